Source: an optimization exercise on an open RTL-to-GDS flow (aim: small area, a short achievable clock period and few clock cycles per item). Production flows keep margins and buffers that such runs may drop.
In this exercise RTL edits were held to simulation tests only and were not proved equivalent to the original.
Order is by start time. A run may have started before the one above it ended, and the first run may already hold edits.
The series may have gaps, and a smaller design here may also do less where the tests do not look.
No activity file was given, so power comes from the tool's default toggle rates.

<file path="flow/run.sh">
#!/bin/bash
# synth_recipe.tcl (not shown) runs the flow's synth.tcl, then flattens the netlist and writes it again
# the make line also repeats each setting of config.mk as NAME=value (left out here)
make -C /OpenROAD-flow-scripts/flow DESIGN_CONFIG=/design/flow/config.mk WORK_HOME=/design/flow/orfs CLKGATE_MAP_FILE= SYNTH_SCRIPT=/design/flow/synth_recipe.tcl finish
</file>
<file path="flow/config.mk">
export PLATFORM = sky130hd
export DESIGN_NAME = rank_transform_top
export DESIGN_NICKNAME = rank_transform_top
export VERILOG_FILES = /design/flow/design.v
export SDC_FILE = /design/flow/constraint.sdc
export NUM_CORES = 4
export LEC_CHECK = 0
export CAP_MARGIN = 20
export CORE_MARGIN = 2
export CORE_UTILIZATION = 40
export SLEW_MARGIN = 20
</file>
<file path="flow/constraint.sdc">
create_clock -name core_clock -period 6.0 [get_ports {clk}]
set_input_delay 1.2000 -clock core_clock [delete_from_list [all_inputs] [get_ports {clk}]]
set_output_delay 1.2000 -clock core_clock [all_outputs]
set_load 0.01 [all_outputs]
</file>
<file path="flow/design.v">
package rt_pkg;
    localparam int VALUE_W          = 32;
    localparam int RANK_W           = 6;
    localparam int MAX_ELEMENTS_DEF = 64;
    typedef struct packed {
        logic store;     
        logic close;     
        logic scan_rd;   
        logic pick;      
        logic emit_ld;   
    } rt_cmd_t;
    typedef struct packed {
        logic scan_last;   
        logic rank_last;   
        logic emit_last;   
        logic out_free;    
    } rt_stat_t;
endpackage
module rt_ctrl (
    input  logic             clk,
    input  logic             rst_n,
    input  logic             item_valid,
    input  logic             last,
    output logic             item_stall,
    input  rt_pkg::rt_stat_t stat,
    output rt_pkg::rt_cmd_t  cmd
);
    localparam logic [2:0] ST_IDLE     = 3'd0;
    localparam logic [2:0] ST_SCAN     = 3'd1;
    localparam logic [2:0] ST_SCAN_END = 3'd2;
    localparam logic [2:0] ST_PICK     = 3'd3;
    localparam logic [2:0] ST_EMIT_RD  = 3'd4;
    localparam logic [2:0] ST_EMIT_LD  = 3'd5;
    logic [2:0] state_reg;
    logic [2:0] state_next;
    assign item_stall = (state_reg != ST_IDLE);
    always_comb
    begin
        state_next  = state_reg;
        cmd         = '0;
        unique case (state_reg)
            ST_IDLE:
            begin
                if (item_valid)
                begin
                    cmd.store = 1'b1;
                    if (last)
                    begin
                        cmd.close  = 1'b1;
                        state_next = ST_SCAN;
                    end
                end
            end
            ST_SCAN:
            begin
                cmd.scan_rd = 1'b1;
                if (stat.scan_last)
                begin
                    state_next = ST_SCAN_END;
                end
            end
            ST_SCAN_END:
            begin
                state_next = ST_PICK;
            end
            ST_PICK:
            begin
                cmd.pick   = 1'b1;
                state_next = stat.rank_last ? ST_EMIT_RD : ST_SCAN;
            end
            ST_EMIT_RD:
            begin
                state_next = ST_EMIT_LD;
            end
            ST_EMIT_LD:
            begin
                if (stat.out_free)
                begin
                    cmd.emit_ld = 1'b1;
                    state_next  = stat.emit_last ? ST_IDLE : ST_EMIT_RD;
                end
            end
            default:
            begin
                state_next = ST_IDLE;
            end
        endcase
    end
    always_ff @(posedge clk or negedge rst_n)
    begin
        if (!rst_n)
        begin
            state_reg <= ST_IDLE;
        end
        else
        begin
            state_reg <= state_next;
        end
    end
endmodule
module rt_datapath #(
    parameter int MAX_ELEMENTS = rt_pkg::MAX_ELEMENTS_DEF
) (
    input  logic                             clk,
    input  logic                             rst_n,
    input  rt_pkg::rt_cmd_t                  cmd,
    output rt_pkg::rt_stat_t                 stat,
    input  logic signed [rt_pkg::VALUE_W-1:0] value,
    output logic                             res_valid,
    input  logic                             res_stall,
    output logic [rt_pkg::RANK_W-1:0]        rank,
    output logic                             final_res,
    output logic                             overflow
);
    localparam int IDX_W = (MAX_ELEMENTS > 1) ? $clog2(MAX_ELEMENTS) : 1;
    localparam int CNT_W = $clog2(MAX_ELEMENTS + 1);
    logic signed [rt_pkg::VALUE_W-1:0] value_mem [MAX_ELEMENTS];
    logic [rt_pkg::RANK_W-1:0]         rank_mem  [MAX_ELEMENTS];
    logic signed [rt_pkg::VALUE_W-1:0] val_rd_reg;
    logic [rt_pkg::RANK_W-1:0]         rank_rd_reg;
    logic [MAX_ELEMENTS-1:0]   chosen_reg;
    logic [CNT_W-1:0]          count_reg;
    logic                      dropped_reg;
    logic [IDX_W-1:0]          j_reg;
    logic [IDX_W-1:0]          j_d_reg;
    logic                      cmp_valid_reg;
    logic [CNT_W-1:0]          r_reg;
    logic [IDX_W-1:0]          k_reg;
    logic                      have_reg;
    logic [IDX_W-1:0]          best_reg;
    logic signed [rt_pkg::VALUE_W-1:0] best_val_reg;
    logic                      room;
    logic                      better;
    logic                      clear_set;
    logic                      out_valid_reg;
    logic [rt_pkg::RANK_W-1:0]         rank_reg;
    logic                      final_reg;
    logic                      overflow_reg;
    assign room      = (count_reg < CNT_W'(MAX_ELEMENTS));
    assign clear_set = cmd.emit_ld && stat.emit_last;
    assign better    = cmp_valid_reg && !chosen_reg[j_d_reg]
                       && (!have_reg || (val_rd_reg < best_val_reg));
    assign stat.scan_last = ((CNT_W'(j_reg) + CNT_W'(1)) == count_reg);
    assign stat.rank_last = ((r_reg + CNT_W'(1)) == count_reg);
    assign stat.emit_last = ((CNT_W'(k_reg) + CNT_W'(1)) == count_reg);
    assign stat.out_free  = !out_valid_reg || !res_stall;
    always_ff @(posedge clk)
    begin
        if (cmd.store && room)
        begin
            value_mem[count_reg[IDX_W-1:0]] <= value;
        end
        val_rd_reg <= value_mem[j_reg];
    end
    always_ff @(posedge clk)
    begin
        if (cmd.pick)
        begin
            rank_mem[best_reg] <= rt_pkg::RANK_W'(r_reg);
        end
        rank_rd_reg <= rank_mem[k_reg];
    end
    always_ff @(posedge clk)
    begin
        if (better)
        begin
            best_reg     <= j_d_reg;
            best_val_reg <= val_rd_reg;
        end
    end
    always_ff @(posedge clk or negedge rst_n)
    begin
        if (!rst_n)
        begin
            chosen_reg    <= '0;
            count_reg     <= '0;
            dropped_reg   <= 1'b0;
            j_reg         <= '0;
            j_d_reg       <= '0;
            cmp_valid_reg <= 1'b0;
            r_reg         <= '0;
            k_reg         <= '0;
            have_reg      <= 1'b0;
        end
        else
        begin
            cmp_valid_reg <= cmd.scan_rd;
            j_d_reg       <= j_reg;
            if (cmd.store)
            begin
                if (room)
                begin
                    count_reg <= count_reg + CNT_W'(1);
                end
                else
                begin
                    dropped_reg <= 1'b1;
                end
            end
            if (cmd.close)
            begin
                j_reg    <= '0;
                r_reg    <= '0;
                k_reg    <= '0;
                have_reg <= 1'b0;
            end
            if (cmd.scan_rd)
            begin
                j_reg <= j_reg + IDX_W'(1);
            end
            if (better)
            begin
                have_reg <= 1'b1;
            end
            if (cmd.pick)
            begin
                chosen_reg[best_reg] <= 1'b1;
                r_reg                <= r_reg + CNT_W'(1);
                j_reg                <= '0;
                have_reg             <= 1'b0;
            end
            if (cmd.emit_ld)
            begin
                k_reg <= k_reg + IDX_W'(1);
            end
            if (clear_set)
            begin
                chosen_reg  <= '0;
                count_reg   <= '0;
                dropped_reg <= 1'b0;
                k_reg       <= '0;
            end
        end
    end
    always_ff @(posedge clk or negedge rst_n)
    begin
        if (!rst_n)
        begin
            out_valid_reg <= 1'b0;
        end
        else if (cmd.emit_ld)
        begin
            out_valid_reg <= 1'b1;
        end
        else if (!res_stall)
        begin
            out_valid_reg <= 1'b0;
        end
    end
    always_ff @(posedge clk)
    begin
        if (cmd.emit_ld)
        begin
            rank_reg     <= rank_rd_reg;
            final_reg    <= stat.emit_last;
            overflow_reg <= dropped_reg;
        end
    end
    assign res_valid = out_valid_reg;
    assign rank      = rank_reg;
    assign final_res = final_reg;
    assign overflow  = overflow_reg;
endmodule
module rank_transform_top #(
    parameter int MAX_ELEMENTS = rt_pkg::MAX_ELEMENTS_DEF
) (
    input  logic                              clk,
    input  logic                              rst_n,
    input  logic                              item_valid,
    output logic                              item_stall,
    input  logic signed [rt_pkg::VALUE_W-1:0] value,
    input  logic                              last,
    output logic                              res_valid,
    input  logic                              res_stall,
    output logic [rt_pkg::RANK_W-1:0]         rank,
    output logic                              final_res,
    output logic                              overflow
);
    rt_pkg::rt_cmd_t cmd;
    rt_pkg::rt_stat_t stat;
    rt_ctrl u_ctrl (
        .clk        (clk),
        .rst_n      (rst_n),
        .item_valid (item_valid),
        .last       (last),
        .item_stall (item_stall),
        .stat       (stat),
        .cmd        (cmd)
    );
    rt_datapath #(
        .MAX_ELEMENTS (MAX_ELEMENTS)
    ) u_datapath (
        .clk       (clk),
        .rst_n     (rst_n),
        .cmd       (cmd),
        .stat      (stat),
        .value     (value),
        .res_valid (res_valid),
        .res_stall (res_stall),
        .rank      (rank),
        .final_res (final_res),
        .overflow  (overflow)
    );
endmodule
</file>
==> results of run 1 <==
worst max-delay path, stage by stage, from the launching register on:
cell and delay (ns):
dfrtp_4 0.84, ha_1 0.41, and3_1 0.26, xnor2_1 0.08, a211oi_1 0.34, o211a_1 0.33, and2_2 0.71, buf_4 0.46
nor2_1 0.11
cells in the final DEF (no fill, tap or decap), types with 39 or more instances in the layout:
cell and instances:
edfxtp_1 2478, ha_1 39, nor2_4 64, a21oi_1 82
mux4_2 814, dfrtp_1 87, clkinv_1 52, inv_1 40
clkbuf_16 297, nor2_1 165, nand2_1 42, clkbuf_1 51
buf_4 122, clkinv_2 52
power by group through the flow:
stage	Combinational (mW)	Sequential [mW]	Clock (mW)
after floorplan	7.47	21.1	0
after global placement	11.0	21.5	0
after detailed placement	11.0	21.5	0
after CTS	11.0	21.1	17.4
after global routing	11.6	21.2	18.1
final	10.9	21.1	17.0
metrics by stage:
| stage | setup WS [ns] | util [%] | std cells | hold WS [ns] | area (µm²) |
|---|---|---|---|---|---|
| after floorplan | 0.852 | - | 4317 | 0.352 | 101000 |
| after global placement | 1.49 | 42.3 | 7627 | 0.417 | 106000 |
| after detailed placement | 1.48 | 42.3 | 7630 | 0.425 | 106000 |
| after CTS | 2.17 | 45.9 | 8128 | 0.294 | 115000 |
| after global routing | 1.96 | 46.0 | 8132 | 0.345 | 115000 |
| final | 2.26 | 46.0 | 8135 | 0.333 | 115000 |
synth_stat cells, drive strengths merged (23+ instances only):
cell type  number
nand3          23
buf           107
mux4          814
dfxtp          38
nand2          42
a21oi          82
ha             39
xnor2          23
edfxtp       2478
clkbuf        116
dfrtp         103
nor2          229
o21ai          27
inv            40
final cells by class:
cell class,count,area [µm²],share of cell area (%)
flip-flops and latches,2619,77800,67.4
multi-input cells,1434,22400,19.4
clock buffers,354,7710,6.68
well taps,3348,4190,3.63
repair buffers,190,1780,1.54
clock inverters,144,1320,1.14
inverters,41,161,0.140
diodes,5,12.5,0.0108
path summary, 6_finish.rpt:
| check | endpoint | slack (ns) | from | depth (start not counted) |
|---|---|---|---|---|
| min in group core_clock | u_datapath.best_val_reg[31] | 0.43 | u_datapath.val_rd_reg[31] | 0 |
| worst min register to register | u_datapath.best_val_reg[31] | 0.43 | u_datapath.val_rd_reg[31] | 0 |
| worst max register to register | u_datapath.chosen_reg[51] | 2.26 | u_datapath.k_reg[0] | 8 |
| worst min-delay path | u_datapath.chosen_reg[37] | 0.33 | rst_n | 1 |
| max in group asynchronous | u_datapath.r_reg[3] | 4.40 | rst_n | 2 |
| worst max-delay path | u_datapath.chosen_reg[51] | 2.26 | u_datapath.k_reg[0] | 8 |
kinds of logic (layout without fill, tap and decap cells):
| logic type | Yosys count | in the layout | synth area share, % |
|---|---|---|---|
| xor+xnor | 39 | 39 | 0.407 |
| compound gates | 152 | 152 | 0.879 |
| mux | 817 | 817 | 18.2 |
| simple gates | 387 | 387 | 1.74 |
| buf+inv | 264 | 729 | 1.10 |
| fa+ha+maj | 39 | 39 | 0.484 |
| other cells | 0 | 5 | 0 |
| flops | 2619 | 2619 | 77.2 |
routing by layer:
metal	vias to the layer above	wire length [µm]	track usage (%)
li1	18900	-	-
met1	24800	98300	25.6
met2	1559	112000	28.4
met3	363	16300	3.92
met4	2	4810	4.16
met5	-	7	0
==> impl_metrics.csv, run 1 <==
group,metric,value,unit
global_route,gr-total-overflow,0,
cells_and_area,finalNetCount,4654,
cells_and_area,largest_register_ff_count,2048,
pwr,p_per_area,425,nW/µm²
timing,fmax,267,MHz
critical_path,cp-end-kind,"register",
timing,maxSlewHeadroom,22.4,%
yosys,yosysWarnings,2,
die,initial_core_util,40.1,%
cells_and_area,fillers,20600,
timing,finClkSkew,0.111,ns
die,die_w,506,µm
cts,cts-root-buf,"clkbuf_16",
critical_path,worstSetupPathType,"register to register",
yosys,ys_ff_latch,2619,
timing,setup-violations-final,0,
pwr,p_switching,13.2,mW
route,vias,45600,
cts,clkTransAtPathRegs,0.06,ns
pwr,seq_power_share,43.1,%
yosys,synth_area_leader_cell,"edfxtp_1",
yosys,ys_async_sr_fraction,3.93,%
pwr,p_comb_share,22.2,%
cells_and_area,area_growth,14.5,%
timing,tightest_slew,1.16,ns
global_route,first_global_vias,46300,
timing,slew_viol_final,0,
yosys,syn_area,101000,µm²
route,drtIter0Drc,5142,
cts,cts_buffer_depth,4,
die,rows,184,
die,io_pins,47,
cts,postCtsHoldBufs,0,
route,drc,0,
placed_design,port_buffers,46,
die,core,251000,µm²
yosys,synth_edf_count,2478,
placed_design,dp_hpwl,137000,µm
route,dr.pass1.iters,5,
cts,numCtsBuffers,292,
route,routed_wl,231000,µm
die,die_y,506,µm
yosys,synth_area_per_cell,23.3,µm²
cts,clock-sinks,2619,
yosys,yosys-top-cells-area,"edfxtp_1 (74%), mux4_2 (18%), dfrtp_1 (2.6%)",
yosys,ys_seq_area_share,77.2,%
timing,setup_tns,0,ns
pwr,p_total,49.0,mW
pwr,switching_share,27.0,%
global_route,grt_start_max_net_pins,87,
route,vias_per_cell,5.61,
cells_and_area,drive_above_1_share,30.9,%
cts,cts_tree,"built",
yosys,synthFlopType,"edfxtp_1",
timing,rsz0062_at_grt,"no",
timing,finalCritPeriodShare,62.4,%
timing,final_hold_viol_count,0,
critical_path,critPathLaunchType,"register",
global_route,grt_pass1_wl,335000,µm
placed_design,place_congestion,0.793,
global_route,grtUsageTotal,18.0,%
pwr,intPower,35.8,mW
global_route,antenna_found_initial,18,
timing,period_minus_slack,3.74,ns
critical_path,cp_max_fo,41,
run,drv_cap,0,
cts,post-cts-setup-buffers,0,
route,antenna_left,0,
yosys,ys_types,58,
run_status,outcome,"timing/DRC/antenna clean",
cts,post_cts_resized,0,
pwr,leakage,35.4,nW
min_path,hp-class,"input port to asynchronous set/reset pin",
yosys,synth_top_area_share,73.9,%
pwr,clock_power_share,34.7,%
yosys,synth_nets,4393,
route,wl_per_cell,28.4,µm
critical_path,critPathArrivalTime,4.49,ns
die,dieArea,256000,µm²
cts,clk_latency,0.97,ns
critical_path,required,6.75,ns
yosys,netlist_instances,4317,
cts,htree_levels,5,
pwr,ir_drop,309,µV
Testbench counts, summed over its fixed seeds: cycles 308,880, items 6,357.
==> run 2: changes to the inputs <==
==> flow/design.v (replaced) <==
package rt_pkg;
    localparam int VALUE_W          = 32;
    localparam int RANK_W           = 6;
    localparam int MAX_ELEMENTS_DEF = 64;
    typedef struct packed {
        logic store;     
        logic close;     
        logic scan_rd;   
        logic pick;      
        logic emit_ld;   
    } rt_cmd_t;
    typedef struct packed {
        logic scan_last;   
        logic rank_last;   
        logic emit_last;   
        logic out_free;    
    } rt_stat_t;
endpackage
module rt_popcnt (
    input  logic        clk,
    input  logic [63:0] nb,
    input  logic [5:0]  pos,
    output logic [5:0]  sum_a,
    output logic [5:0]  sum_b
);
    logic s1;
    logic c2;
    logic s3;
    logic c4;
    logic s5;
    logic c6;
    logic s7;
    logic c8;
    logic s9;
    logic c10;
    logic s11;
    logic c12;
    logic s13;
    logic c14;
    logic s15;
    logic c16;
    logic s17;
    logic c18;
    logic s19;
    logic c20;
    logic s21;
    logic c22;
    logic s23;
    logic c24;
    logic s25;
    logic c26;
    logic s27;
    logic c28;
    logic s29;
    logic c30;
    logic s31;
    logic c32;
    logic s33;
    logic c34;
    logic s35;
    logic c36;
    logic s37;
    logic c38;
    logic s39;
    logic c40;
    logic s41;
    logic c42;
    logic s43;
    logic c44;
    logic s45;
    logic c46;
    logic s47;
    logic c48;
    logic s49;
    logic c50;
    logic s51;
    logic c52;
    logic s53;
    logic c54;
    logic r55;
    logic r56;
    logic r57;
    logic r58;
    logic r59;
    logic r60;
    logic r61;
    logic r62;
    logic r63;
    logic r64;
    logic r65;
    logic r66;
    logic r67;
    logic r68;
    logic r69;
    logic r70;
    logic r71;
    logic r72;
    logic r73;
    logic r74;
    logic r75;
    logic r76;
    logic r77;
    logic r78;
    logic r79;
    logic r80;
    logic r81;
    logic r82;
    logic r83;
    logic r84;
    logic r85;
    logic r86;
    logic r87;
    logic r88;
    logic r89;
    logic r90;
    logic r91;
    logic r92;
    logic r93;
    logic r94;
    logic r95;
    logic r96;
    logic r97;
    logic r98;
    logic r99;
    logic s100;
    logic c101;
    logic s102;
    logic c103;
    logic s104;
    logic c105;
    logic s106;
    logic c107;
    logic s108;
    logic c109;
    logic s110;
    logic c111;
    logic s112;
    logic c113;
    logic s114;
    logic c115;
    logic s116;
    logic c117;
    logic s118;
    logic c119;
    logic s120;
    logic c121;
    logic s122;
    logic c123;
    logic s124;
    logic c125;
    logic s126;
    logic c127;
    logic s128;
    logic c129;
    logic s130;
    logic c131;
    logic s132;
    logic c133;
    logic s134;
    logic c135;
    logic s136;
    logic c137;
    logic s138;
    logic c139;
    logic s140;
    logic c141;
    logic s142;
    logic c143;
    logic s144;
    logic c145;
    logic s146;
    logic c147;
    logic s148;
    logic c149;
    logic s150;
    logic c151;
    logic s152;
    logic c153;
    logic s154;
    logic c155;
    logic s156;
    logic c157;
    logic s158;
    logic c159;
    logic r160;
    logic r161;
    logic r162;
    logic r163;
    logic r164;
    logic r165;
    logic r166;
    logic r167;
    logic r168;
    logic r169;
    logic r170;
    logic r171;
    logic r172;
    logic r173;
    logic r174;
    logic r175;
    logic r176;
    logic r177;
    logic r178;
    logic r179;
    logic s180;
    logic c181;
    logic s182;
    logic c183;
    logic s184;
    logic c185;
    logic s186;
    logic c187;
    logic s188;
    logic c189;
    logic s190;
    logic c191;
    logic s192;
    logic c193;
    logic s194;
    logic c195;
    logic s196;
    logic c197;
    logic s198;
    logic c199;
    logic s200;
    assign s1 = nb[0] ^ nb[1] ^ nb[2];
    assign c2 = (nb[0] & nb[1]) | (nb[0] & nb[2]) | (nb[1] & nb[2]);
    assign s3 = s1 ^ nb[3] ^ nb[4];
    assign c4 = (s1 & nb[3]) | (s1 & nb[4]) | (nb[3] & nb[4]);
    assign s5 = nb[5] ^ nb[6] ^ nb[7];
    assign c6 = (nb[5] & nb[6]) | (nb[5] & nb[7]) | (nb[6] & nb[7]);
    assign s7 = nb[8] ^ nb[9] ^ nb[10];
    assign c8 = (nb[8] & nb[9]) | (nb[8] & nb[10]) | (nb[9] & nb[10]);
    assign s9 = nb[11] ^ nb[12] ^ nb[13];
    assign c10 = (nb[11] & nb[12]) | (nb[11] & nb[13]) | (nb[12] & nb[13]);
    assign s11 = nb[14] ^ nb[15] ^ nb[16];
    assign c12 = (nb[14] & nb[15]) | (nb[14] & nb[16]) | (nb[15] & nb[16]);
    assign s13 = nb[17] ^ nb[18] ^ nb[19];
    assign c14 = (nb[17] & nb[18]) | (nb[17] & nb[19]) | (nb[18] & nb[19]);
    assign s15 = nb[20] ^ nb[21] ^ nb[22];
    assign c16 = (nb[20] & nb[21]) | (nb[20] & nb[22]) | (nb[21] & nb[22]);
    assign s17 = nb[23] ^ nb[24] ^ nb[25];
    assign c18 = (nb[23] & nb[24]) | (nb[23] & nb[25]) | (nb[24] & nb[25]);
    assign s19 = nb[26] ^ nb[27] ^ nb[28];
    assign c20 = (nb[26] & nb[27]) | (nb[26] & nb[28]) | (nb[27] & nb[28]);
    assign s21 = nb[29] ^ nb[30] ^ nb[31];
    assign c22 = (nb[29] & nb[30]) | (nb[29] & nb[31]) | (nb[30] & nb[31]);
    assign s23 = nb[32] ^ nb[33];
    assign c24 = nb[32] & nb[33];
    assign s25 = s3 ^ s5 ^ s7;
    assign c26 = (s3 & s5) | (s3 & s7) | (s5 & s7);
    assign s27 = s9 ^ s11 ^ s13;
    assign c28 = (s9 & s11) | (s9 & s13) | (s11 & s13);
    assign s29 = s15 ^ s17 ^ s19;
    assign c30 = (s15 & s17) | (s15 & s19) | (s17 & s19);
    assign s31 = s21 ^ s23 ^ nb[34];
    assign c32 = (s21 & s23) | (s21 & nb[34]) | (s23 & nb[34]);
    assign s33 = nb[35] ^ nb[36] ^ nb[37];
    assign c34 = (nb[35] & nb[36]) | (nb[35] & nb[37]) | (nb[36] & nb[37]);
    assign s35 = nb[38] ^ nb[39] ^ nb[40];
    assign c36 = (nb[38] & nb[39]) | (nb[38] & nb[40]) | (nb[39] & nb[40]);
    assign s37 = nb[41] ^ nb[42] ^ nb[43];
    assign c38 = (nb[41] & nb[42]) | (nb[41] & nb[43]) | (nb[42] & nb[43]);
    assign s39 = s25 ^ s27 ^ s29;
    assign c40 = (s25 & s27) | (s25 & s29) | (s27 & s29);
    assign s41 = s31 ^ s33 ^ s35;
    assign c42 = (s31 & s33) | (s31 & s35) | (s33 & s35);
    assign s43 = s37 ^ nb[44] ^ nb[45];
    assign c44 = (s37 & nb[44]) | (s37 & nb[45]) | (nb[44] & nb[45]);
    assign s45 = nb[46] ^ nb[47] ^ nb[48];
    assign c46 = (nb[46] & nb[47]) | (nb[46] & nb[48]) | (nb[47] & nb[48]);
    assign s47 = nb[49] ^ nb[50];
    assign c48 = nb[49] & nb[50];
    assign s49 = c26 ^ c28 ^ c30;
    assign c50 = (c26 & c28) | (c26 & c30) | (c28 & c30);
    assign s51 = c32 ^ c34 ^ c36;
    assign c52 = (c32 & c34) | (c32 & c36) | (c34 & c36);
    assign s53 = c38 ^ c4 ^ c6;
    assign c54 = (c38 & c4) | (c38 & c6) | (c4 & c6);
    assign s100 = r55 ^ r56 ^ r57;
    assign c101 = (r55 & r56) | (r55 & r57) | (r56 & r57);
    assign s102 = r58 ^ r59 ^ r60;
    assign c103 = (r58 & r59) | (r58 & r60) | (r59 & r60);
    assign s104 = r61 ^ r62 ^ r63;
    assign c105 = (r61 & r62) | (r61 & r63) | (r62 & r63);
    assign s106 = r74 ^ r75 ^ r76;
    assign c107 = (r74 & r75) | (r74 & r76) | (r75 & r76);
    assign s108 = r77 ^ r78 ^ r79;
    assign c109 = (r77 & r78) | (r77 & r79) | (r78 & r79);
    assign s110 = r80 ^ r81 ^ r82;
    assign c111 = (r80 & r81) | (r80 & r82) | (r81 & r82);
    assign s112 = r83 ^ r84 ^ r85;
    assign c113 = (r83 & r84) | (r83 & r85) | (r84 & r85);
    assign s114 = r86 ^ r87;
    assign c115 = r86 & r87;
    assign s116 = s100 ^ s102 ^ s104;
    assign c117 = (s100 & s102) | (s100 & s104) | (s102 & s104);
    assign s118 = r64 ^ r65 ^ r66;
    assign c119 = (r64 & r65) | (r64 & r66) | (r65 & r66);
    assign s120 = c101 ^ c103 ^ c105;
    assign c121 = (c101 & c103) | (c101 & c105) | (c103 & c105);
    assign s122 = s106 ^ s108 ^ s110;
    assign c123 = (s106 & s108) | (s106 & s110) | (s108 & s110);
    assign s124 = s112 ^ s114 ^ r88;
    assign c125 = (s112 & s114) | (s112 & r88) | (s114 & r88);
    assign s126 = c107 ^ c109 ^ c111;
    assign c127 = (c107 & c109) | (c107 & c111) | (c109 & c111);
    assign s128 = c113 ^ c115;
    assign c129 = c113 & c115;
    assign s130 = s116 ^ s118 ^ r67;
    assign c131 = (s116 & s118) | (s116 & r67) | (s118 & r67);
    assign s132 = r68 ^ r69;
    assign c133 = r68 & r69;
    assign s134 = c117 ^ c119 ^ s120;
    assign c135 = (c117 & c119) | (c117 & s120) | (c119 & s120);
    assign s136 = s122 ^ s124 ^ r89;
    assign c137 = (s122 & s124) | (s122 & r89) | (s124 & r89);
    assign s138 = r90 ^ r91;
    assign c139 = r90 & r91;
    assign s140 = c121 ^ c123 ^ c125;
    assign c141 = (c121 & c123) | (c121 & c125) | (c123 & c125);
    assign s142 = s126 ^ s128 ^ r93;
    assign c143 = (s126 & s128) | (s126 & r93) | (s128 & r93);
    assign s144 = r94 ^ r95 ^ r96;
    assign c145 = (r94 & r95) | (r94 & r96) | (r95 & r96);
    assign s146 = s130 ^ s132 ^ r70;
    assign c147 = (s130 & s132) | (s130 & r70) | (s132 & r70);
    assign s148 = c131 ^ c133 ^ s134;
    assign c149 = (c131 & c133) | (c131 & s134) | (c133 & s134);
    assign s150 = s136 ^ s138;
    assign c151 = s136 & s138;
    assign s152 = c135 ^ c137 ^ c139;
    assign c153 = (c135 & c137) | (c135 & c139) | (c137 & c139);
    assign s154 = s140 ^ s142 ^ s144;
    assign c155 = (s140 & s142) | (s140 & s144) | (s142 & s144);
    assign s156 = c141 ^ c143 ^ c145;
    assign c157 = (c141 & c143) | (c141 & c145) | (c143 & c145);
    assign s158 = c127 ^ c129 ^ r97;
    assign c159 = (c127 & c129) | (c127 & r97) | (c129 & r97);
    assign s180 = r160 ^ r161;
    assign c181 = r160 & r161;
    assign s182 = r164 ^ r165 ^ r166;
    assign c183 = (r164 & r165) | (r164 & r166) | (r165 & r166);
    assign s184 = r168 ^ r169 ^ r170;
    assign c185 = (r168 & r169) | (r168 & r170) | (r169 & r170);
    assign s186 = r172 ^ r173 ^ r174;
    assign c187 = (r172 & r173) | (r172 & r174) | (r173 & r174);
    assign s188 = r176 ^ r177;
    assign c189 = r176 & r177;
    assign s190 = s180 ^ r162;
    assign c191 = s180 & r162;
    assign s192 = c181 ^ s182 ^ r167;
    assign c193 = (c181 & s182) | (c181 & r167) | (s182 & r167);
    assign s194 = c183 ^ s184 ^ r171;
    assign c195 = (c183 & s184) | (c183 & r171) | (s184 & r171);
    assign s196 = c185 ^ s186 ^ r175;
    assign c197 = (c185 & s186) | (c185 & r175) | (s186 & r175);
    assign s198 = c187 ^ s188 ^ r178;
    assign c199 = (c187 & s188) | (c187 & r178) | (s188 & r178);
    assign s200 = c189 ^ r179;
    always_ff @(posedge clk)
    begin
        r55 <= s39;
        r56 <= s41;
        r57 <= s43;
        r58 <= s45;
        r59 <= s47;
        r60 <= nb[51];
        r61 <= nb[52];
        r62 <= nb[53];
        r63 <= nb[54];
        r64 <= nb[55];
        r65 <= nb[56];
        r66 <= nb[57];
        r67 <= nb[58];
        r68 <= nb[59];
        r69 <= nb[60];
        r70 <= nb[61];
        r71 <= nb[62];
        r72 <= nb[63];
        r73 <= pos[0];
        r74 <= c40;
        r75 <= c42;
        r76 <= c44;
        r77 <= c46;
        r78 <= c48;
        r79 <= s49;
        r80 <= s51;
        r81 <= s53;
        r82 <= c8;
        r83 <= c10;
        r84 <= c12;
        r85 <= c14;
        r86 <= c16;
        r87 <= c18;
        r88 <= c20;
        r89 <= c22;
        r90 <= c24;
        r91 <= c2;
        r92 <= pos[1];
        r93 <= c50;
        r94 <= c52;
        r95 <= c54;
        r96 <= pos[2];
        r97 <= pos[3];
        r98 <= pos[4];
        r99 <= pos[5];
        r160 <= s146;
        r161 <= r71;
        r162 <= r72;
        r163 <= r73;
        r164 <= c147;
        r165 <= s148;
        r166 <= s150;
        r167 <= r92;
        r168 <= c149;
        r169 <= c151;
        r170 <= s152;
        r171 <= s154;
        r172 <= c153;
        r173 <= c155;
        r174 <= s156;
        r175 <= s158;
        r176 <= c157;
        r177 <= c159;
        r178 <= r98;
        r179 <= r99;
    end
    assign sum_a = {c199, c197, c195, c193, c191, s190};
    assign sum_b = {s200, s198, s196, s194, s192, r163};
endmodule
module rt_renc (
    input  logic [5:0] b,
    output logic [5:0] c
);
    localparam logic [63:0] T0 = 64'h07eacdda4e2f28c2;
    localparam logic [63:0] T1 = 64'h0fd59bb49c5e5184;
    localparam logic [63:0] T2 = 64'h1fab376938bca308;
    localparam logic [63:0] T3 = 64'h3f566ed271794610;
    localparam logic [63:0] T4 = 64'h7eacdda4e2f28c20;
    localparam logic [63:0] T5 = 64'hfd59bb49c5e51840;
    assign c[0] = T0[b];
    assign c[1] = T1[b];
    assign c[2] = T2[b];
    assign c[3] = T3[b];
    assign c[4] = T4[b];
    assign c[5] = T5[b];
endmodule
module rt_rdec (
    input  logic [5:0] c,
    output logic [5:0] b
);
    localparam logic [63:0] T0 = 64'h693e502198fbb2ba;
    localparam logic [63:0] T1 = 64'hce3f28ab2f94849c;
    localparam logic [63:0] T2 = 64'h375d3c075af14d28;
    localparam logic [63:0] T3 = 64'hdbcfd10db31254e0;
    localparam logic [63:0] T4 = 64'hf7358fc9d4aae080;
    localparam logic [63:0] T5 = 64'hd9e9fc71aee42a00;
    assign b[0] = T0[c];
    assign b[1] = T1[c];
    assign b[2] = T2[c];
    assign b[3] = T3[c];
    assign b[4] = T4[c];
    assign b[5] = T5[c];
endmodule
module rank_transform_top #(
    parameter int MAX_ELEMENTS = rt_pkg::MAX_ELEMENTS_DEF
) (
    input  logic                              clk,
    input  logic                              rst_n,
    input  logic                              item_valid,
    output logic                              item_stall,
    input  logic signed [rt_pkg::VALUE_W-1:0] value,
    input  logic                              last,
    output logic                              res_valid,
    input  logic                              res_stall,
    output logic [rt_pkg::RANK_W-1:0]         rank,
    output logic                              final_res,
    output logic                              overflow
);
    function automatic logic [1:0] gp16(input logic [15:0] a, input logic [15:0] b);
        logic [15:0] g;
        logic [15:0] p;
        g = a & ~b;
        p = a | ~b;
        for (int w = 1; w < 16; w = w * 2)
        begin
            for (int i = 0; i < 16; i = i + 2 * w)
            begin
                g[i] = g[i + w] | (p[i + w] & g[i]);
                p[i] = p[i + w] & p[i];
            end
        end
        gp16 = {g[0], p[0]};
    endfunction
    function automatic logic [5:0] add6(input logic [5:0] a, input logic [5:0] b,
                                        input logic ci);
        logic [5:0] g;
        logic [5:0] t;
        logic [5:0] c;
        g = a & b;
        t = a | b;
        for (int i = 0; i < 6; i++)
        begin
            logic acc;
            logic run;
            acc = 1'b0;
            run = 1'b1;
            for (int k = i - 1; k >= 0; k--)
            begin
                acc = acc | (run & g[k]);
                run = run & t[k];
            end
            c[i] = acc | (run & ci);
        end
        add6 = a ^ b ^ c;
    endfunction
    function automatic logic [5:0] cstep(input logic [5:0] s);
        cstep = {s[4:0], s[5] ^ s[4] ^ (s[4:0] == 5'd0)};
    endfunction
    localparam int N  = 64;    
    localparam int FD = 8;     
    localparam int PD = 3;     
    logic                stall_reg;
    logic                in_v;
    logic                in_last;
    logic signed [31:0]  in_x;
    logic                take;
    logic [6:0]          acnt;       
    logic [5:0]          actr;       
    logic [6:0]          acnt_nx;
    logic                alloc;      
    logic [6:0]          occ;        
    logic [7:0]          we_row;     
    logic [7:0]          we_col;     
    assign item_stall = stall_reg;
    assign take       = item_valid && !stall_reg;
    assign alloc = take && !acnt[6];
    always_comb
    begin
        acnt_nx = acnt;
        if (take)
        begin
            if (!acnt[6])
                acnt_nx = acnt + 7'd1;
            if (last)
                acnt_nx = '0;
        end
    end
    always_ff @(posedge clk or negedge rst_n)
    begin
        if (!rst_n)
        begin
            in_v   <= 1'b0;
            acnt   <= '0;
            actr   <= '0;
            we_row <= '0;
        end
        else
        begin
            in_v <= take;
            acnt <= acnt_nx;
            if (alloc)
                actr <= actr + 6'd1;
            for (int k = 0; k < 8; k++)
                we_row[k] <= alloc && (actr[5:3] == 3'(k));
        end
    end
    always_ff @(posedge clk)
    begin
        for (int k = 0; k < 8; k++)
            we_col[k] <= (actr[2:0] == 3'(k));
    end
    always_ff @(posedge clk)
    begin
        in_x    <= value;
        in_last <= last;
    end
    logic signed [31:0]  vals [N];
    logic [N-1:0]        vmask;      
    logic [6:0]          cnt;        
    logic [5:0]          wctr;       
    logic                s1_store;
    logic                s1_close;
    logic                s1_drop;
    logic [N-1:0]        ga;         
    logic [N-1:0]        pa;         
    logic [N-1:0]        ga_r;
    logic [N-1:0]        pa_r;
    logic [15:0]         xl_r;       
    logic [N-1:0]        gt;
    logic [N-1:0]        we;
    assign s1_store = in_v && !cnt[6];
    assign s1_close = in_v && in_last;
    assign s1_drop  = in_v && cnt[6];
    always_comb
    begin
        for (int j = 0; j < N; j++)
        begin
            logic [1:0] h;
            h     = gp16({~vals[j][31], vals[j][30:16]}, {~in_x[31], in_x[30:16]});
            ga[j] = s1_store && vmask[j] && h[1];
            pa[j] = s1_store && vmask[j] && h[0];
            we[j] = we_row[j / 8] && we_col[j % 8];
        end
    end
    always_ff @(posedge clk)
    begin
        for (int j = 0; j < N; j++)
        begin
            if (we[j])
                vals[j] <= in_x;
        end
    end
    always_ff @(posedge clk or negedge rst_n)
    begin
        if (!rst_n)
        begin
            vmask <= '0;
            cnt   <= '0;
            wctr  <= '0;
        end
        else
        begin
            if (s1_store)
            begin
                cnt  <= cnt + 7'd1;
                wctr <= wctr + 6'd1;
            end
            if (s1_close)
            begin
                vmask <= '0;
                cnt   <= '0;
            end
            else
            begin
                vmask <= vmask | we;
            end
        end
    end
    logic                s2_store;
    logic                s2_close;
    logic [5:0]          s2_pos;
    logic [5:0]          s2_ent;
    logic [5:0]          s2_le;
    always_ff @(posedge clk or negedge rst_n)
    begin
        if (!rst_n)
        begin
            s2_store <= 1'b0;
            s2_close <= 1'b0;
        end
        else
        begin
            s2_store <= s1_store;
            s2_close <= s1_close;
        end
    end
    always_ff @(posedge clk)
    begin
        ga_r   <= ga;
        pa_r   <= pa;
        xl_r   <= in_x[15:0];
        s2_pos <= cnt[5:0];
        s2_ent <= wctr;
        s2_le  <= s1_store ? wctr : (wctr - 6'd1);
    end
    always_comb
    begin
        for (int j = 0; j < N; j++)
        begin
            logic [1:0] l;
            l     = gp16(vals[j][15:0], xl_r);
            gt[j] = ga_r[j] || (pa_r[j] && l[1]);
        end
    end
    logic [N-1:0]        g_r;        
    logic [5:0]          pos_r;      
    logic [5:0]          ent_p [PD+1];
    logic [PD:0]         st_p;       
    logic [PD:0]         cl_p;       
    logic [5:0]          le_p [PD+1];   
    logic [5:0]          sum_a;
    logic [5:0]          sum_b;
    logic [5:0]          pcb_r;      
    logic [5:0]          pcc;        
    logic [5:0]          pcx;        
    logic                incb_r;     
    logic                inc2_r;     
    logic                inc3;       
    logic [7:0]          wr_row;     
    logic [7:0]          wr_col;     
    logic [N-1:0]        inc;
    logic [N-1:0]        wr;
    logic [5:0]          rank_mem [N];
    always_ff @(posedge clk or negedge rst_n)
    begin
        if (!rst_n)
        begin
            st_p <= '0;
            cl_p <= '0;
        end
        else
        begin
            st_p <= {st_p[PD-1:0], s2_store};
            cl_p <= {cl_p[PD-1:0], s2_close};
        end
    end
    always_ff @(posedge clk)
    begin
        g_r      <= gt;
        pos_r    <= s2_pos;
        ent_p[0] <= s2_ent;
        le_p[0]  <= s2_le;
        for (int k = 1; k <= PD; k++)
        begin
            ent_p[k] <= ent_p[k-1];
            le_p[k]  <= le_p[k-1];
        end
        incb_r <= g_r[ent_p[1]];
        pcb_r  <= add6(sum_a, sum_b, incb_r);
        inc2_r <= g_r[ent_p[2]];
        for (int k = 0; k < 8; k++)
        begin
            wr_row[k] <= st_p[PD-1] && (ent_p[PD-1][5:3] == 3'(k));
            wr_col[k] <= (ent_p[PD-1][2:0] == 3'(k));
        end
    end
    rt_popcnt u_cnt (
        .clk   (clk),
        .nb    (~g_r),
        .pos   (pos_r),
        .sum_a (sum_a),
        .sum_b (sum_b)
    );
    rt_renc u_enc (
        .b (pcb_r),
        .c (pcc)
    );
    assign inc3 = |(g_r & wr);
    always_comb
    begin
        case ({inc2_r, inc3})
            2'b00:   pcx = pcc;
            2'b11:   pcx = cstep(cstep(pcc));
            default: pcx = cstep(pcc);
        endcase
    end
    assign inc = g_r;
    always_comb
    begin
        for (int r = 0; r < N; r++)
            wr[r] = wr_row[r / 8] && wr_col[r % 8];
    end
    always_ff @(posedge clk)
    begin
        for (int r = 0; r < N; r++)
        begin
            if (wr[r] || inc[r])
                rank_mem[r] <= wr[r] ? pcx : cstep(rank_mem[r]);
        end
    end
    logic [5:0]          fq_last [FD];
    logic [2:0]          fq_wp;
    logic [2:0]          fq_rp;
    logic [3:0]          fq_n;       
    logic [3:0]          nsets;      
    logic                hd_v;
    logic [5:0]          hd_last;
    logic                push;
    logic                pop;
    logic                hd_load;
    logic                emit;
    logic [5:0]          optr;
    logic                ovf_flag;   
    assign push    = cl_p[PD];
    assign hd_load = !hd_v || pop;
    always_ff @(posedge clk)
    begin
        if (push && !(hd_load && (fq_n == 4'd0)))
            fq_last[fq_wp] <= le_p[PD];
        if (hd_load)
            hd_last <= (fq_n != 4'd0) ? fq_last[fq_rp] : le_p[PD];
    end
    logic [7:0]          rs_lo;      
    logic [7:0]          rs_hi;      
    logic                r_v;
    logic [5:0]          r_code;
    logic                r_final;
    logic                r_ovf;
    logic [5:0]          rd_code;
    logic [5:0]          rd_bin;
    logic                o_load;
    logic                out_v;
    logic [5:0]          out_rank;
    logic                out_final;
    logic                out_ovf;
    logic                head_last;
    assign head_last = (optr == hd_last);
    assign o_load    = r_v && (!out_v || !res_stall);
    assign emit      = hd_v && (!r_v || o_load);
    assign pop       = emit && head_last;
    always_comb
    begin
        rd_code = '0;
        for (int r = 0; r < N; r++)
            rd_code = rd_code | (rank_mem[r] & {6{rs_hi[r / 8] && rs_lo[r % 8]}});
    end
    rt_rdec u_dec (
        .c (r_code),
        .b (rd_bin)
    );
    always_ff @(posedge clk or negedge rst_n)
    begin
        if (!rst_n)
        begin
            fq_wp     <= '0;
            fq_rp     <= '0;
            fq_n      <= '0;
            hd_v      <= 1'b0;
            nsets     <= '0;
            occ       <= '0;
            optr      <= '0;
            rs_lo     <= 8'd1;
            rs_hi     <= 8'd1;
            r_v       <= 1'b0;
            out_v     <= 1'b0;
            stall_reg <= 1'b0;
            ovf_flag  <= 1'b0;
        end
        else
        begin
            if (hd_load)
            begin
                if (fq_n != 4'd0)
                begin
                    hd_v  <= 1'b1;
                    fq_rp <= fq_rp + 3'd1;
                end
                else
                begin
                    hd_v <= push;
                end
            end
            if (push && !(hd_load && (fq_n == 4'd0)))
                fq_wp <= fq_wp + 3'd1;
            fq_n <= fq_n + 4'(push && !(hd_load && (fq_n == 4'd0)))
                         - 4'(hd_load && (fq_n != 4'd0));
            nsets <= nsets + 4'(take && last) - 4'(pop);
            if (emit)
            begin
                optr  <= optr + 6'd1;
                rs_lo <= {rs_lo[6:0], rs_lo[7]};
                if (rs_lo[7])
                    rs_hi <= {rs_hi[6:0], rs_hi[7]};
            end
            if (emit)
                r_v <= 1'b1;
            else if (o_load)
                r_v <= 1'b0;
            if (o_load)
                out_v <= 1'b1;
            else if (!res_stall)
                out_v <= 1'b0;
            if (s1_drop)
                ovf_flag <= 1'b1;
            else if (pop)
                ovf_flag <= 1'b0;
            occ <= occ + 7'(alloc) - 7'(emit);
            stall_reg <= (nsets >= 4'(FD - 2))
                         || (!acnt_nx[6] && ((occ == 7'(N)) || ((occ == 7'(N - 1)) && alloc)));
        end
    end
    always_ff @(posedge clk)
    begin
        if (emit)
        begin
            r_code  <= rd_code;
            r_final <= head_last;
            r_ovf   <= ovf_flag;
        end
        if (o_load)
        begin
            out_rank  <= rd_bin;
            out_final <= r_final;
            out_ovf   <= r_ovf;
        end
        else
        begin
            out_rank  <= out_rank & {6{out_v && res_stall}};
            out_final <= out_final && out_v && res_stall;
            out_ovf   <= out_ovf && out_v && res_stall;
        end
    end
    assign res_valid = out_v;
    assign rank      = out_rank;
    assign final_res = out_final;
    assign overflow  = out_ovf;
endmodule
--- a/flow/config.mk
+++ b/flow/config.mk
@@ -8,4 +8,7 @@
 export CAP_MARGIN = 20
 export CORE_MARGIN = 2
 export CORE_UTILIZATION = 40
+export CTS_CLUSTER_DIAMETER = 100
+export CTS_CLUSTER_SIZE = 20
+export SETUP_SLACK_MARGIN = 3.3
 export SLEW_MARGIN = 20
==> run 2 against run 1 <==
- still clean on timing, DRC and antenna
- total power up 11%
- flip-flop and latch count up 443
- synthesized cell count rose to 2.5 times the previous value
- register-to-register slack improved by 0.34 ns
- largest cell class unchanged
- via count rose by 120%
- wire length is 110% higher
- combinational power rose by 52%
- critical path depth rose by 9
- maximum frequency up 10%
- clock skew decreased by 0.030 ns
- die area increased by 34%
- cell count is 94% higher
==> impl_metrics.csv, run 2 <==
group,metric,value,unit
critical_path,cp_max_fo,8,
cts,cts_buffer_depth,4,
timing,timing.hold.ws,0.168,ns
critical_path,crit_path_top_delay_cell,"dfxtp_4",
die,core,337000,µm²
route,vias_per_cell,6.29,
route,antenna_left,0,
global_route,antenna_found_initial,47,
global_route,grt_pass1_wl,672000,µm
critical_path,critical_path.top_delay_family,"buffers and inverters",
yosys,yosysWarnings,6,
yosys,netlist_instances,11000,
placed_design,dp_slack,1.33,ns
timing,finalCritPeriodShare,56.7,%
timing,slew_viol_final,0,
yosys,synth_nets,11100,
cells_and_area,final_cell_count_no_fill,15800,
route,wl_per_cell,30.9,µm
global_route,grtUsageTotal,27.0,%
run_status,outcome,"timing/DRC/antenna clean",
die,initial_core_util,40.2,%
yosys,netlist_top_cells_count,"edfxtp_1 (2494), nand2_1 (921), o21ai_0 (716)",
route,routed_wl,488000,µm
critical_path,crit_start,"wr_col[1]",
cts,cts_tree,"built",
yosys,synth_area_per_cell,12.4,µm²
yosys,yosys.cell_count.top_type,"edfxtp_1",
cells_and_area,layout.cells.most_common,"edfxtp_1",
die,dieArea,344000,µm²
timing,finClkSkew,0.0816,ns
yosys,ys_types,83,
cells_and_area,finalNetCount,11300,
route,dr.pass1.iters,8,
yosys,syn_area,136000,µm²
die,die_y,586,µm
route,drc,0,
timing,maxSlewHeadroom,27.5,%
pwr,p_total,54.6,mW
timing,final_hold_viol_count,0,
critical_path,critPathLaunchType,"register",
pwr,leakage,53.1,nW
global_route,first_global_vias,94300,
critical_path,cp_cell_sequence,"nand2_8, o21a_1, o221ai_2, nor4_2, nand4_1, buf_6, inv_4, ha_4, buf_6, a2111oi_4, mux2i_1, buf_4, o211ai_4, buf_12, buf_12, buf_16, o21ai_2",
yosys,ys_seq_area_share,64.2,%
timing,setup-violations-final,0,
die,die_w,586,µm
yosys,synth_edf_count,2494,
timing,setup_slack,2.60,ns
cts,htree_levels,4,
critical_path,crit_path_max_incr_delay,0.48,ns
placed_design,place_congestion,0.972,
cells_and_area,fin_util,46.8,%
yosys,yosys-top-cells-area,"edfxtp_1 (55%), dfxtp_1 (6.1%), maj3_1 (3.9%)",
timing,fmax,294,MHz
cells_and_area,final_cell_mix,"edfxtp_1 (2494), nand2_1 (867), inv_1 (566), nor2_1 (557)",
cells_and_area,area_growth,16.2,%
timing,setup_tns,0,ns
min_path,hp-class,"input port to asynchronous set/reset pin",
pwr,p_per_area,347,nW/µm²
critical_path,cp-end-kind,"register",
timing,tightest_slew,1.09,ns
critical_path,timing.rr.start,"wr_col[1]",
route,vias,99300,
critical_path,crit_buf_inv,7,
cells_and_area,drive_above_1_share,16.7,%
run,drv_cap,0,
cts,cts-root-buf,"clkbuf_16",
global_route,gr-total-overflow,0,
cells_and_area,largest_register_ff_count,2048,
pwr,ir_drop,530,µV
yosys,synth_top_area_share,55.2,%
global_route,grt_start_max_net_pins,124,
placed_design,place_inst,15100,
critical_path,required,6.65,ns
cts,postCtsHoldBufs,0,
cells_and_area,final_area,157000,µm²
cts,numCtsBuffers,175,
yosys,ys_ff_latch,3062,
yosys,synth_compound_area_share,13.7,%
die,rows,213,
placed_design,post_dp_cell_area,142000,µm²
cts,clock-sinks,3062,
yosys,synth_comb_area_leader,"compound AO/OA/AOI/OAI gates",
yosys,synthFlopType,"edfxtp_1",
yosys,muxShareOfSynthArea,1.27,%
critical_path,worstSetupPathType,"register to register",
placed_design,dp_hpwl,276000,µm
cts,clkTransAtPathRegs,0.09,ns
yosys,ys_async_sr_fraction,5.09,%
critical_path,critPathArrivalTime,4.05,ns
yosys,synth_area_leader_cell,"edfxtp_1",
die,io_pins,47,
yosys,synthAdderAreaFrac,5.47,%
yosys,synthXorXnorAreaFrac,0.342,%
timing,rsz0062_at_grt,"yes",
placed_design,port_buffers,46,
yosys,synth-simple-area-share,11.5,%
route,drtIter0Drc,14000,
timing,period_minus_slack,3.40,ns
cts,clk_latency,0.94,ns
[run 2: cell count changes after synthesis, sizes merged, moves of 374 or more]
| cell | before | now |
|---|---|---|
| clkbuf | 116 | 567 |
| dfxtp | 38 | 412 |
| inv | 40 | 604 |
| maj3 | 0 | 529 |
| mux4 | 814 | 67 |
| nand2 | 42 | 923 |
| nor2b | 15 | 433 |
| o21ai | 27 | 810 |
[run 2: repair_timing]
| item | in CTS | in global routing |
|---|---|---|
| hold endpoints to repair | 0 | 0 |
| gates resized for setup | 1191 | 589 |
| endpoints found under the setup margin | 637 | 503 |
| pin swaps | 209 | 283 |
| setup buffers | 205 | 79 |
| gates cloned | 47 | 17 |
[run 2: worst paths after layout]
kind	end	slack, ns	cells after the start
min in group core_clock	le_p[3][2]	0.33	0
max in group asynchronous	rs_hi[3]	4.44	2
hold reg to reg	le_p[3][2]	0.33	0
hold / removal	vmask[47]	0.17	1
setup / recovery	rank_mem[6][0]	2.60	17
setup reg to reg	rank_mem[6][0]	2.60	17
[run 2: area by class of cell]
cell class	instances	area, µm²
Clock inverter	9	123
Multi-Input combinational cell	6636	48700
Antenna cell	26	65.1
Clock buffer	306	4950
Inverter	615	2550
Tap cell	4515	5650
Sequential cell	3062	87300
Fill cell	29600	179000
Timing Repair inverter	3	30.0
Timing Repair Buffer	620	8110
[run 2: logic make-up (layout without fill, tap and decap cells)]
group,count (synthesis),in the layout
AND/OR/NAND/NOR,3140,3140
flip-flops,3062,3062
AO/OA/AOI/OAI,2689,2694
buffers and inverters,1268,1553
adder cells (fa/ha/maj),662,662
multiplexers,87,87
XOR/XNOR,53,53
other,0,26
[run 2: power breakdown]
group	total (mW)	internal, mW	switching (mW)
registers	25.2	23.9	1.25
clock network	12.8	5.70	7.10
logic	16.6	7.21	9.40
total	54.6	36.8	17.8
[run 2: worst reg2reg max path, cell delays in order, from the launching register on]
cell and delay, ns:
dfxtp_4 0.48, nand2_8 0.12, o21a_1 0.17, o221ai_2 0.12, nor4_2 0.35, nand4_1 0.15, buf_6 0.17, inv_4 0.07
ha_4 0.23, buf_6 0.13, a2111oi_4 0.20, mux2i_1 0.13, buf_4 0.17, o211ai_4 0.11, buf_12 0.21, buf_12 0.15
buf_16 0.13, o21ai_2 0.05
[run 2: layer usage]
metal / GRT usage [%] / vias up / share of wire (%)
met5: 0 / - / 0.028
li1: - / 42000 / -
met4: 13.0 / 22 / 5.7
met3: 4.90 / 1344 / 11
met2: 43.1 / 6051 / 46
met1: 35.6 / 50000 / 38
Testbench counts for the RTL of run 2, summed over its fixed seeds: cycles 7,007, items 6,357.
==> run 3: changes to the inputs <==
--- a/flow/design.v
+++ b/flow/design.v
@@ -520,7 +520,7 @@
     endfunction
     localparam int N  = 64;    
     localparam int FD = 8;     
-    localparam int PD = 3;     
+    localparam int PD = 4;     
     logic                stall_reg;
     logic                in_v;
     logic                in_last;
@@ -588,6 +588,7 @@
     logic [N-1:0]        ga_r;
     logic [N-1:0]        pa_r;
     logic [15:0]         xl_r;       
+    logic [15:0]         xln_r;      
     logic [N-1:0]        gt;
     logic [N-1:0]        we;
     assign s1_store = in_v && !cnt[6];
@@ -642,7 +643,6 @@
     logic                s2_close;
     logic [5:0]          s2_pos;
     logic [5:0]          s2_ent;
-    logic [5:0]          s2_le;
     always_ff @(posedge clk or negedge rst_n)
     begin
         if (!rst_n)
@@ -661,16 +661,16 @@
         ga_r   <= ga;
         pa_r   <= pa;
         xl_r   <= in_x[15:0];
+        xln_r  <= ~in_x[15:0];
         s2_pos <= cnt[5:0];
         s2_ent <= wctr;
-        s2_le  <= s1_store ? wctr : (wctr - 6'd1);
     end
     always_comb
     begin
         for (int j = 0; j < N; j++)
         begin
             logic [1:0] l;
-            l     = gp16(vals[j][15:0], xl_r);
+            l     = gp16(vals[j][15:0], (j < N / 2) ? xl_r : ~xln_r);
             gt[j] = ga_r[j] || (pa_r[j] && l[1]);
         end
     end
@@ -679,7 +679,6 @@
     logic [5:0]          ent_p [PD+1];
     logic [PD:0]         st_p;       
     logic [PD:0]         cl_p;       
-    logic [5:0]          le_p [PD+1];   
     logic [5:0]          sum_a;
     logic [5:0]          sum_b;
     logic [5:0]          pcb_r;      
@@ -687,7 +686,9 @@
     logic [5:0]          pcx;        
     logic                incb_r;     
     logic                inc2_r;     
-    logic                inc3;       
+    logic [5:0]          pcc_r;      
+    logic                inc3_r;     
+    logic [N-1:0]        g_d;        
     logic [7:0]          wr_row;     
     logic [7:0]          wr_col;     
     logic [N-1:0]        inc;
@@ -711,15 +712,16 @@
         g_r      <= gt;
         pos_r    <= s2_pos;
         ent_p[0] <= s2_ent;
-        le_p[0]  <= s2_le;
         for (int k = 1; k <= PD; k++)
         begin
             ent_p[k] <= ent_p[k-1];
-            le_p[k]  <= le_p[k-1];
         end
+        g_d    <= g_r;
         incb_r <= g_r[ent_p[1]];
         pcb_r  <= add6(sum_a, sum_b, incb_r);
         inc2_r <= g_r[ent_p[2]];
+        pcc_r  <= inc2_r ? cstep(pcc) : pcc;
+        inc3_r <= g_r[ent_p[3]];
         for (int k = 0; k < 8; k++)
         begin
             wr_row[k] <= st_p[PD-1] && (ent_p[PD-1][5:3] == 3'(k));
@@ -737,16 +739,8 @@
         .b (pcb_r),
         .c (pcc)
     );
-    assign inc3 = |(g_r & wr);
-    always_comb
-    begin
-        case ({inc2_r, inc3})
-            2'b00:   pcx = pcc;
-            2'b11:   pcx = cstep(cstep(pcc));
-            default: pcx = cstep(pcc);
-        endcase
-    end
-    assign inc = g_r;
+    assign pcx = inc3_r ? cstep(pcc_r) : pcc_r;
+    assign inc = g_d;
     always_comb
     begin
         for (int r = 0; r < N; r++)
@@ -768,19 +762,21 @@
     logic                hd_v;
     logic [5:0]          hd_last;
     logic                push;
+    logic [5:0]          push_last;
     logic                pop;
     logic                hd_load;
     logic                emit;
     logic [5:0]          optr;
     logic                ovf_flag;   
     assign push    = cl_p[PD];
+    assign push_last = ent_p[PD] - 6'(!st_p[PD]);
     assign hd_load = !hd_v || pop;
     always_ff @(posedge clk)
     begin
         if (push && !(hd_load && (fq_n == 4'd0)))
-            fq_last[fq_wp] <= le_p[PD];
+            fq_last[fq_wp] <= push_last;
         if (hd_load)
-            hd_last <= (fq_n != 4'd0) ? fq_last[fq_rp] : le_p[PD];
+            hd_last <= (fq_n != 4'd0) ? fq_last[fq_rp] : push_last;
     end
     logic [7:0]          rs_lo;      
     logic [7:0]          rs_hi;      
--- a/flow/config.mk
+++ b/flow/config.mk
@@ -8,6 +8,7 @@
 export CAP_MARGIN = 20
 export CORE_MARGIN = 2
 export CORE_UTILIZATION = 40
+export CTS_BUF_LIST = sky130_fd_sc_hd__clkbuf_8 sky130_fd_sc_hd__clkbuf_16
 export CTS_CLUSTER_DIAMETER = 100
 export CTS_CLUSTER_SIZE = 20
 export SETUP_SLACK_MARGIN = 3.3
==> run 3 against run 2 <==
- flip-flop and latch count up 72
- clock power about the same
- wire length down 11%
- cell count down 3.2%
- final area down 6.2%
- synthesized cell count down 1.4%
- utilization down 2.9 points
- first-iteration DRC count down 8.0%
- critical path type unchanged
- critical endpoint is now r_code[0]
- largest power group unchanged
- highest routed layer unchanged
==> impl_metrics.csv, run 3 <==
group,metric,value,unit
die,die_w,587,µm
route,wl_per_cell,28.3,µm
die,dieArea,344000,µm²
cts,cts_tree,"built",
critical_path,required,6.60,ns
die,die_y,587,µm
timing,rsz0062_at_grt,"yes",
die,rows,213,
global_route,use_met1,32.2,%
critical_path,timing.rr.start,"rs_hi[5]",
global_route,use_met3,3.67,%
global_route,grt_start_max_net_pins,103,
pwr,clock_power_share,28.6,%
cells_and_area,finalNetCount,10800,
pwr,seq_power_share,57.7,%
yosys,netlist_instances,10800,
cells_and_area,final_cell_mix,"edfxtp_1 (2494), nand2_1 (794), nor2_1 (783), a21oi_1 (662), inv_1 (579)",
die,io_pins,47,
timing,fmax,363,MHz
cells_and_area,layout.cells.most_common,"edfxtp_1",
timing,finClkSkew,0.0934,ns
yosys,synth_nets,11000,
pwr,intPower,32.2,mW
cts,numCtsBuffers,181,
critical_path,cp_cell_sequence,"buf_4, a22oi_1, o21ai_0, or4_1, a221oi_1, nand4_1",
timing,finalCritPeriodShare,45.9,%
timing,setup_slack,3.25,ns
timing,maxSlewHeadroom,21.8,%
timing,tightest_slew,1.17,ns
placed_design,dp_slack,2.06,ns
route,vias,95000,
yosys,ys_seq_area_share,65.2,%
critical_path,crit_path_top_delay_cell,"or4_1",
timing,final_hold_viol_count,0,
yosys,ys_types,77,
placed_design,port_buffers,46,
cts,clock-sinks,3134,
yosys,syn_area,136000,µm²
yosys,synth_top_area_share,55.2,%
min_path,hp-class,"input port to asynchronous set/reset pin",
critical_path,critical_path.top_delay_family,"simple AND/OR/NAND/NOR gates",
yosys,ys_async_sr_fraction,5.07,%
global_route,use_met2,39.1,%
die,initial_core_util,40.3,%
critical_path,crit_path_max_incr_delay,0.62,ns
critical_path,crit_buf_inv,1,
critical_path,worstSetupPathType,"register to register",
yosys,synthFlopType,"edfxtp_1",
pwr,p_switching,12.6,mW
pwr,ir_drop,456,µV
global_route,busiest_layer,"met2",
cts,htree_levels,4,
yosys,yosys.cell_count.top_type,"edfxtp_1",
die,core,337000,µm²
yosys,synth_edf_count,2494,
cells_and_area,final_cell_count_no_fill,15300,
pwr,p_per_area,303,nW/µm²
pwr,leakage,49.2,nW
yosys,ys_ff_latch,3134,
cts,cts-root-buf,"clkbuf_16",
cts,cts_buffer_depth,4,
timing,setup-violations-final,0,
yosys,synth_area_per_cell,12.6,µm²
route,dr.pass1.iters,8,
yosys,synth_area_leader_cell,"edfxtp_1",
global_route,first_global_vias,91100,
global_route,antenna_found_initial,34,
timing,period_minus_slack,2.75,ns
global_route,grtUsageTotal,24.1,%
placed_design,place_inst,14900,
cts,clk_latency,0.94,ns
pwr,p_comb_share,13.7,%
placed_design,dp_hpwl,261000,µm
critical_path,critPathArrivalTime,3.35,ns
placed_design,place_congestion,0.936,
critical_path,crit_start,"rs_hi[5]",
cts,clkTransAtPathRegs,0.09,ns
yosys,netlist_top_cells_count,"edfxtp_1 (2494), nand2_1 (796), nor2_1 (785)",
run_status,outcome,"timing/DRC/antenna clean",
yosys,yosysWarnings,5,
critical_path,cp_max_fo,41,
run,drv_cap,0,
yosys,yosys-top-cells-area,"edfxtp_1 (55%), dfxtp_1 (7.1%), dfrtp_1 (2.9%)",
route,drtIter0Drc,12900,
timing,setup_tns,0,ns
cells_and_area,drive_above_1_share,7.75,%
route,routed_wl,433000,µm
route,antenna_left,0,
critical_path,cp-end-kind,"register",
cells_and_area,largest_register_ff_count,2048,
timing,slew_viol_final,0,
global_route,gr-total-overflow,0,
critical_path,critPathLaunchType,"register",
pwr,switching_share,28.2,%
global_route,grt_pass1_wl,618000,µm
route,vias_per_cell,6.21,
route,drc,0,
cells_and_area,area_growth,8.81,%
cts,postCtsHoldBufs,0,
## run 3: changes by cell type after synthesis, moves of 139 or more
cell	change
nor2_1	+220
a21oi_1	+388
o22ai_1	+176
maj3_1	-207
nor2b_1	-222
o21ai_0	-240
nand3_1	-217
inv_1	-139
## run 3: final cells by class
cell class,count,area (µm²)
fillers,30200,189000
repair buffers,308,2990
diodes,11,27.5
clock inverters,147,646
repair inverters,1,8.76
flip-flops and latches,3134,88700
well taps,4515,5650
inverters,481,1920
clock buffers,185,4630
multi-input cells,6511,43200
## run 3: layer usage
metal	vias to the layer above	share of wire (%)
li1	40900	-
met1	47900	39
met2	5205	46
met3	1000	9.5
met4	8	4.8
met5	-	0.0078
## run 3: final timing paths
kind / endpoint / slack [ns] / depth (start not counted)
worst max-delay path: r_code[0] / 3.25 / 6
max in group asynchronous: cnt[3] / 4.33 / 2
worst min-delay path: rs_hi[5] / 0.26 / 1
worst min register to register: u_cnt.r97 / 0.30 / 0
min in group core_clock: u_cnt.r97 / 0.30 / 0
worst max register to register: r_code[0] / 3.25 / 6
## run 3: power by group through the flow
stage / Clock (mW) / Sequential, mW / Combinational (mW)
final: 12.8 / 25.9 / 6.12
after global routing: 13.8 / 26.0 / 6.56
after CTS: 13.1 / 25.9 / 5.96
after detailed placement: 0 / 26.4 / 5.82
after global placement: 0 / 26.3 / 5.75
after floorplan: 0 / 25.5 / 4.05
## run 3: cell families after synthesis
logic type | Yosys count | share of synthesized area (%)
DFF | 3134 | 65.2
AOI/OAI and AO/OA | 3138 | 15.5
xor gates and xnor gates | 113 | 0.729
and+or+nand+nor | 2600 | 9.03
adders and majority gates | 488 | 4.21
buffers and inverters | 1166 | 3.29
muxes | 172 | 2.08
## run 3: repair_timing
action,4_1_cts,5_1_grt
gates resized for setup,123,49
setup buffers,30,30
pin swaps,2,6
endpoints found under the setup margin,201,84
cloned,1,0
## run 3: through the flow
stage	util [%]	hold slack, ns	instance area (µm²)	total power, mW
2_1_floorplan	-	0.310	136000	29.5
3_3_place_gp	41.9	0.312	141000	32.1
5_1_grt	43.8	0.297	148000	46.3
4_1_cts	43.7	0.226	147000	44.9
6_report	43.8	0.256	148000	44.8
3_5_place_dp	41.9	0.312	141000	32.2
Testbench counts for the RTL of run 3, summed over its fixed seeds: cycles 7,042, items 6,357.
==> run 4: changes to the inputs <==
--- a/flow/config.mk
+++ b/flow/config.mk
@@ -11,5 +11,5 @@
 export CTS_BUF_LIST = sky130_fd_sc_hd__clkbuf_8 sky130_fd_sc_hd__clkbuf_16
 export CTS_CLUSTER_DIAMETER = 100
 export CTS_CLUSTER_SIZE = 20
-export SETUP_SLACK_MARGIN = 3.3
+export SETUP_SLACK_MARGIN = 3.45
 export SLEW_MARGIN = 20
==> run 4 against run 3 <==
- still clean on timing, DRC and antenna
- total power is 1.2% higher
- area after synthesis unchanged
- wire length increased by 4.3%
- setup slack better by 0.075 ns
- via count is 1.0% higher
- flip-flop and latch count stayed put
- count of clock-buffer cells in the layout rose by 1
- register-to-register slack better by 0.07 ns
==> impl_metrics.csv, run 4 <==
group,metric,value,unit
timing,finClkSkew,0.0976,ns
yosys,ys_async_sr_fraction,5.07,%
cts,cts_tree,"built",
route,routed_wl,452000,µm
route,wl_per_cell,29.5,µm
timing,setup_tns,0,ns
die,initial_core_util,40.3,%
yosys,syn_area,136000,µm²
min_path,hp-class,"input port to asynchronous set/reset pin",
yosys,netlist_instances,10800,
cts,htree_levels,4,
pwr,p_per_area,305,nW/µm²
cts,numCtsBuffers,182,
cells_and_area,final_area,149000,µm²
cells_and_area,drive_above_1_share,8.31,%
timing,finalCritPeriodShare,44.6,%
die,die_w,587,µm
cells_and_area,fillers,30200,
run_status,outcome,"timing/DRC/antenna clean",
route,vias,96000,
timing,fmax,373,MHz
timing,rsz0062_at_grt,"yes",
die,die_y,587,µm
cts,clkTransAtPathRegs,0.09,ns
critical_path,cp_max_fo,34,
die,io_pins,47,
pwr,leakage,49.6,nW
cells_and_area,finalNetCount,10800,
route,dr.pass1.iters,11,
cells_and_area,layout.cells.most_common,"edfxtp_1",
pwr,ir_drop,389,µV
route,drc,0,
cells_and_area,largest_register_ff_count,2048,
critical_path,critPathLaunchType,"register",
die,rows,213,
route,route.met2.wl,208000,µm
yosys,yosysWarnings,5,
timing,final_hold_viol_count,0,
timing,tightest_slew,1.22,ns
yosys,yosys-top-cells-area,"edfxtp_1 (55%), dfxtp_1 (7.1%), dfrtp_1 (2.9%)",
critical_path,critPathArrivalTime,3.26,ns
global_route,antenna_found_initial,24,
cts,cts-root-buf,"clkbuf_16",
yosys,synth_top_area_share,55.2,%
yosys,ys_types,77,
global_route,grt_start_max_net_pins,115,
cells_and_area,area_growth,9.61,%
cts,clk_latency,0.94,ns
route,drtIter0Drc,14500,
critical_path,cp-end-kind,"register",
timing,period_minus_slack,2.68,ns
global_route,grt_pass1_wl,624000,µm
route,wl_met1,176000,µm
route,antenna_left,0,
yosys,synthFlopType,"edfxtp_1",
yosys,ys_seq_area_share,65.2,%
yosys,yosys.cell_count.top_type,"edfxtp_1",
run,drv_cap,0,
yosys,synth_edf_count,2494,
cts,cts_buffer_depth,4,
cts,postCtsHoldBufs,0,
timing,setup_slack,3.32,ns
cells_and_area,final_cell_mix,"edfxtp_1 (2494), nand2_1 (795), nor2_1 (781), a21oi_1 (659), inv_1 (577)",
placed_design,place_congestion,0.944,
critical_path,required,6.58,ns
yosys,ys_ff_latch,3134,
placed_design,dp_hpwl,255000,µm
route,vias_per_cell,6.26,
die,dieArea,344000,µm²
die,core,337000,µm²
cells_and_area,fin_util,44.2,%
yosys,synth_area_per_cell,12.6,µm²
global_route,gr-total-overflow,0,
cts,clock-sinks,3134,
global_route,first_global_vias,90500,
critical_path,worstSetupPathType,"register to register",
yosys,synth_nets,11000,
yosys,netlist_top_cells_count,"edfxtp_1 (2494), nand2_1 (796), nor2_1 (785)",
route,top_layer_used,"met5",
route,wl_met3,46100,µm
timing,maxSlewHeadroom,18.5,%
timing,setup-violations-final,0,
timing,slew_viol_final,0,
placed_design,post_dp_cell_area,141000,µm²
placed_design,port_buffers,46,
yosys,synth_area_leader_cell,"edfxtp_1",
global_route,grtUsageTotal,24.4,%
placed_design,dp_slack,2.03,ns
## run 4: cell counts after synthesis
No cell type changed its count.
## run 4: cells by family (layout without fill, tap and decap cells)
logic type      after synthesis  in the layout  share of synthesized area [%]
mux                         172            173                           2.08
fa+ha+maj                   488            488                           4.21
compound gates             3138           3138                           15.5
other cells                   0              9                              0
xor+xnor                    113            113                          0.729
buf+inv                    1166           1148                           3.29
flops                      3134           3134                           65.2
simple gates               2600           2601                           9.03
## run 4: cell type report
| cell class | count | area (µm²) | area share, % |
|---|---|---|---|
| Multi-Input combinational cell | 6513 | 43300 | 29.1 |
| Antenna cell | 9 | 22.5 | 0.0151 |
| Clock inverter | 152 | 759 | 0.510 |
| Clock buffer | 186 | 4650 | 3.13 |
| Inverter | 481 | 2000 | 1.34 |
| Tap cell | 4515 | 5650 | 3.80 |
| Timing Repair Buffer | 327 | 3690 | 2.48 |
| Timing Repair inverter | 2 | 17.5 | 0.0118 |
| Sequential cell | 3134 | 88700 | 59.6 |
## run 4: path summary, 6_finish.rpt
path,depth (start not counted),from,to,slack (ns)
max,6,rs_hi[2],r_code[4],3.32
min,1,rst_n,rs_hi[5],0.23
max reg2reg,6,rs_hi[2],r_code[4],3.32
min reg2reg,0,pos_r[3],u_cnt.r97,0.32
max in group asynchronous,2,rst_n,vmask[14],4.41
min in group core_clock,0,pos_r[3],u_cnt.r97,0.32
## run 4: through the flow
step | instances | total power, mW | hold WS [ns]
2_1_floorplan | 10800 | 29.5 | 0.310
3_3_place_gp | 14900 | 32.1 | 0.312
3_5_place_dp | 14900 | 32.2 | 0.312
4_1_cts | 15300 | 45.2 | 0.205
5_1_grt | 15300 | 46.8 | 0.245
6_report | 15300 | 45.4 | 0.232
## run 4: repair_timing
action	4_1_cts	5_1_grt
gates cloned	4	13
setup buffers	46	38
pin swaps	17	35
gates resized for setup	192	112
setup endpoints to repair	307	188
## run 4: layer usage
layer / track usage [%] / vias to the layer above
met2: 39.1 / 5651
met1: 33.0 / 48300
met4: 10.7 / 6
met5: 0 / -
met3: 3.56 / 1000
li1: - / 41000
## run 4: power breakdown
part	leakage [nW]	internal, mW	switching [mW]	total (mW)
sequential	28.5	24.4	1.50	25.9
clock	3.13	5.75	7.29	13.0
combinational	18.0	2.27	4.14	6.41
total	49.6	32.4	12.9	45.4
## run 4: worst max-delay path, cell delays in order (launching register included)
cell	delay, ns
dfrtp_1	0.39
buf_8	0.22
a222oi_1	0.68
o22ai_1	0.23
a221oi_1	0.26
and3_1	0.26
nand4_1	0.27
==> run 5: changes to the inputs <==
--- a/flow/config.mk
+++ b/flow/config.mk
@@ -7,7 +7,7 @@
 export LEC_CHECK = 0
 export CAP_MARGIN = 20
 export CORE_MARGIN = 2
-export CORE_UTILIZATION = 40
+export CORE_UTILIZATION = 50
 export CTS_BUF_LIST = sky130_fd_sc_hd__clkbuf_8 sky130_fd_sc_hd__clkbuf_16
 export CTS_CLUSTER_DIAMETER = 100
 export CTS_CLUSTER_SIZE = 20
==> run 5 against run 4 <==
- still clean on timing, DRC and antenna
- die area is 20% lower
- register-to-register slack hardly changed
- combinational power is 3.6% higher
- final area is 0.52% lower
- maximum frequency is 0.15% lower
- non-clock buffer count is 51 higher
- synthesized cell count stayed put
- first-iteration DRC count is 0.46% higher
- flip-flop and latch count stayed put
- clock power hardly changed
- sequential share of layout area is 0.33 points higher
- largest power group unchanged
==> impl_metrics.csv, run 5 <==
group,metric,value,unit
cells_and_area,area_growth,9.04,%
die,die_w,525,µm
critical_path,crit_path_max_incr_delay,0.46,ns
critical_path,worstSetupPathType,"register to output port",
critical_path,r2r_cells,4,
pwr,leakage,49.8,nW
cells_and_area,multiInputGateArea,43500,µm²
cells_and_area,drive_above_1_share,9.11,%
critical_path,crit_start,"stall_reg",
route,wl_per_cell,30.9,µm
cts,cts_buffer_depth,4,
global_route,use_met1,42.3,%
yosys,synth_nets,11000,
global_route,first_global_vias,88900,
route,routed_wl,445000,µm
die,die_y,525,µm
die,io_pins,47,
die,core,271000,µm²
yosys,synth_edf_count,2494,
timing,setup-violations-final,0,
die,initial_core_util,50.2,%
cts,numCtsBuffers,183,
critical_path,required,4.80,ns
run_status,outcome,"timing/DRC/antenna clean",
timing,finalCritPeriodShare,44.7,%
placed_design,place_congestion,0.966,
yosys,synth_area_leader_cell,"edfxtp_1",
route,vias,95300,
critical_path,crit_buf_inv,1,
critical_path,cp_cell_sequence,"buf_6",
timing,rsz0062_at_grt,"yes",
yosys,synthAdderAreaFrac,4.21,%
yosys,synthFlopType,"edfxtp_1",
timing,setup_tns,0,ns
pwr,p_total,45.4,mW
yosys,synth-simple-area-share,9.03,%
critical_path,crit_path_top_delay_cell,"dfrtp_2",
run,drv_cap,0,
cells_and_area,seq_area,88800,µm²
pwr,seq_power_share,57.0,%
die,rows,191,
global_route,grt_start_max_net_pins,88,
cells_and_area,layout.cells.most_common,"edfxtp_1",
route,antenna_left,0,
timing,final_hold_viol_count,0,
cts,htree_levels,4,
global_route,antenna_found_initial,48,
yosys,synth_comb_area_leader,"compound AO/OA/AOI/OAI gates",
yosys,ys_seq_area_share,65.2,%
timing,period_minus_slack,2.68,ns
timing,finClkSkew,0.0585,ns
yosys,ys_async_sr_fraction,5.07,%
pwr,p_per_area,307,nW/µm²
cts,clock-sinks,3134,
cts,clkTransAtPathRegs,0.09,ns
critical_path,r2r-end,"r_code[1]",
timing,maxSlewHeadroom,22.0,%
critical_path,cp-end-kind,"output port",
yosys,yosys-top-cells-area,"edfxtp_1 (55%), dfxtp_1 (7.1%), dfrtp_1 (2.9%)",
critical_path,critPathLaunchType,"register",
cts,cts_tree,"built",
timing,slew_viol_final,0,
global_route,grt_pass1_wl,623000,µm
timing,tightest_slew,1.17,ns
global_route,busiest_layer,"met2",
cells_and_area,finalNetCount,10900,
cts,cts-root-buf,"clkbuf_16",
yosys,synth_compound_area_share,15.5,%
yosys,synth_area_per_cell,12.6,µm²
placed_design,port_buffers,46,
pwr,p_comb_share,14.6,%
critical_path,r2r_slack,3.33,ns
pwr,switching_share,28.4,%
pwr,ir_drop,352,µV
critical_path,critPathArrivalTime,1.48,ns
yosys,netlist_instances,10800,
cells_and_area,final_cell_mix,"edfxtp_1 (2494), nand2_1 (795), nor2_1 (782), a21oi_1 (655), inv_1 (577)",
pwr,p_switching,12.9,mW
yosys,yosys.cell_count.top_type,"edfxtp_1",
yosys,muxShareOfSynthArea,2.08,%
critical_path,cp_max_fo,2,
cts,clk_latency,0.91,ns
yosys,synth_top_area_share,55.2,%
yosys,syn_area,136000,µm²
placed_design,dp_hpwl,260000,µm
pwr,clock_power_share,28.3,%
global_route,grtUsageTotal,30.8,%
cells_and_area,fillers,22300,
global_route,gr-total-overflow,0,
yosys,ys_types,77,
route,vias_per_cell,6.61,
pwr,intPower,32.5,mW
route,drtIter0Drc,14500,
global_route,use_met2,48.8,%
critical_path,critical_path.top_delay_family,"flip-flops",
die,dieArea,276000,µm²
timing,fmax,373,MHz
route,dr.pass1.iters,7,
yosys,synthXorXnorAreaFrac,0.729,%
critical_path,timing.rr.start,"rs_hi[0]",
route,drc,0,
yosys,netlist_top_cells_count,"edfxtp_1 (2494), nand2_1 (796), nor2_1 (785)",
min_path,hp-class,"input port to asynchronous set/reset pin",
yosys,ys_ff_latch,3134,
yosys,yosysWarnings,5,
cells_and_area,largest_register_ff_count,2048,
global_route,use_met3,4.33,%
==> run 5: cell count changes in the layout (fill, tap and decap cells not counted), moves of 8 or more <==
cell	change
buf_4	+45
buf_16	-10
dfrtp_1	-10
dfrtp_2	+9
a22oi_1	-8
a22oi_2	+8
inv_8	+8
==> run 5: power groups by stage <==
stage          Clock [mW]  Sequential (mW)  Combinational, mW
3_3_place_gp            0             26.4               5.81
4_1_cts              13.0             25.9               6.19
2_1_floorplan           0             25.5               4.05
6_report             12.9             25.9               6.64
3_5_place_dp            0             26.4               5.86
5_1_grt              13.8             26.0               7.08
==> run 5: cell type report <==
| class | instances | area share [%] |
|---|---|---|
| Timing Repair inverter | 3 | 0.0194 |
| Antenna cell | 10 | 0.0169 |
| Clock buffer | 186 | 3.14 |
| Multi-Input combinational cell | 6511 | 29.4 |
| Inverter | 481 | 1.34 |
| Timing Repair Buffer | 378 | 2.73 |
| Sequential cell | 3134 | 60.0 |
| Tap cell | 3570 | 3.02 |
| Clock inverter | 146 | 0.417 |
==> run 5: cell families after synthesis <==
logic type                 count (synthesis)
AOI/OAI and AO/OA                       3138
xor gates and xnor gates                 113
adders and majority gates                488
buffers and inverters                   1166
DFF                                     3134
muxes                                    172
and+or+nand+nor                         2600
==> run 5: layer usage <==
layer,wire [µm],vias up
met2,204000,5489
met1,174000,47800
li1,-,41100
met3,44200,989
met4,23000,4
met5,30,-
==> run 5: repair_timing <==
item | 4_1_cts | 5_1_grt
setup buffers | 61 | 54
pin swaps | 21 | 51
cloned | 6 | 10
gates resized for setup | 239 | 133
endpoints found under the setup margin | 646 | 136
hold buffers | 0 | 0
==> run 5: stage by stage <==
step,instance area [µm²],std cells,hold WS [ns],worst slack (ns),utilization (%)
2_1_floorplan,136000,10800,0.310,2.88,-
3_3_place_gp,140000,13900,0.310,1.92,51.8
3_5_place_dp,140000,13900,0.312,2.06,51.8
4_1_cts,147000,14300,0.280,3.24,54.3
5_1_grt,148000,14400,0.323,3.28,54.7
6_report,148000,14400,0.298,3.32,54.7
==> run 5: how the worst max path moves through the flow <==
stage | to | slack [ns] | cells after the start
finish | item_stall | 3.32 | 1
global route | item_stall | 3.28 | 1
CTS | item_stall | 3.24 | 1
detailed placement | occ[6] | 2.06 | 16
global placement | occ[6] | 1.92 | 16
floorplan | occ[6] | 2.88 | 16
==> run 6: changes to the inputs <==
--- a/flow/config.mk
+++ b/flow/config.mk
@@ -7,9 +7,9 @@
 export LEC_CHECK = 0
 export CAP_MARGIN = 20
 export CORE_MARGIN = 2
-export CORE_UTILIZATION = 50
+export CORE_UTILIZATION = 40
 export CTS_BUF_LIST = sky130_fd_sc_hd__clkbuf_8 sky130_fd_sc_hd__clkbuf_16
 export CTS_CLUSTER_DIAMETER = 100
 export CTS_CLUSTER_SIZE = 20
-export SETUP_SLACK_MARGIN = 3.45
+export SETUP_SLACK_MARGIN = 3.55
 export SLEW_MARGIN = 20
==> run 6 against run 5 <==
- critical path type unchanged
- sequential power barely moved
- final area rose by 1.6%
- combinational power rose by 2%
==> impl_metrics.csv, run 6 <==
group,metric,value,unit
run_status,outcome,"timing/DRC/antenna clean",
yosys,synth_edf_count,2494,
yosys,ys_ff_latch,3134,
pwr,intPower,32.6,mW
global_route,gr-total-overflow,0,
critical_path,critPathArrivalTime,1.54,ns
yosys,synth_area_per_cell,12.6,µm²
critical_path,crit_buf_inv,1,
yosys,ys_types,77,
cells_and_area,seq_area,88800,µm²
placed_design,dp_hpwl,260000,µm
timing,rsz0062_at_grt,"yes",
run,drv_cap,0,
critical_path,critPathLaunchType,"register",
die,io_pins,47,
pwr,p_per_area,303,nW/µm²
cells_and_area,fillers,30000,
die,initial_core_util,40.3,%
placed_design,place_inst,14900,
route,vias,96600,
pwr,p_total,45.5,mW
cells_and_area,fin_util,44.6,%
cts,numCtsBuffers,180,
yosys,netlist_top_cells_count,"edfxtp_1 (2494), nand2_1 (796), nor2_1 (785)",
timing,period_minus_slack,2.74,ns
cells_and_area,final_cell_count_no_fill,15400,
yosys,synthFlopType,"edfxtp_1",
pwr,p_comb_share,14.9,%
route,drtIter0Drc,14000,
pwr,seq_power_share,56.9,%
critical_path,worstSetupPathType,"register to output port",
timing,finClkSkew,0.0825,ns
yosys,synth_nets,11000,
pwr,leakage,50.2,nW
timing,timing.hold.ws,0.192,ns
route,routed_wl,455000,µm
critical_path,crit_path_top_delay_cell,"dfrtp_2",
cts,cts-root-buf,"clkbuf_16",
cells_and_area,largest_register_ff_count,2048,
cells_and_area,layout.cells.most_common,"edfxtp_1",
critical_path,cp-end-kind,"output port",
cells_and_area,final_cell_mix,"edfxtp_1 (2494), nand2_1 (793), nor2_1 (771), a21oi_1 (650), inv_1 (570)",
pwr,switching_share,28.5,%
route,dr.pass1.iters,10,
cells_and_area,drive_above_1_share,10.3,%
critical_path,crit_path_max_incr_delay,0.51,ns
critical_path,worst-path-stages,1,
yosys,yosys-top-cells-area,"edfxtp_1 (55%), dfxtp_1 (7.1%), dfrtp_1 (2.9%)",
critical_path,cp_max_fo,2,
yosys,yosys.cell_count.top_type,"edfxtp_1",
cts,clk_latency,0.91,ns
pwr,p_switching,13.0,mW
cells_and_area,area_growth,10.8,%
route,drc,0,
route,vias_per_cell,6.27,
timing,setup_tns,0,ns
yosys,ys_async_sr_fraction,5.07,%
yosys,ys_seq_area_share,65.2,%
pwr,clock_power_share,28.3,%
timing,final_hold_viol_count,0,
critical_path,timing.rr.start,"rs_hi[0]",
placed_design,place_congestion,0.957,
timing,setup-violations-final,0,
die,die_w,587,µm
cts,clkTransAtPathRegs,0.09,ns
cts,cts_buffer_depth,4,
die,die_y,587,µm
yosys,synth_area_leader_cell,"edfxtp_1",
critical_path,crit_start,"stall_reg",
die,dieArea,344000,µm²
yosys,syn_area,136000,µm²
yosys,synth_top_area_share,55.2,%
placed_design,port_buffers,46,
route,wl_per_cell,29.5,µm
global_route,antenna_found_initial,41,
timing,slew_viol_final,0,
critical_path,r2r_cells,5,
pwr,ir_drop,595,µV
route,antenna_left,0,
cells_and_area,multiInputGateArea,43900,µm²
cts,clock-sinks,3134,
cts,htree_levels,4,
critical_path,required,4.80,ns
critical_path,cp_cell_sequence,"buf_6",
die,rows,213,
critical_path,critical_path.top_delay_family,"flip-flops",
timing,finalCritPeriodShare,45.6,%
cts,cts_tree,"built",
global_route,grt_start_max_net_pins,87,
global_route,grt_pass1_wl,633000,µm
yosys,yosysWarnings,5,
timing,fmax,365,MHz
timing,maxSlewHeadroom,21.3,%
timing,tightest_slew,1.18,ns
yosys,netlist_instances,10800,
die,core,337000,µm²
global_route,first_global_vias,91100,
global_route,grtUsageTotal,24.9,%
cells_and_area,finalNetCount,10900,
min_path,hp-class,"input port to asynchronous set/reset pin",
-- run 6: cell count changes in the layout (fill, tap and decap cells not counted), sizes merged, moves of 4 or more --
cell      previous run  this run
buf                332       376
clkinv              14        19
inv                611       600
diode               10        15
clkinvlp             4         8
-- run 6: routing by layer --
layer  global-route usage [%]  up-vias  wire (µm)  part of all wire (%)
met1                     33.3    48400     175000                    39
met4                     12.2       12      25300                   5.6
met5                        0        -         78                 0.017
met3                     4.21     1166      49000                    11
li1                         -    41200          -                     -
met2                     39.4     5856     205000                    45
-- run 6: layout make-up --
cell class                 count  area share (%)
timing repair inverter         2          0.0183
sequential                  3134            59.0
multi-input combinational   6512            29.2
tap                         4515            3.76
timing repair buffer         422            3.12
clock buffer                 184            3.06
inverter                     481            1.37
clock inverter               145           0.433
antenna                       15          0.0250
-- run 6: cells by family (layout without fill, tap and decap cells) --
logic type | after synthesis | after routing | share of synthesized area, %
buffers and inverters | 1166 | 1234 | 3.29
multiplexers | 172 | 172 | 2.08
flip-flops | 3134 | 3134 | 65.2
AO/OA/AOI/OAI | 3138 | 3138 | 15.5
adder cells (fa/ha/maj) | 488 | 488 | 4.21
XOR/XNOR | 113 | 113 | 0.729
AND/OR/NAND/NOR | 2600 | 2601 | 9.03
other | 0 | 15 | 0
-- run 6: power groups by stage --
| stage | clock network (mW) | logic (mW) | registers, mW |
|---|---|---|---|
| after detailed placement | 0 | 5.87 | 26.4 |
| after floorplan | 0 | 4.06 | 25.5 |
| after global routing | 13.8 | 7.21 | 26.0 |
| final | 12.9 | 6.77 | 25.9 |
| after global placement | 0 | 5.79 | 26.4 |
| after CTS | 13.1 | 6.35 | 25.8 |
-- run 6: worst paths after layout --
kind | endpoint | slack (ns)
setup / recovery | item_stall | 3.26
hold / removal | rs_hi[7] | 0.19
setup reg to reg | r_code[1] | 3.32
hold reg to reg | ent_p[1][0] | 0.33
max in group asynchronous | rs_lo[6] | 4.26
min in group core_clock | ent_p[1][0] | 0.33
-- run 6: metrics by stage --
| step | instance area, µm² | setup slack, ns |
|---|---|---|
| after global placement | 141000 | 1.83 |
| after floorplan | 136000 | 2.88 |
| after CTS | 149000 | 3.18 |
| after global routing | 150000 | 3.22 |
| after detailed placement | 141000 | 1.87 |
| final | 150000 | 3.26 |
-- run 6: timing repair --
item                       in CTS  in global routing
setup buffers                  93                 54
setup endpoints to repair     368                297
resized for setup             315                238
pin swaps                      61                128
gates cloned                    7                 11
hold buffers                    0                  0
==> run 7: changes to the inputs <==
--- a/flow/config.mk
+++ b/flow/config.mk
@@ -7,7 +7,7 @@
 export LEC_CHECK = 0
 export CAP_MARGIN = 20
 export CORE_MARGIN = 2
-export CORE_UTILIZATION = 40
+export CORE_UTILIZATION = 50
 export CTS_BUF_LIST = sky130_fd_sc_hd__clkbuf_8 sky130_fd_sc_hd__clkbuf_16
 export CTS_CLUSTER_DIAMETER = 100
 export CTS_CLUSTER_SIZE = 20
==> run 7 against run 6 <==
- cell count shrank 6.3%
- non-clock buffer count shrank 41
- combinational power grew 3.8%
- utilization grew 11 points
- largest power group unchanged
- sequential share of layout area grew 0.49 points
- clock skew shrank 0.041 ns
- first-iteration DRC count grew 4.9%
==> impl_metrics.csv, run 7 <==
group,metric,value,unit
cts,cts-root-buf,"clkbuf_16",
cells_and_area,largest_register_ff_count,2048,
cts,clkTransAtPathRegs,0.09,ns
route,antenna_left,0,
yosys,yosysWarnings,5,
timing,setup-violations-final,0,
pwr,switching_share,29.0,%
cts,clock-sinks,3134,
yosys,synth_top_area_share,55.2,%
critical_path,critical_path.top_delay_family,"flip-flops",
global_route,antenna_found_initial,37,
critical_path,critPathArrivalTime,1.48,ns
timing,setup_tns,0,ns
route,wl_met3,54600,µm
cts,numCtsBuffers,176,
cells_and_area,final_area,149000,µm²
route,drc,0,
critical_path,crit_start,"stall_reg",
die,die_y,525,µm
cells_and_area,multiInputGateArea,44000,µm²
yosys,ys_types,77,
cts,cts_tree,"built",
critical_path,cp_cell_sequence,"buf_6",
run_status,outcome,"timing/DRC/antenna clean",
pwr,seq_power_share,56.7,%
cells_and_area,drive_above_1_share,10.3,%
route,wl_met1,179000,µm
cells_and_area,finalNetCount,10900,
die,dieArea,276000,µm²
pwr,leakage,50.1,nW
yosys,ys_async_sr_fraction,5.07,%
placed_design,place_congestion,0.927,
placed_design,post_dp_cell_area,140000,µm²
yosys,netlist_top_cells_count,"edfxtp_1 (2494), nand2_1 (796), nor2_1 (785)",
yosys,yosys.cell_count.top_type,"edfxtp_1",
timing,finalCritPeriodShare,44.6,%
timing,tightest_slew,1.12,ns
route,route.met2.wl,213000,µm
yosys,synth_edf_count,2494,
timing,period_minus_slack,2.68,ns
global_route,gr-total-overflow,0,
critical_path,crit_path_max_incr_delay,0.46,ns
pwr,p_switching,13.2,mW
pwr,p_per_area,306,nW/µm²
critical_path,crit_path_top_delay_cell,"dfrtp_2",
critical_path,critPathLaunchType,"register",
min_path,min_from,"u_cnt.r98",
cells_and_area,final_cell_mix,"edfxtp_1 (2494), nand2_1 (794), nor2_1 (773), a21oi_1 (654), inv_1 (564)",
critical_path,timing.rr.start,"xln_r[0]",
cells_and_area,seq_area,88800,µm²
timing,fmax,373,MHz
yosys,netlist_instances,10800,
critical_path,crit_buf_inv,1,
placed_design,dp_hpwl,256000,µm
route,top_layer_used,"met5",
cells_and_area,layout.cells.most_common,"edfxtp_1",
critical_path,cp_max_fo,2,
critical_path,required,4.80,ns
pwr,p_comb_share,15.4,%
yosys,ys_seq_area_share,65.2,%
cells_and_area,fin_util,55.1,%
yosys,ys_ff_latch,3134,
route,wl_per_cell,32.6,µm
timing,setup_slack,3.32,ns
die,io_pins,47,
timing,slew_viol_final,0,
route,dr.pass1.iters,9,
route,routed_wl,471000,µm
cells_and_area,fillers,22100,
yosys,synth_area_per_cell,12.6,µm²
pwr,clock_power_share,27.9,%
die,core,271000,µm²
global_route,grt_pass1_wl,640000,µm
cts,htree_levels,4,
route,drtIter0Drc,14700,
global_route,first_global_vias,90700,
pwr,p_total,45.7,mW
cts,postCtsHoldBufs,0,
die,die_w,525,µm
global_route,grt_start_max_net_pins,127,
timing,finClkSkew,0.0418,ns
timing,final_hold_viol_count,0,
die,initial_core_util,50.2,%
yosys,syn_area,136000,µm²
timing,maxSlewHeadroom,25.3,%
cts,clk_latency,0.91,ns
yosys,yosys-top-cells-area,"edfxtp_1 (55%), dfxtp_1 (7.1%), dfrtp_1 (2.9%)",
cts,cts_buffer_depth,3,
critical_path,cp-end-kind,"output port",
cells_and_area,area_growth,9.85,%
die,rows,191,
timing,rsz0062_at_grt,"yes",
placed_design,dp_slack,2.03,ns
placed_design,port_buffers,46,
yosys,synth_nets,11000,
critical_path,worstSetupPathType,"register to output port",
yosys,synth_area_leader_cell,"edfxtp_1",
run,drv_cap,0,
min_path,hp-class,"register to register",
yosys,synthFlopType,"edfxtp_1",
route,vias_per_cell,6.75,
route,vias,97400,
pwr,ir_drop,367,µV
pwr,intPower,32.4,mW
global_route,grtUsageTotal,32.0,%
==> run 7: cell type report <==
class                      count  area share, %
clock inverter               154          0.541
tap                         3570           2.99
timing repair buffer         381           2.99
timing repair inverter         6         0.0453
multi-input combinational   6512           29.5
clock buffer                 178           2.97
sequential                  3134           59.5
inverter                     481           1.38
antenna                       25         0.0419
==> run 7: layer usage <==
layer  global-route usage, %  vias up
met3                    5.79     1156
met2                    50.3     6394
met4                    14.7        8
li1                        -    41100
met5                       0        -
met1                    43.4    48800
==> run 7: final timing paths <==
path / end / slack (ns) / cells after the start
worst max-delay path: item_stall / 3.32 / 1
worst min register to register: u_cnt.r178 / 0.31 / 0
min in group asynchronous: vmask[36] / 0.34 / 1
worst max register to register: g_r[43] / 3.35 / 9
worst min-delay path: u_cnt.r178 / 0.31 / 0
max in group asynchronous: vmask[30] / 4.24 / 2
==> run 7: cell families (layout without fill, tap and decap cells) <==
family                   count (synthesis)  after routing  synth area share, %
buffers and inverters                 1166           1200                 3.29
flip-flops                            3134           3134                 65.2
XOR/XNOR                               113            113                0.729
other                                    0             25                    0
multiplexers                           172            172                 2.08
AO/OA/AOI/OAI                         3138           3138                 15.5
AND/OR/NAND/NOR                       2600           2601                 9.03
adder cells (fa/ha/maj)                488            488                 4.21
==> run 7: metrics by stage <==
stage	hold slack, ns	cells
2_1_floorplan	0.310	10800
3_3_place_gp	0.312	13900
3_5_place_dp	0.312	13900
4_1_cts	0.301	14300
5_1_grt	0.319	14400
6_report	0.315	14400
==> run 7: power by group through the flow <==
stage	logic [mW]	clock network [mW]	registers, mW
3_5_place_dp	5.93	0	26.4
4_1_cts	6.42	12.9	25.9
6_report	7.03	12.8	25.9
2_1_floorplan	4.06	0	25.5
5_1_grt	7.44	13.6	26.0
3_3_place_gp	5.86	0	26.4
==> run 7: repair_timing <==
| item | 4_1_cts | 5_1_grt |
|---|---|---|
| pin swaps | 43 | 101 |
| resized for setup | 273 | 236 |
| endpoints found under the setup margin | 615 | 224 |
| setup buffers | 75 | 53 |
| cloned | 14 | 17 |

-- afterwards: timing with drivers on the ports --
Ports are ideal in the flow. The routed layouts listed here were re-timed in OpenROAD.
Step 1, drivers: a clkbuf_16 drives clk and a buf_2 each remaining input, both assumed.
Step 2 adds t to the input delays and takes it off the output delays; t is the mean of the earliest and latest rising clock arrival at the registers after step 1. Input paths then give back, and output paths get back, about the clock's delay inside the block.
a / b / c = no drivers / after step 1 / after step 2; a / b = the first two.
run | t (ns) | slack for setup (ns) | worst hold slack (ns) | worst setup path at the end | clock arrival spread, ns
run 1 | 1.020 | 2.259 / 2.167 / 1.455 | 0.333 / 0.256 / 0.427 | input to register | 0.116 / 0.115
run 2 | 1.006 | 2.601 / 2.601 / 2.467 | 0.168 / 0.124 / 0.327 | input to register | 0.092 / 0.091
run 3 | 0.991 | 3.246 / 3.236 / 2.445 | 0.256 / 0.200 / 0.299 | input to register | 0.111 / 0.111
run 4 | 0.991 | 3.321 / 3.224 / 2.548 | 0.232 / 0.177 / 0.324 | input to register | 0.120 / 0.120
run 5 | 0.971 | 3.317 / 3.223 / 2.641 | 0.298 / 0.259 / 0.328 | input to register | 0.064 / 0.064
run 6 | 0.981 | 3.263 / 3.158 / 2.617 | 0.192 / 0.144 / 0.327 | input to register | 0.096 / 0.096
run 7 | 0.978 | 3.322 / 3.226 / 2.483 | 0.315 / 0.293 / 0.315 | input to register | 0.053 / 0.053
After both steps every run listed still meets setup and hold. For run 7, which loses most, drivers alone change the setup slack by -0.096 ns; drivers and shift together by -0.839 ns.
